From an optimization exercise on the open Yosys and OpenROAD flow, aimed at small area, a short achievable clock period and few clock cycles per item; shortcuts taken in it are not production practice. At most, simulation tests tie the RTL to the original design; equivalence was not proved. Runs are listed by start time; runs that overlapped did not see each other's results, and the first one shown may already differ from the original design. Some runs may be left out. An edit can pass the tests and still lose a function that they never use. Only the layout flow was run in run 1; the RTL was not checked for function there. Power figures rest on the tool's default switching activity, not on a simulated workload.

===== design.v =====
package mips_alu_pkg;
    typedef struct packed {
        logic [5:0]              opcode;
        logic [5-1:0] rs;
        logic [5-1:0] rt;
        logic [5-1:0] rd;
        logic [4:0]              shamt;
        logic [5:0]              funct;
    } r_fields_t;
    typedef struct packed {
        logic [5:0]              opcode;
        logic [5-1:0] rs;
        logic [5-1:0] rt;
        logic [15:0]             imm16;
    } i_fields_t;
    typedef union packed {
        r_fields_t r;
        i_fields_t i;
    } inst_word_u;
    typedef enum logic [3:0] {
        alu_add,
        alu_sub,
        alu_slt,
        alu_sltu,
        alu_sll,
        alu_srl,
        alu_sra,
        alu_and,
        alu_or,
        alu_xor,
        alu_nor,
        alu_lui
    } alu_op_e;
    typedef struct packed {
        logic                    valid;
        alu_op_e                 op;
        logic [5-1:0] rs;
        logic [5-1:0] rt;
        logic [5-1:0] wr_addr;
        logic                    wr_en;
        logic                    use_imm;
        logic [32-1:0]    imm;
        logic                    shift_by_reg;
        logic [4:0]              shamt;
        logic                    ovf_check;
        logic                    ri;
    } dec_rec_t;
    typedef struct packed {
        logic                    valid;
        logic                    wr_en;
        logic [5-1:0] wr_addr;
        logic [32-1:0]    result;
        logic                    ovf;
        logic                    ri;
    } exe_rec_t;
    typedef struct packed {
        logic                 cyc;
        logic                 stb;
        logic                 we;
        logic [6-1:0] adr;
        logic [32-1:0] dat_w;
    } wb_req_t;
endpackage
`timescale 1ns/1ns
module mips_alu_top (
    input  logic        clk,
    input  logic        reset,
    input  logic        wb_cyc,
    input  logic        wb_stb,
    input  logic        wb_we,
    input  logic [5:0]  wb_adr,
    input  logic [31:0] wb_dat_w,
    output logic [31:0] wb_dat_r,
    output logic        wb_ack
);
    logic [31:0] regs [1:31];
    logic [1:0]  status;    
    logic [5:0]  op;
    logic [4:0]  rs, rt, rd, sa;
    logic [5:0]  fn;
    logic [15:0] imm16;
    assign op    = wb_dat_w[31:26];
    assign rs    = wb_dat_w[25:21];
    assign rt    = wb_dat_w[20:16];
    assign rd    = wb_dat_w[15:11];
    assign sa    = wb_dat_w[10:6];
    assign fn    = wb_dat_w[5:0];
    assign imm16 = wb_dat_w[15:0];
    logic req;
    logic stall;
    assign req    = wb_cyc & wb_stb;
    assign wb_ack = req & ~stall;    
    logic        p_we;         
    logic [4:0]  p_dest;
    logic [31:0] p_a, p_b;
    logic        p_sub, p_ovf_check;
    logic        p_arith, p_slt, p_sltu, p_shift, p_left, p_sra;
    logic        p_and, p_or, p_xor, p_nor, p_pass;
    logic [32:0] p_sum;
    logic [31:0] p_bx;
    logic        p_ovf_raw, p_ovf, p_lt_s, p_lt_u;
    logic [31:0] p_result;
    logic        p_wr;
    assign p_bx      = p_b;
    assign p_sum     = {1'b0, p_a} + {1'b0, p_bx} + {32'd0, p_sub};
    assign p_ovf_raw = (p_a[31] == p_bx[31]) && (p_sum[31] != p_a[31]);
    assign p_ovf     = p_ovf_check & p_ovf_raw;
    assign p_lt_s    = p_sum[31] ^ p_ovf_raw;
    assign p_lt_u    = ~p_sum[32];
    logic [31:0] sh_in, sh_out, sh_res;
    logic        sh_fill;
    assign sh_fill = p_sra & p_b[31];
    always_comb begin
        for (int i = 0; i < 32; i++) sh_in[i] = p_left ? p_b[31-i] : p_b[i];
    end
    assign sh_out = 32'({{32{sh_fill}}, sh_in} >> p_a[4:0]);
    always_comb begin
        for (int i = 0; i < 32; i++) sh_res[i] = p_left ? sh_out[31-i] : sh_out[i];
    end
    always_comb begin
        p_result = ({32{p_arith}} & p_sum[31:0])
                 | ({32{p_slt}}   & {31'd0, p_lt_s})
                 | ({32{p_sltu}}  & {31'd0, p_lt_u})
                 | ({32{p_shift}} & sh_res)
                 | ({32{p_and}}   & (p_a & p_b))
                 | ({32{p_or}}    & (p_a | p_b))
                 | ({32{p_xor}}   & (p_a ^ p_b))
                 | ({32{p_nor}}   & ~(p_a | p_b))
                 | ({32{p_pass}}  & p_b);
    end
    assign p_wr = p_we & ~p_ovf;
    logic [4:0]  a_addr;
    logic [31:0] rf_a, rf_b, a_data, b_data;
    logic        a_hit, b_hit;
    assign a_addr = wb_adr[5] ? rs : wb_adr[4:0];
    assign a_hit  = p_wr & (p_dest == a_addr);
    assign b_hit  = p_wr & (p_dest == rt);
    always_comb begin
        rf_a = '0;
        rf_b = '0;
        for (int i = 1; i < 32; i++) begin
            rf_a = rf_a | ({32{a_addr == 5'(i)}} & regs[i]);
            rf_b = rf_b | ({32{rt == 5'(i)}} & regs[i]);
        end
    end
    assign a_data = a_hit ? p_result : rf_a;
    assign b_data = b_hit ? p_result : rf_b;
    logic special;
    logic sa_zero, rs_zero;
    logic kept;
    logic ovf_check;
    logic c_arith, c_slt, c_sltu, c_shift, c_and, c_or, c_xor, c_nor, c_lui;
    assign special = (op == 6'd0);
    assign sa_zero = (sa == 5'd0);
    assign rs_zero = (rs == 5'd0);
    always_comb begin
        kept      = 1'b0;
        ovf_check = 1'b0;
        c_arith   = 1'b0;
        c_slt     = 1'b0;
        c_sltu    = 1'b0;
        c_shift   = 1'b0;
        c_and     = 1'b0;
        c_or      = 1'b0;
        c_xor     = 1'b0;
        c_nor     = 1'b0;
        c_lui     = 1'b0;
        if (special) begin
            case (fn)
                6'h00, 6'h02, 6'h03: begin kept = rs_zero; c_shift = 1'b1; end
                6'h04, 6'h06, 6'h07: begin kept = sa_zero; c_shift = 1'b1; end
                6'h20, 6'h22:        begin kept = sa_zero; c_arith = 1'b1; ovf_check = 1'b1; end
                6'h21, 6'h23:        begin kept = sa_zero; c_arith = 1'b1; end
                6'h24:               begin kept = sa_zero; c_and = 1'b1; end
                6'h25:               begin kept = sa_zero; c_or  = 1'b1; end
                6'h26:               begin kept = sa_zero; c_xor = 1'b1; end
                6'h27:               begin kept = sa_zero; c_nor = 1'b1; end
                6'h2A:               begin kept = sa_zero; c_slt  = 1'b1; end
                6'h2B:               begin kept = sa_zero; c_sltu = 1'b1; end
                default:             kept = 1'b0;
            endcase
        end else begin
            case (op)
                6'h08:   begin kept = 1'b1; c_arith = 1'b1; ovf_check = 1'b1; end
                6'h09:   begin kept = 1'b1; c_arith = 1'b1; end
                6'h0A:   begin kept = 1'b1; c_slt  = 1'b1; end
                6'h0B:   begin kept = 1'b1; c_sltu = 1'b1; end
                6'h0C:   begin kept = 1'b1; c_and = 1'b1; end
                6'h0D:   begin kept = 1'b1; c_or  = 1'b1; end
                6'h0E:   begin kept = 1'b1; c_xor = 1'b1; end
                6'h0F:   begin kept = rs_zero; c_lui = 1'b1; end
                default: kept = 1'b0;
            endcase
        end
    end
    logic is_inst, is_reg_wr, is_stat_wr;
    logic [4:0] w_dest;
    assign is_inst    = req & wb_we & (wb_adr == 6'd32);
    assign is_reg_wr  = req & wb_we & ~wb_adr[5];
    assign is_stat_wr = req & wb_we & (wb_adr == 6'd33);
    assign w_dest     = wb_adr[5] ? (special ? rd : rt) : wb_adr[4:0];
    logic [31:0] a_next, b_next, b_sel;
    logic        sub;
    logic        fixed_shift;
    assign fixed_shift = special & (fn[5:2] == 4'd0);
    assign a_next = fixed_shift ? {27'd0, sa} : a_data;
    always_comb begin
        if (~wb_adr[5])          b_sel = wb_dat_w;
        else if (special)        b_sel = b_data;
        else if (c_lui)          b_sel = {imm16, 16'd0};
        else if (op[2])          b_sel = {16'd0, imm16};
        else                     b_sel = {{16{imm16[15]}}, imm16};
    end
    assign sub    = wb_adr[5] & (c_arith | c_slt | c_sltu) & (special ? fn[1] : op[1]);
    assign b_next = b_sel ^ {32{sub}};
    always_ff @(posedge clk) begin
        if (reset) begin
            p_we        <= 1'b0;
            p_ovf_check <= 1'b0;
        end else begin
            p_we        <= (is_inst & kept | is_reg_wr) & (w_dest != 5'd0);
            p_ovf_check <= is_inst & ovf_check;
        end
    end
    always_ff @(posedge clk) begin
        p_dest      <= w_dest;
        p_a         <= a_next;
        p_b         <= b_next;
        p_sub       <= sub;
        p_arith     <= wb_adr[5] & c_arith;
        p_slt       <= wb_adr[5] & c_slt;
        p_sltu      <= wb_adr[5] & c_sltu;
        p_shift     <= wb_adr[5] & c_shift;
        p_left      <= (fn[1:0] == 2'b00);
        p_sra       <= (fn[1:0] == 2'b11);
        p_and       <= wb_adr[5] & c_and;
        p_or        <= wb_adr[5] & c_or;
        p_xor       <= wb_adr[5] & c_xor;
        p_nor       <= wb_adr[5] & c_nor;
        p_pass      <= ~wb_adr[5] | c_lui;
    end
    logic [31:0] rf_wdata;
    assign rf_wdata = reset ? 32'd0 : p_result;
    for (genvar i = 1; i < 32; i++) begin : g_reg
        always_ff @(posedge clk) begin
            if (reset || (p_wr && p_dest == 5'(i))) regs[i] <= rf_wdata;
        end
    end
    always_ff @(posedge clk) begin
        if (reset || is_stat_wr) begin
            status <= 2'b00;
        end else begin
            status[0] <= status[0] | p_ovf;
            status[1] <= status[1] | (is_inst & ~kept);
        end
    end
    assign stall = ~wb_we & (wb_adr[5] ? (wb_adr[4:0] == 5'd1) & p_ovf_check
                                       : p_we & (p_dest == wb_adr[4:0]));
    assign wb_dat_r = wb_adr[5] ? ((wb_adr[4:0] == 5'd1) ? {30'd0, status} : 32'd0) : rf_a;
endmodule

===== flow/run.sh =====
#!/bin/bash
# Own layout flow: the standard flow (standard.sh) unchanged except that the ABC step of
# synthesis maps with flow/abc_map.script, an area-recovering mapping, in place of ORFS's
# abc_speed.script. Registers, hierarchy handling, flattening and renaming are the standard flow's own.
set -euo pipefail
WORK=$PWD
export MY_ABC_SCRIPT=$WORK/flow/abc_map.script
# synthesis script: override abc's -script, then run the standard flow's own synthesis script
{
  echo 'proc abc {args} {'
  echo '  set i [lsearch -exact $args -script]'
  echo '  if { $i >= 0 } { lset args [expr {$i + 1}] $::env(MY_ABC_SCRIPT) }'
  echo '  puts "abc with script $::env(MY_ABC_SCRIPT)"'
  echo '  yosys abc {*}$args'
  echo '}'
  echo "source $WORK/synth_recipe.tcl"
} > $WORK/own_synth.tcl
sed "s|SYNTH_SCRIPT=[^ ]*|SYNTH_SCRIPT=$WORK/own_synth.tcl|" standard.sh > own_standard.sh
grep -q "SYNTH_SCRIPT=$WORK/own_synth.tcl" own_standard.sh
bash own_standard.sh finish > own_flow_make.log 2>&1

===== flow/abc_map.script =====
&get -n
&st
&dch -f
&nf -R 1000
&put
buffer -c
topo
stime -c
upsize -c
dnsize -c

===== standard.sh =====
#!/bin/bash
# synth_recipe.tcl (not shown) runs the flow's synth.tcl, then flattens the netlist and writes it again
# the make line also repeats each setting of config.mk as NAME=value (left out here)
make -C /OpenROAD-flow-scripts/flow DESIGN_CONFIG=/design/flow/config.mk WORK_HOME=/design/flow/orfs CLKGATE_MAP_FILE= SYNTH_SCRIPT=/design/flow/synth_recipe.tcl "${@:-finish}"

===== config.mk =====
export PLATFORM = sky130hd
export DESIGN_NAME = mips_alu_top
export DESIGN_NICKNAME = mips_alu_top
export VERILOG_FILES = /design/flow/design.v
export SDC_FILE = /design/flow/constraint.sdc
export NUM_CORES = 4
export LEC_CHECK = 0
export CAP_MARGIN = 20
export CORE_MARGIN = 2
export CORE_UTILIZATION = 40
export SETUP_SLACK_MARGIN = 3.5
export SLEW_MARGIN = 20

===== constraint.sdc =====
create_clock -name core_clock -period 10.0 [get_ports {clk}]
set_input_delay 2.0000 -clock core_clock [delete_from_list [all_inputs] [get_ports {clk}]]
set_output_delay 2.0000 -clock core_clock [all_outputs]
set_load 0.01 [all_outputs]

==> metrics.yaml, run 1 <==
outcome:
  outcome: "no timing/DRC/antenna violations"
final_layout:
  multi_input_comb_area_sq_um: 19100
  area_growth_pct: 20.8
  fillerInstances: 10700
  final_layout_size_suffix_gt1_frac: 0.186
  fin_nets: 4457
  regArea_sq_um: 31500
sta:
  relSlewSlack: 0.220
  finClkSkew_ns: 0.0478
  slew_viol_final: 0
  rsz0062_at_grt: "yes"
  holdWs_ns: 0.454
  fmax_mhz: 150
  period_needed_ns: 6.66
  setup_viol_count_final: 0
  worstMarginPinSlew_ns: 1.16
  fin_tns_setup_ns: 0
  hold_viol_final: 0
  fin_crit_sh: 0.666
route:
  num_vias: 44000
  first_iter_violations: 11300
  wl_per_cell_um: 37.8
  firstDrtPassIters: 14
  finalWirelength_mm: 230
  drc_errors: 0
  drtAntennaViolNets: 0
  drt-vias-per-instance: 7.22
synthesis:
  synth_adder_area_share: 0.0166
  synth-xor-area-share: 0.0130
  yosysMostFrequentCell: "edfxtp_1"
  synthArstFlopShare: 0
  synth_ff_type: "edfxtp_1"
  syn-cell-area_sq_um: 50500
  yosys.cell_types.count: 72
  synth.yosys.seq_area_share: 0.623
  ys_ff_latch: 1077
  synth_mux_area_frac: 0.0109
  synth_top_area_share: 0.590
  yosys_warnings: 2
  synth_comb_area_leader: "compound AO/OA/AOI/OAI gates"
  synth_compound_area_frac: 0.207
  synthTopCellsByCount: "edfxtp_1 (992), nand2_1 (359), a222oi_1 (354)"
  synth_simple_gate_area_share: 0.0973
  synth_top_cell_by_area: "edfxtp_1"
  ys_top_cells_by_area: "edfxtp_1 (59%), a222oi_1 (7.0%), a22oi_1 (3.7%)"
  syn_area_per_cell_sq_um: 12.2
  synth_edf_count: 992
  syn_inst: 4134
global_routing:
  grt.overflow.total: 0
  grt_pass1_wl_mm: 310
  grt_pass1_vias: 40900
  grt_start_max_net_pins: 106
  grt_antenna_before_repair: 9
  grt.total_usage: 0.338
floorplan:
  die_area_sq_um: 129000
  die_w_um: 359
  std_cell_rows: 130
  core_area_sq_um: 125000
  start_util: 0.403
  pin_count: 76
  die_height_um: 359
worst_setup_path:
  worst_r2r_endpoint: "p_b[8]"
  required_ns: 8.00
  rr_startpoint: "p_a[2]"
  start_kind: "input pin"
  worstPathMaxFanout: 23
  critPathKind: "in2out"
  r2r_cells: 24
  critPathArrivalTime_ns: 4.66
  crit_path_end_kind: "output port"
  reg2reg_slack_ns: 3.82
cts:
  clk_latency_ns: 0.75
  clock_sinks: 1077
  postCtsHoldBufs: 0
  cts_root_buf: "clkbuf_16"
  path_clk_slew_ns: 0.06
  htree_levels: 3
  numCtsBuffers: 109
  clk_path_buf_depth: 3
  tritoncts: "done"
worst_hold_path:
  min_from: "status[0]"
  hp-class: "reg2reg"
  whs_path_depth: 2
  min_to: "status[0]"
place:
  gp_congestion: 0.973
  portBuffers: 75
  hpwl_mm: 134
power_and_ir_drop:
  ir_drop_mv: 0.148
  p_per_area_nw_per_um2: 193
  p_leak_nw: 21.5
flow_run:
  cap_viol_max_count: 0
power by group:
group | total [mW] | switching (mW) | leakage (nW) | internal (mW)
registers | 5.56 | 0.242 | 10.9 | 5.32
logic | 2.09 | 1.42 | 8.90 | 0.672
clock network | 4.11 | 1.82 | 1.72 | 2.29
worst max-delay path, stage by stage:
cell and delay, ns:
buf_16 0.12, buf_4 0.14, nand2_4 0.07, buf_4 0.13
and2_4 0.29, nor3_2 0.11, buf_12 0.19, a222oi_1 0.49
and4_2 0.34, nand4_1 0.17, nor2_4 0.18, buf_12 0.16
nor2_4 0.04, buf_6 0.14
repair_timing:
action,CTS,global route
gates resized for setup,341,117
setup endpoints to repair,32,32
setup buffers,127,51
gates cloned,14,5
pin swaps,121,119
routing by layer:
| metal | vias up | track usage | routed length, um |
|---|---|---|---|
| met5 | - | 0 | 157 |
| met4 | 16 | 0.209 | 17400 |
| met3 | 1035 | 0.129 | 37000 |
| met2 | 4425 | 0.507 | 98900 |
| met1 | 21100 | 0.409 | 77100 |
| li1 | 17400 | - | - |
flip-flops by register name, indices dropped and copies added (netlist names), 2 cells and up:
| register | flops |
|---|---|
| status | 2 |
| p_dest | 5 |
| p_b | 32 |
| regs | 992 |
| p_a | 32 |
cell usage in the layout, fill, tap and decap left out, types with 76 or more instances in the layout:
| cell type | netlist | routed |
|---|---|---|
| a21oi_1 | 203 | 189 |
| a221oi_1 | 110 | 84 |
| clkbuf_16 | 0 | 115 |
| a222oi_1 | 354 | 354 |
| o21ai_0 | 181 | 163 |
| edfxtp_1 | 992 | 992 |
| a22oi_1 | 249 | 244 |
| inv_1 | 81 | 79 |
| nand3_1 | 108 | 98 |
| nand4_1 | 121 | 121 |
| buf_4 | 0 | 253 |
| nor2_1 | 301 | 246 |
| a22o_1 | 76 | 76 |
| dfxtp_1 | 85 | 82 |
| nand2_1 | 359 | 347 |
worst max-delay path by stage:
stage / from / to / slack [ns] / depth (start not counted)
2_1_floorplan: wb_adr[5] / wb_dat_r[25] / 3.51 / 12
3_3_place_gp: wb_adr[5] / wb_dat_r[10] / 1.77 / 12
3_5_place_dp: wb_adr[5] / wb_dat_r[20] / 1.73 / 12
4_1_cts: wb_adr[5] / wb_dat_r[0] / 3.44 / 13
5_1_grt: wb_adr[5] / wb_dat_r[17] / 3.35 / 14
6_report: wb_adr[5] / wb_dat_r[17] / 3.34 / 14
through the flow:
step / util / instance area [sq um] / worst slack, ns / std cells / power (mW)
after floorplan: - / 50500 / 3.51 / 4134 / 6.62
after global placement: 0.431 / 54100 / 1.77 / 5690 / 7.41
after detailed placement: 0.431 / 54100 / 1.73 / 5690 / 7.41
after CTS: 0.480 / 60200 / 3.44 / 6032 / 11.6
after global routing: 0.487 / 61000 / 3.35 / 6088 / 12.0
final: 0.487 / 61000 / 3.34 / 6090 / 11.8
cell type report:
class                   instances  area share
flip-flops and latches       1077       0.516
multi-input cells            2643       0.313
repair buffers                434      0.0738
clock buffers                 131      0.0466
well taps                    1650      0.0338
clock inverters                70      0.0112
inverters                      83     0.00515
diodes                          2   0.0000820
logic make-up after synthesis:
| kind of cell | after synthesis |
|---|---|
| AOI/OAI and AO/OA | 1378 |
| DFF | 1077 |
| and+or+nand+nor | 1068 |
| buffers and inverters | 418 |
| xor gates and xnor gates | 75 |
| adders and majority gates | 66 |
| muxes | 52 |
==> inputs of run 2 (changes only) <==
--- a/design.v
+++ b/design.v
@@ -62,4 +62,78 @@
     } wb_req_t;
 endpackage
+`timescale 1ns/1ns
+module alu_execute (
+    input  logic [31:0] a,
+    input  logic [31:0] b,
+    input  logic        sub,
+    input  logic        c_arith,
+    input  logic        c_slt,
+    input  logic        c_sltu,
+    input  logic        c_shift,
+    input  logic        sh_left,
+    input  logic        sh_arith,
+    input  logic        c_and,
+    input  logic        c_or,
+    input  logic        c_xor,
+    input  logic        c_nor,
+    input  logic        c_pass,
+    output logic [31:0] result,
+    output logic        ovf_raw
+);
+    logic [32:0] sum;
+    logic        lt_s, lt_u;
+    assign sum     = {1'b0, a} + {1'b0, b} + {32'd0, sub};
+    assign ovf_raw = (a[31] == b[31]) && (sum[31] != a[31]);
+    assign lt_s    = sum[31] ^ ovf_raw;
+    assign lt_u    = ~sum[32];
+    logic [31:0] sh_in, sh_out, sh_res;
+    logic        sh_fill;
+    assign sh_fill = sh_arith & b[31];
+    always_comb begin
+        for (int i = 0; i < 32; i++) sh_in[i] = sh_left ? b[31-i] : b[i];
+    end
+    assign sh_out = 32'({{32{sh_fill}}, sh_in} >> a[4:0]);
+    always_comb begin
+        for (int i = 0; i < 32; i++) sh_res[i] = sh_left ? sh_out[31-i] : sh_out[i];
+    end
+    always_comb begin
+        result = ({32{c_arith}} & sum[31:0])
+               | ({32{c_slt}}   & {31'd0, lt_s})
+               | ({32{c_sltu}}  & {31'd0, lt_u})
+               | ({32{c_shift}} & sh_res)
+               | ({32{c_and}}   & (a & b))
+               | ({32{c_or}}    & (a | b))
+               | ({32{c_xor}}   & (a ^ b))
+               | ({32{c_nor}}   & ~(a | b))
+               | ({32{c_pass}}  & b);
+    end
+endmodule
+`timescale 1ns/1ns
+module rf_read_port (
+    input  logic [31*32-1:0] regs_flat,    
+    input  logic [4:0]       addr,
+    input  logic             en,
+    output logic [31:0]      data
+);
+    logic [31:0] sel;
+    always_comb begin
+        sel = '0;
+        for (int i = 1; i < 32; i++) sel[i] = en & (addr == 5'(i));
+    end
+    logic [31:0] lvl0 [0:31];
+    logic [31:0] lvl1 [0:15];
+    logic [31:0] lvl2 [0:7];
+    logic [31:0] lvl3 [0:3];
+    logic [31:0] lvl4 [0:1];
+    always_comb begin
+        lvl0[0] = '0;
+        for (int i = 1; i < 32; i++) lvl0[i] = {32{sel[i]}} & regs_flat[32*(i-1) +: 32];
+        for (int i = 0; i < 16; i++) lvl1[i] = lvl0[2*i] | lvl0[2*i+1];
+        for (int i = 0; i < 8; i++)  lvl2[i] = lvl1[2*i] | lvl1[2*i+1];
+        for (int i = 0; i < 4; i++)  lvl3[i] = lvl2[2*i] | lvl2[2*i+1];
+        for (int i = 0; i < 2; i++)  lvl4[i] = lvl3[2*i] | lvl3[2*i+1];
+        data = lvl4[0] | lvl4[1];
+    end
+endmodule
 `timescale 1ns/1ns
 module mips_alu_top (
@@ -97,36 +171,26 @@
     logic        p_arith, p_slt, p_sltu, p_shift, p_left, p_sra;
     logic        p_and, p_or, p_xor, p_nor, p_pass;
-    logic [32:0] p_sum;
-    logic [31:0] p_bx;
-    logic        p_ovf_raw, p_ovf, p_lt_s, p_lt_u;
+    logic        p_ovf_raw, p_ovf;
     logic [31:0] p_result;
     logic        p_wr;
-    assign p_bx      = p_b;
-    assign p_sum     = {1'b0, p_a} + {1'b0, p_bx} + {32'd0, p_sub};
-    assign p_ovf_raw = (p_a[31] == p_bx[31]) && (p_sum[31] != p_a[31]);
-    assign p_ovf     = p_ovf_check & p_ovf_raw;
-    assign p_lt_s    = p_sum[31] ^ p_ovf_raw;
-    assign p_lt_u    = ~p_sum[32];
-    logic [31:0] sh_in, sh_out, sh_res;
-    logic        sh_fill;
-    assign sh_fill = p_sra & p_b[31];
-    always_comb begin
-        for (int i = 0; i < 32; i++) sh_in[i] = p_left ? p_b[31-i] : p_b[i];
-    end
-    assign sh_out = 32'({{32{sh_fill}}, sh_in} >> p_a[4:0]);
-    always_comb begin
-        for (int i = 0; i < 32; i++) sh_res[i] = p_left ? sh_out[31-i] : sh_out[i];
-    end
-    always_comb begin
-        p_result = ({32{p_arith}} & p_sum[31:0])
-                 | ({32{p_slt}}   & {31'd0, p_lt_s})
-                 | ({32{p_sltu}}  & {31'd0, p_lt_u})
-                 | ({32{p_shift}} & sh_res)
-                 | ({32{p_and}}   & (p_a & p_b))
-                 | ({32{p_or}}    & (p_a | p_b))
-                 | ({32{p_xor}}   & (p_a ^ p_b))
-                 | ({32{p_nor}}   & ~(p_a | p_b))
-                 | ({32{p_pass}}  & p_b);
-    end
+    alu_execute alu_i (
+        .a        (p_a),
+        .b        (p_b),
+        .sub      (p_sub),
+        .c_arith  (p_arith),
+        .c_slt    (p_slt),
+        .c_sltu   (p_sltu),
+        .c_shift  (p_shift),
+        .sh_left  (p_left),
+        .sh_arith (p_sra),
+        .c_and    (p_and),
+        .c_or     (p_or),
+        .c_xor    (p_xor),
+        .c_nor    (p_nor),
+        .c_pass   (p_pass),
+        .result   (p_result),
+        .ovf_raw  (p_ovf_raw)
+    );
+    assign p_ovf = p_ovf_check & p_ovf_raw;
     assign p_wr = p_we & ~p_ovf;
     logic [4:0]  a_addr;
@@ -136,12 +200,20 @@
     assign a_hit  = p_wr & (p_dest == a_addr);
     assign b_hit  = p_wr & (p_dest == rt);
-    always_comb begin
-        rf_a = '0;
-        rf_b = '0;
-        for (int i = 1; i < 32; i++) begin
-            rf_a = rf_a | ({32{a_addr == 5'(i)}} & regs[i]);
-            rf_b = rf_b | ({32{rt == 5'(i)}} & regs[i]);
-        end
-    end
+    logic [31*32-1:0] regs_flat;
+    always_comb begin
+        for (int i = 1; i < 32; i++) regs_flat[32*(i-1) +: 32] = regs[i];
+    end
+    rf_read_port port_a_i (
+        .regs_flat (regs_flat),
+        .addr      (a_addr),
+        .en        (1'b1),
+        .data      (rf_a)
+    );
+    rf_read_port port_b_i (
+        .regs_flat (regs_flat),
+        .addr      (rt),
+        .en        (1'b1),
+        .data      (rf_b)
+    );
     assign a_data = a_hit ? p_result : rf_a;
     assign b_data = b_hit ? p_result : rf_b;
==> flow/run.sh (replaced) <==
#!/bin/bash
# Own layout flow: the standard flow (standard.sh) with two changes.
#  - Synthesis: the ABC step maps with flow/abc_map.script, an area-recovering mapping, in
#    place of ORFS's abc_speed.script. Registers, hierarchy handling, flattening and renaming are
#    the standard flow's own (synth_recipe.tcl).
#  - CTS: no dummy loads, and larger sink clusters (fewer leaf buffers).
set -euo pipefail
WORK=$PWD
export MY_ABC_SCRIPT=$WORK/flow/abc_map.script
{
  echo 'proc abc {args} {'
  echo '  set i [lsearch -exact $args -script]'
  echo '  if { $i >= 0 } { lset args [expr {$i + 1}] $::env(MY_ABC_SCRIPT) }'
  echo '  puts "abc with script $::env(MY_ABC_SCRIPT)"'
  echo '  yosys abc {*}$args'
  echo '}'
  echo "source $WORK/synth_recipe.tcl"
} > $WORK/own_synth.tcl
CTS="-sink_clustering_enable -repair_clock_nets -dont_use_dummy_load -sink_clustering_size 25 -sink_clustering_max_diameter 100"
sed -e "s|SYNTH_SCRIPT=[^ ]*|SYNTH_SCRIPT=$WORK/own_synth.tcl|" \
    -e "s|CLKGATE_MAP_FILE= |CLKGATE_MAP_FILE= 'CTS_ARGS=$CTS' |" standard.sh > own_standard.sh
grep -q "SYNTH_SCRIPT=$WORK/own_synth.tcl" own_standard.sh
grep -q "CTS_ARGS=" own_standard.sh
bash own_standard.sh finish > own_flow_make.log 2>&1
--- a/config.mk
+++ b/config.mk
@@ -11,2 +11,3 @@
 export SETUP_SLACK_MARGIN = 3.5
 export SLEW_MARGIN = 20
+export SYNTH_HIERARCHICAL = 1
==> metrics.yaml, run 2 <==
worst_setup_path:
  crit_path_end_kind: "output port"
  path_delay_family: "simple AND/OR/NAND/NOR gates"
  crit_path_top_delay_cell: "or3_4"
  crit_chain: "buf_16 -> mux2i_4 -> buf_12 -> clkinvlp_4 -> buf_6 -> nand2_4 -> nor2_4 -> buf_12 -> buf_8 -> a22o_1 -> a221oi_4 -> nand4_1 -> or3_4 -> a22o_1 -> buf_2"
  timing.critical_path.buf_inv: 7  # +1
  critPathKind: "in2out"
  critical-path-max-stage-delay_ns: 0.54  # +0.05 ns
  start_kind: "input pin"
  critPathArrivalTime_ns: 5.11  # +0.45 ns
  crit_cells: 15  # +1
  r2r_cells: 19  # -21%
  required_ns: 8.00  # about the same
  worstPathMaxFanout: 5  # -78%
outcome:
  outcome: "no timing/DRC/antenna violations"
sta:
  relSlewSlack: 0.219  # -0.00103
  fin_crit_sh: 0.711  # +0.0458
  slew_viol_final: 0  # unchanged
  layout_setup_ws_ns: 2.89  # -0.458 ns
  setup_viol_count_final: 0  # unchanged
  fin_tns_setup_ns: 0  # unchanged
  finClkSkew_ns: 0.0405  # -0.00733 ns
  rsz0062_at_grt: "yes"
  fmax_mhz: 141  # -6.4%
  worstMarginPinSlew_ns: 1.17  # +0.00788 ns
  period_needed_ns: 7.11  # +0.458 ns
  hold_viol_final: 0  # unchanged
floorplan:
  die_height_um: 365  # +1.5%
  die_w_um: 365  # +1.5%
  start_util: 0.403  # about the same
  pin_count: 76  # unchanged
  std_cell_rows: 132  # +1.5%
  core_area_sq_um: 129000  # +3.1%
  die_area_sq_um: 133000  # +3.1%
global_routing:
  grt_pass1_vias: 40600  # -0.70%
  grt_pass1_wl_mm: 296  # -4.5%
  grt.overflow.total: 0  # unchanged
  grt.total_usage: 0.310  # -0.0275
  grt_start_max_net_pins: 94  # -11%
  grt_antenna_before_repair: 11  # +2
synthesis:
  synth_top_area_share: 0.572  # -0.0178
  synth_top_cell_by_area: "edfxtp_1"
  ys_top_cells_by_area: "edfxtp_1 (57%), a22oi_1 (7.7%), a221oi_1 (3.4%)"
  yosys_warnings: 15  # +13
  yosys.cell_types.count: 77  # +6.9%
  synth_ff_type: "edfxtp_1"
  synth_edf_count: 992  # unchanged
  synth.yosys.seq_area_share: 0.605  # -0.0188
  syn_area_per_cell_sq_um: 12.3  # +0.65%
  synthArstFlopShare: 0  # unchanged
  syn_inst: 4235  # +2.4%
  ys_ff_latch: 1077  # unchanged
  synthTopCellsByCount: "edfxtp_1 (992), a22oi_1 (535), nor2_1 (273)"
  syn-cell-area_sq_um: 52100  # +3.1%
  yosysMostFrequentCell: "edfxtp_1"
final_layout:
  area_growth_pct: 15.1
  final_cell_mix: "edfxtp_1 (992), a22oi_1 (532), nand2_1 (248)"
  fillerInstances: 11500  # +7.4%
  top_register: "regs"
  reg_top3: "regs (992), p_a (32), p_b (32)"
  largest_register_ffs: 992  # unchanged
  final_layout_size_suffix_gt1_frac: 0.182  # -0.00358
  fin_nets: 4477  # +0.45%
  final_common_cell: "edfxtp_1"
place:
  gp_congestion: 1.08  # +11%
  dp_slack_ns: 1.30  # -0.428 ns
  portBuffers: 75  # unchanged
  hpwl_mm: 128  # -4.5%
power_and_ir_drop:
  p_per_area_nw_per_um2: 157  # -18%
  ir_drop_mv: 0.121  # -18%
  p_leak_nw: 20.9  # -2.6%
cts:
  clock_sinks: 1077  # unchanged
  cts_root_buf: "clkbuf_16"
  clk_latency_ns: 0.67  # -0.08 ns
  path_clk_slew_ns: 0.11  # +0.05 ns
  tritoncts: "done"
  numCtsBuffers: 50  # -54%
  clk_path_buf_depth: 3  # unchanged
  htree_levels: 2  # -1
worst_hold_path:
  whs_path_depth: 1  # -1
  hp-class: "reg2reg"
route:
  num_vias: 42500  # -3.4%
  drtAntennaViolNets: 0  # unchanged
  firstDrtPassIters: 10  # -4
  drt-vias-per-instance: 6.95  # -3.7%
  wl_per_cell_um: 34.8  # -8.1%
  finalWirelength_mm: 212  # -7.8%
  first_iter_violations: 7453  # -34%
  drc_errors: 0  # unchanged
flow_run:
  cap_viol_max_count: 0  # unchanged
[run 2: cell count changes after synthesis, sizes merged, moves of 60 or more]
cell,change
a221oi,+113
a222oi,-285
a22o,+118
a22oi,+286
buf,+62
clkbuf,-60
nand2,-96
nand3,-83
nand4,+84
nor2b,+61
or3,+64
[run 2: worst reg2reg max path: stages, from the launching register on]
cell and delay [ns]:
dfxtp_1 0.31, buf_4 0.40, clkinv_2 0.46, ha_1 0.45, nand3_1 0.08, nand2_1 0.12
nand3_1 0.09, nand2_1 0.20, a21boi_0 0.27, o41ai_2 0.45, nand3_1 0.30, nand3_1 0.17
nand2_1 0.15, xnor2_1 0.18, nor2_1 0.11, a21boi_0 0.42, buf_4 0.26, nor2b_4 0.47
a21o_2 0.61, buf_4 0.49
[run 2: what timing repair did]
action / in CTS / in global routing
setup buffers: 151 / 29
pin swaps: 148 / 97
endpoints found under the setup margin: 1000 / 77
cloned: 24 / 1
hold buffers: 0 / 0
gates resized for setup: 449 / 64
hold endpoints to repair: 0 / 0
[run 2: stage by stage]
step           total power [mW]  hold slack, ns  instances  cell area [sq um]  utilization
2_1_floorplan              6.41           0.441       4238              52100            -
3_3_place_gp               7.01           0.454       5853              55000        0.425
3_5_place_dp               7.03           0.457       5853              55000        0.426
4_1_cts                    9.34           0.481       6078              59400        0.459
5_1_grt                    9.69           0.501       6109              59900        0.464
6_report                   9.43           0.485       6109              59900        0.464
[run 2: power by group]
part / switching, mW / internal (mW)
sequential: 0.213 / 5.29
clock: 1.38 / 0.895
combinational: 1.13 / 0.525
total: 2.72 / 6.71
[run 2: worst paths after layout]
check	to	start	slack, ns
setup / recovery	wb_dat_r[0]	wb_adr[5]	2.89
hold / removal	status[1]	status[1]	0.49
setup reg to reg	regs[10][4]	p_a[1]	3.68
hold reg to reg	status[1]	status[1]	0.49
[run 2: final cells by class]
class                   instances  area, sq um  share of cell area
clock buffers                  50         1250              0.0209
flip-flops and latches       1077        31500               0.525
multi-input cells            2760        20700               0.346
repair buffers                400         4000              0.0666
inverters                      79          309             0.00516
well taps                    1742         2180              0.0364
diodes                          1         2.50           0.0000417
[run 2: routing by layer]
| metal | share of wire | track usage |
|---|---|---|
| met5 | 0.00031 | 0 |
| met3 | 0.13 | 0.0860 |
| met4 | 0.066 | 0.179 |
| met2 | 0.44 | 0.476 |
| met1 | 0.36 | 0.394 |
[run 2: logic make-up after synthesis]
group,Yosys count,synth area share
other,1,0.0000720
XOR/XNOR,76,0.0128
flip-flops,1077,0.605
buffers and inverters,416,0.0368
multiplexers,70,0.0135
AND/OR/NAND/NOR,998,0.0964
adder cells (fa/ha/maj),66,0.0161
AO/OA/AOI/OAI,1531,0.220
[run 2: Yosys stat by module, one instance, submodules excluded]
module        cells inside  flops+latches
mips_alu_top          1721           1077
alu_execute            992              0
rf_read_port           761              0
Testbench counts for the RTL of run 2, summed over its fixed seeds: cycles 84,463, transfers 83,662.
==> inputs of run 3 (changes only) <==
--- a/design.v
+++ b/design.v
@@ -197,5 +197,7 @@
     logic [31:0] rf_a, rf_b, a_data, b_data;
     logic        a_hit, b_hit;
-    assign a_addr = wb_adr[5] ? rs : wb_adr[4:0];
+    logic        a_en;
+    assign a_addr = wb_adr[4:0] | (rs & {5{wb_adr[5]}});
+    assign a_en   = ~wb_adr[5] | wb_we;
     assign a_hit  = p_wr & (p_dest == a_addr);
     assign b_hit  = p_wr & (p_dest == rt);
@@ -207,5 +209,5 @@
         .regs_flat (regs_flat),
         .addr      (a_addr),
-        .en        (1'b1),
+        .en        (a_en),
         .data      (rf_a)
     );
@@ -329,4 +331,4 @@
     assign stall = ~wb_we & (wb_adr[5] ? (wb_adr[4:0] == 5'd1) & p_ovf_check
                                        : p_we & (p_dest == wb_adr[4:0]));
-    assign wb_dat_r = wb_adr[5] ? ((wb_adr[4:0] == 5'd1) ? {30'd0, status} : 32'd0) : rf_a;
+    assign wb_dat_r = rf_a | {30'd0, status & {2{wb_adr == 6'd33}}};
 endmodule
--- a/flow/run.sh
+++ b/flow/run.sh
@@ -1,15 +1,18 @@
 #!/bin/bash
 # Own layout flow: the standard flow (standard.sh) with two changes.
-#  - Synthesis: the ABC step maps with flow/abc_map.script, an area-recovering mapping, in
-#    place of ORFS's abc_speed.script. Registers, hierarchy handling, flattening and renaming are
-#    the standard flow's own (synth_recipe.tcl).
+#  - Synthesis: the ABC step maps with flow/abc_map.script (area-recovering mapping) in place of
+#    ORFS's abc_speed.script, and leaves out the slow wide OR cells listed in
+#    flow/abc_dont_use.txt. Registers, flattening and renaming are the standard flow's own (synth_recipe.tcl).
 #  - CTS: no dummy loads, and larger sink clusters (fewer leaf buffers).
+# All tool output goes to own_flow_make.log here and to ORFS's per-step logs under orfs/logs.
 set -euo pipefail
 WORK=$PWD
 export MY_ABC_SCRIPT=$WORK/flow/abc_map.script
+export MY_ABC_DONT_USE="$(cat $WORK/flow/abc_dont_use.txt)"
 {
   echo 'proc abc {args} {'
   echo '  set i [lsearch -exact $args -script]'
   echo '  if { $i >= 0 } { lset args [expr {$i + 1}] $::env(MY_ABC_SCRIPT) }'
+  echo '  foreach c $::env(MY_ABC_DONT_USE) { lappend args -dont_use $c }'
   echo '  puts "abc with script $::env(MY_ABC_SCRIPT)"'
   echo '  yosys abc {*}$args'
==> flow/abc_dont_use.txt (new file) <==
sky130_fd_sc_hd__or3_1 sky130_fd_sc_hd__or3_2 sky130_fd_sc_hd__or3_4 sky130_fd_sc_hd__or3b_1 sky130_fd_sc_hd__or3b_2 sky130_fd_sc_hd__or3b_4 sky130_fd_sc_hd__or4_1 sky130_fd_sc_hd__or4_2 sky130_fd_sc_hd__or4_4 sky130_fd_sc_hd__or4b_1 sky130_fd_sc_hd__or4b_2 sky130_fd_sc_hd__or4b_4 sky130_fd_sc_hd__or4bb_1 sky130_fd_sc_hd__or4bb_2 sky130_fd_sc_hd__or4bb_4 
--- a/config.mk
+++ b/config.mk
@@ -11,3 +11,2 @@
 export SETUP_SLACK_MARGIN = 3.5
 export SLEW_MARGIN = 20
-export SYNTH_HIERARCHICAL = 1
==> metrics.yaml, run 3 <==
outcome:
  outcome: "no timing/DRC/antenna violations"
sta:
  fmax_mhz: 154  # +9.3%
  relSlewSlack: 0.121  # -0.0986
  slew_viol_final: 0  # unchanged
  layout_setup_ws_ns: 3.49  # +0.608 ns
  worstMarginPinSlew_ns: 1.31  # +0.134 ns
  finClkSkew_ns: 0.0803  # +0.0398 ns
  rsz0062_at_grt: "yes"
  setup_viol_count_final: 0  # unchanged
  period_needed_ns: 6.51  # -0.608 ns
  hold_viol_final: 0  # unchanged
  fin_tns_setup_ns: 0  # unchanged
  fin_crit_sh: 0.651  # -0.0608
route:
  num_vias: 44000  # +3.7%
  wl_per_cell_um: 39.8  # +14%
  drtAntennaViolNets: 0  # unchanged
  drt-vias-per-instance: 7.38  # +6.1%
  firstDrtPassIters: 13  # +3
  first_iter_violations: 11800  # +59%
  finalWirelength_mm: 237  # +12%
  drc_errors: 0  # unchanged
global_routing:
  grt_start_max_net_pins: 95  # +1.1%
  grt.overflow.total: 0  # unchanged
  grt_pass1_vias: 40500  # -0.24%
  grt_pass1_wl_mm: 322  # +8.6%
  grt.total_usage: 0.352  # +0.0419
  grt_antenna_before_repair: 14  # +3
cts:
  clk_path_buf_depth: 3  # unchanged
  numCtsBuffers: 50  # unchanged
  cts_root_buf: "clkbuf_16"
  postCtsHoldBufs: 0  # unchanged
  tritoncts: "done"
  path_clk_slew_ns: 0.10  # about the same
  clk_latency_ns: 0.71  # +0.04 ns
  clock_sinks: 1077  # unchanged
  htree_levels: 2  # unchanged
floorplan:
  die_height_um: 360  # -1.3%
  start_util: 0.403  # about the same
  die_w_um: 360  # -1.3%
  pin_count: 76  # unchanged
  core_area_sq_um: 126000  # -2.8%
  std_cell_rows: 130  # -1.5%
  die_area_sq_um: 130000  # -2.7%
final_layout:
  multi_input_comb_area_sq_um: 19000  # -8.2%
  fin_nets: 4417  # -1.3%
  fillerInstances: 11100  # -3.0%
  regArea_sq_um: 31500  # about the same
  final_cell_mix: "edfxtp_1 (992), nand2_1 (360), a222oi_1 (329)"
  final_core_util: 0.465  # +0.00105
  area_growth_pct: 15.3
  final_layout_size_suffix_gt1_frac: 0.157  # -0.0251
  top_register: "regs"
  final_common_cell: "edfxtp_1"
  reg_top3: "regs (992), p_a (32), p_b (32)"
  largest_register_ffs: 992  # unchanged
synthesis:
  synthArstFlopShare: 0  # unchanged
  synth.yosys.seq_area_share: 0.621  # +0.0168
  yosys.cell_types.count: 71  # -7.8%
  syn_inst: 4146  # -2.1%
  synth_ff_type: "edfxtp_1"
  ys_ff_latch: 1077  # unchanged
  syn_area_per_cell_sq_um: 12.2  # -0.62%
  synth_edf_count: 992  # unchanged
  synth_top_area_share: 0.588  # +0.0159
  synthTopCellsByCount: "edfxtp_1 (992), nand2_1 (379), a222oi_1 (329)"
  ys_top_cells_by_area: "edfxtp_1 (59%), a222oi_1 (6.5%), a22oi_1 (4.7%)"
  yosys_warnings: 9  # -6
  syn-cell-area_sq_um: 50700  # -2.7%
  yosysMostFrequentCell: "edfxtp_1"
  synth_top_cell_by_area: "edfxtp_1"
worst_setup_path:
  r2r_cells: 19  # unchanged
  worstPathMaxFanout: 9  # +4
  critPathKind: "in2out"
  start_kind: "input pin"
  critPathArrivalTime_ns: 4.51  # -0.60 ns
  required_ns: 8.00  # about the same
  crit_path_end_kind: "output port"
flow_run:
  cap_viol_max_count: 0  # unchanged
power_and_ir_drop:
  ir_drop_mv: 0.141  # +17%
  clkPwrFrac: 0.237  # -0.004
  p_per_area_nw_per_um2: 166  # +5.6%
  p_leak_nw: 20.2  # -3.4%
  power_switching_mw: 2.96  # +9.0%
  seqPwrFrac: 0.567  # -0.017
  combPwrFrac: 0.196  # +0.021
  p_int_mw: 6.74  # +0.43%
  p_sw_frac: 0.305  # +0.0171
worst_hold_path:
  whs_path_depth: 2  # +1
  hp-class: "reg2reg"
place:
  hpwl_mm: 145  # +13%
  gp_congestion: 1.03  # -4.1%
  portBuffers: 75  # unchanged
  dp_slack_ns: 1.80  # +0.501 ns
run 3: power groups by stage:
stage | logic (mW) | registers, mW | clock network, mW
CTS | 1.79 | 5.48 | 2.29
floorplan | 0.975 | 5.51 | 0
global placement | 1.70 | 5.58 | 0
global route | 1.97 | 5.52 | 2.44
finish | 1.90 | 5.50 | 2.30
detailed placement | 1.70 | 5.59 | 0
run 3: cell type report:
class,instances,share of cell area
inverters,79,0.00520
well taps,1650,0.0353
multi-input cells,2670,0.326
repair buffers,430,0.0728
flip-flops and latches,1077,0.539
diodes,10,0.000428
clock buffers,50,0.0214
run 3: path summary, 6_finish.rpt:
kind         startpoint           to  slack (ns)
max reg2reg      p_a[1]      p_b[22]        3.67
min           status[0]    status[0]        0.54
max           wb_adr[5]  wb_dat_r[1]        3.49
min reg2reg   status[0]    status[0]        0.54
run 3: metrics by stage:
stage | hold WS (ns) | instance area, sq um | power [mW] | instances
5_1_grt | 0.571 | 58400 | 9.94 | 5957
3_5_place_dp | 0.521 | 54400 | 7.29 | 5721
6_report | 0.543 | 58400 | 9.70 | 5966
4_1_cts | 0.536 | 58000 | 9.56 | 5930
2_1_floorplan | 0.479 | 50700 | 6.49 | 4146
3_3_place_gp | 0.504 | 54400 | 7.28 | 5717
run 3: per-layer routing:
metal / vias to the layer above / share of wire / global-route usage
met2: 4398 / 0.40 / 0.484
met1: 21500 / 0.35 / 0.457
li1: 17200 / - / -
met4: 14 / 0.074 / 0.215
met5: - / 0.00084 / 0.00666
met3: 861 / 0.17 / 0.149
run 3: logic make-up after synthesis:
group / Yosys count / share of synthesized area
adders and majority gates: 66 / 0.0166
xor gates and xnor gates: 77 / 0.0135
and+or+nand+nor: 1038 / 0.0938
muxes: 63 / 0.0125
buffers and inverters: 408 / 0.0324
DFF: 1077 / 0.621
AOI/OAI and AO/OA: 1417 / 0.210
run 3: critical path: stages:
cell and delay, ns:
buf_16 0.12, buf_4 0.13, a21o_4 0.23, nor2_2 0.29, nand2_4 0.20, nor2_4 0.36, buf_6 0.24, a222oi_1 0.14
and4_1 0.17, nand4_1 0.08, buf_6 0.16, a21o_1 0.11, dlygate4sd2_1 0.26
run 3: what timing repair did:
item	in CTS	in global routing
setup buffers	146	21
cloned	13	2
pin swaps	100	45
gates resized for setup	239	61
setup endpoints to repair	35	36
hold endpoints to repair	0	0
Testbench counts for the RTL of run 3, summed over its fixed seeds: cycles 84,463, transfers 83,662.
==> inputs of run 4 (changes only) <==
--- a/design.v
+++ b/design.v
@@ -162,7 +162,7 @@
     assign imm16 = wb_dat_w[15:0];
     logic req;
-    logic stall;
+    logic rd_q;    
     assign req    = wb_cyc & wb_stb;
-    assign wb_ack = req & ~stall;    
+    assign wb_ack = req & (wb_we | rd_q);
     logic        p_we;         
     logic [4:0]  p_dest;
@@ -200,5 +200,5 @@
     assign a_addr = wb_adr[4:0] | (rs & {5{wb_adr[5]}});
     assign a_en   = ~wb_adr[5] | wb_we;
-    assign a_hit  = p_wr & (p_dest == a_addr);
+    assign a_hit  = p_wr & a_en & (p_dest == a_addr);
     assign b_hit  = p_wr & (p_dest == rt);
     logic [31*32-1:0] regs_flat;
@@ -329,6 +329,17 @@
         end
     end
-    assign stall = ~wb_we & (wb_adr[5] ? (wb_adr[4:0] == 5'd1) & p_ovf_check
-                                       : p_we & (p_dest == wb_adr[4:0]));
-    assign wb_dat_r = rf_a | {30'd0, status & {2{wb_adr == 6'd33}}};
+    logic [31:0] rd_data;
+    logic [1:0]  status_now;
+    assign status_now = {status[1], status[0] | p_ovf};
+    always_ff @(posedge clk) begin
+        if (reset) begin
+            rd_q <= 1'b0;
+        end else begin
+            rd_q <= req & ~wb_we & ~rd_q;
+        end
+    end
+    always_ff @(posedge clk) begin
+        rd_data <= a_data | {30'd0, status_now & {2{wb_adr == 6'd33}}};
+    end
+    assign wb_dat_r = rd_data;
 endmodule
==> flow/run.sh (replaced) <==
#!/bin/bash
set -euo pipefail
WORK=$PWD
export MY_ABC_SCRIPT=$WORK/flow/abc_map.script
export MY_ABC_DONT_USE="$(cat $WORK/flow/abc_dont_use.txt)"
{
  echo 'proc abc {args} {'
  echo '  set i [lsearch -exact $args -script]'
  echo '  if { $i >= 0 } { lset args [expr {$i + 1}] $::env(MY_ABC_SCRIPT) }'
  echo '  foreach c $::env(MY_ABC_DONT_USE) { lappend args -dont_use $c }'
  echo '  puts "abc with script $::env(MY_ABC_SCRIPT)"'
  echo '  yosys abc {*}$args'
  echo '}'
  echo "source $WORK/synth_recipe.tcl"
} > $WORK/own_synth.tcl
CTS="-sink_clustering_enable -repair_clock_nets -dont_use_dummy_load -sink_clustering_size 25 -sink_clustering_max_diameter 100"
sed -e "s|SYNTH_SCRIPT=[^ ]*|SYNTH_SCRIPT=$WORK/own_synth.tcl|" \
    -e "s|CLKGATE_MAP_FILE= |CLKGATE_MAP_FILE= 'CTS_ARGS=$CTS' |" \
    -e "s|\"\${@:-finish}\"|SETUP_SLACK_MARGIN=5.5 \"\${@:-finish}\"|" standard.sh > own_standard.sh
grep -q "SYNTH_SCRIPT=$WORK/own_synth.tcl" own_standard.sh
grep -q "CTS_ARGS=" own_standard.sh
grep -q "SETUP_SLACK_MARGIN=5.5" own_standard.sh
bash own_standard.sh finish > own_flow_make.log 2>&1
--- a/config.mk
+++ b/config.mk
@@ -9,4 +9,3 @@
 export CORE_MARGIN = 2
 export CORE_UTILIZATION = 40
-export SETUP_SLACK_MARGIN = 3.5
 export SLEW_MARGIN = 20
==> metrics.yaml, run 4 <==
synthesis:
  ys_ff_latch: 1110  # +3.1%
  synth_ff_type: "edfxtp_1"
  syn_area_per_cell_sq_um: 12.2  # about the same
  synth_top_area_share: 0.578  # -0.00954
  yosysMostFrequentCell: "edfxtp_1"
  syn_inst: 4213  # +1.6%
  synth.yosys.seq_area_share: 0.624  # +0.00274
  synthArstFlopShare: 0  # unchanged
  syn-cell-area_sq_um: 51500  # +1.6%
  synthTopCellsByCount: "edfxtp_1 (992), nand2_1 (374), a22oi_1 (309)"
  synth_top_cell_by_area: "edfxtp_1"
  ys_top_cells_by_area: "edfxtp_1 (58%), a222oi_1 (5.9%), dfxtp_1 (4.6%)"
  yosys_warnings: 9  # unchanged
  yosys.cell_types.count: 72  # +1.4%
  synth_edf_count: 992  # unchanged
final_layout:
  largest_register_ffs: 992  # unchanged
  final_core_util: 0.466  # +0.000997
  final_cell_mix: "edfxtp_1 (992), nand2_1 (354), a22oi_1 (308)"
  top_register: "regs"
  final_common_cell: "edfxtp_1"
  final_layout_size_suffix_gt1_frac: 0.162  # +0.00518
  area_growth_pct: 15.4
  fin_nets: 4415  # -0.045%
worst_hold_path:
  hp-class: "reg2reg"
  whs_path_depth: 2  # unchanged
worst_setup_path:
  crit_path_end_kind: "register"
  crit_path_top_delay_cell: "nor2_4"
  required_ns: 10.63  # +2.63 ns
  critPathArrivalTime_ns: 5.20  # +0.69 ns
  path_delay_family: "simple AND/OR/NAND/NOR gates"
  crit_chain: "dlygate4sd2_1 -> a21o_4 -> nor2_1 -> nand2_2 -> nor2_4 -> buf_4 -> a22o_1 -> a21oi_1 -> and4_1 -> nand4_1 -> o21ai_0 -> o21ai_1 -> mux2_2"
  critical-path-max-stage-delay_ns: 0.52  # +0.16 ns
  crit_cells: 13  # unchanged
  r2r_cells: 19  # unchanged
  critPathKind: "in2reg"
  start_kind: "input pin"
  worstPathMaxFanout: 13  # +4
  timing.critical_path.buf_inv: 2  # -3
route:
  drc_errors: 0  # unchanged
  dr_wl_met3_mm: 34.5  # -16%
  num_vias: 43000  # -2.3%
  highest_layer: "met5"
  first_iter_violations: 10700  # -9.8%
  wl_met1_mm: 77.6  # -7.1%
  wl_met2_mm: 97.0  # +2.4%
  wl_per_cell_um: 37.6  # -5.4%
  firstDrtPassIters: 13  # unchanged
  drtAntennaViolNets: 0  # unchanged
  drt-vias-per-instance: 7.20  # -2.4%
  finalWirelength_mm: 225  # -5.3%
sta:
  fmax_mhz: 218  # +42%
  slew_viol_final: 0  # unchanged
  period_needed_ns: 4.58  # -1.93 ns
  fin_tns_setup_ns: 0  # unchanged
  worstMarginPinSlew_ns: 1.14  # -0.170 ns
  rsz0062_at_grt: "yes"
  relSlewSlack: 0.242  # +0.121
  fin_crit_sh: 0.458  # -0.193
  hold_viol_final: 0  # unchanged
  finClkSkew_ns: 0.117  # +0.0369 ns
  setup_viol_count_final: 0  # unchanged
cts:
  clk_latency_ns: 0.71  # about the same
  numCtsBuffers: 52  # +4.0%
  clk_path_buf_depth: 3  # unchanged
  cts_root_buf: "clkbuf_16"
  path_clk_slew_ns: 0.09  # about the same
  tritoncts: "done"
  clock_sinks: 1110  # +3.1%
  htree_levels: 2  # unchanged
floorplan:
  die_w_um: 363  # +0.81%
  std_cell_rows: 131  # +0.77%
  pin_count: 76  # unchanged
  die_area_sq_um: 132000  # +1.6%
  start_util: 0.403  # about the same
  die_height_um: 363  # +0.81%
  core_area_sq_um: 128000  # +1.6%
global_routing:
  grt_pass1_vias: 39300  # -2.9%
  grt_start_max_net_pins: 56  # -41%
  grt_antenna_before_repair: 7  # -7
  grt.total_usage: 0.323  # -0.0295
  grt.overflow.total: 0  # unchanged
  grt_pass1_wl_mm: 305  # -5.3%
power_and_ir_drop:
  p_leak_nw: 20.5  # +1.6%
  power.total_mw: 10.0  # +3.4%
  p_per_area_nw_per_um2: 169  # +1.6%
  ir_drop_mv: 0.135  # -4.6%
outcome:
  outcome: "no timing/DRC/antenna violations"
place:
  hpwl_mm: 139  # -4.0%
  portBuffers: 75  # unchanged
  gp_congestion: 1.00  # -2.9%
flow_run:
  cap_viol_max_count: 0  # unchanged
[run 4: cell types whose count changed in the layout (fill, tap and decap cells not counted), moves of 24 or more]
cell | before | now
and2_1 | 8 | 34
o21ai_0 | 147 | 110
a22o_1 | 67 | 93
clkdlybuf4s50_1 | 30 | 54
dfxtp_1 | 82 | 109
nand3_1 | 117 | 144
a222oi_1 | 329 | 303
buf_4 | 264 | 177
o21ai_1 | 71 | 106
a21oi_1 | 207 | 172
[run 4: worst paths after layout]
kind | start | end | slack [ns]
worst max-delay path | wb_adr[3] | p_a[3] | 5.42
worst min-delay path | status[0] | status[0] | 0.48
worst max register to register | p_a[3] | p_b[17] | 5.54
worst min register to register | status[0] | status[0] | 0.48
[run 4: power by group]
part | switching, mW | total, mW | internal (mW)
sequential | 0.268 | 5.71 | 5.45
clock | 1.44 | 2.37 | 0.929
combinational | 1.31 | 1.95 | 0.634
total | 3.02 | 10.0 | 7.01
[run 4: worst register-to-register path: cells and delay by family (launching register included)]
family	cells	cell delay (ns)
adders and majority gates	1	0.42
DFF	1	0.43
xor gates and xnor gates	2	0.37
and+or+nand+nor	8	1.29
buffers and inverters	4	0.78
AOI/OAI and AO/OA	4	1.12
[run 4: stage by stage]
step / instance area, sq um / worst slack (ns) / hold WS (ns) / cells
floorplan: 51500 / 5.20 / 0.398 / 4213
global placement: 54800 / 3.29 / 0.409 / 5765
detailed placement: 54900 / 3.27 / 0.412 / 5766
CTS: 58300 / 5.40 / 0.424 / 5909
global route: 59400 / 5.44 / 0.524 / 5966
finish: 59400 / 5.42 / 0.477 / 5970
[run 4: final cells by class]
| type | count | area [sq um] |
|---|---|---|
| fillers | 11200 | 68200 |
| multi-input cells | 2695 | 19600 |
| clock buffers | 52 | 1300 |
| flip-flops and latches | 1110 | 32200 |
| well taps | 1662 | 2080 |
| diodes | 4 | 10.0 |
| repair buffers | 367 | 3990 |
| inverters | 80 | 303 |
[run 4: metal layers]
metal | track usage | vias to the layer above
li1 | - | 17200
met2 | 0.494 | 3964
met1 | 0.417 | 21100
met3 | 0.0979 | 720
met4 | 0.155 | 6
met5 | 0 | -
[run 4: cells by family after synthesis]
logic type / synth area share
compound gates: 0.207
xor+xnor: 0.0121
fa+ha+maj: 0.0163
buf+inv: 0.0318
flops: 0.624
mux: 0.0123
simple gates: 0.0963
[run 4: repair_timing]
item | CTS | global route
gates resized for setup | 317 | 170
gates cloned | 7 | 12
setup buffers | 84 | 45
pin swaps | 77 | 48
hold buffers | 0 | 0
setup endpoints to repair | 1687 | 1217
Testbench counts for the RTL of run 4, summed over its fixed seeds: cycles 106,782, transfers 83,662.
==> inputs of run 5 (changes only) <==
--- a/design.v
+++ b/design.v
@@ -66,4 +66,5 @@
     input  logic [31:0] a,
     input  logic [31:0] b,
+    input  logic [4:0]  shamt,
     input  logic        sub,
     input  logic        c_arith,
@@ -93,5 +94,5 @@
         for (int i = 0; i < 32; i++) sh_in[i] = sh_left ? b[31-i] : b[i];
     end
-    assign sh_out = 32'({{32{sh_fill}}, sh_in} >> a[4:0]);
+    assign sh_out = 32'({{32{sh_fill}}, sh_in} >> shamt);
     always_comb begin
         for (int i = 0; i < 32; i++) sh_res[i] = sh_left ? sh_out[31-i] : sh_out[i];
@@ -168,4 +169,6 @@
     logic [4:0]  p_dest;
     logic [31:0] p_a, p_b;
+    logic        p_fixed;      
+    logic [4:0]  p_sa;
     logic        p_sub, p_ovf_check;
     logic        p_arith, p_slt, p_sltu, p_shift, p_left, p_sra;
@@ -176,4 +179,5 @@
     alu_execute alu_i (
         .a        (p_a),
+        .shamt    (p_fixed ? p_sa : p_a[4:0]),
         .b        (p_b),
         .sub      (p_sub),
@@ -278,5 +282,5 @@
     logic        fixed_shift;
     assign fixed_shift = special & (fn[5:2] == 4'd0);
-    assign a_next = fixed_shift ? {27'd0, sa} : a_data;
+    assign a_next = a_data;
     always_comb begin
         if (~wb_adr[5])          b_sel = wb_dat_w;
@@ -300,4 +304,6 @@
         p_dest      <= w_dest;
         p_a         <= a_next;
+        p_fixed     <= fixed_shift;
+        p_sa        <= sa;
         p_b         <= b_next;
         p_sub       <= sub;
==> metrics.yaml, run 5 <==
floorplan:
  die_area_sq_um: 130000  # -1.1%
  pin_count: 76  # unchanged
  die_height_um: 361  # -0.55%
  std_cell_rows: 130  # -0.76%
  die_w_um: 361  # -0.55%
  core_area_sq_um: 126000  # -1.3%
  start_util: 0.404  # +0.000675
cts:
  path_clk_slew_ns: 0.11  # +0.02 ns
  clk_latency_ns: 0.72  # about the same
  tritoncts: "done"
  clk_path_buf_depth: 3  # unchanged
  cts_root_buf: "clkbuf_16"
  postCtsHoldBufs: 0  # unchanged
  clock_sinks: 1086  # -2.2%
  htree_levels: 2  # unchanged
  numCtsBuffers: 51  # -1.9%
power_and_ir_drop:
  p_per_area_nw_per_um2: 168  # -0.27%
  power_switching_mw: 2.92  # -3.5%
  p_sw_frac: 0.301  # -0.000628
  combPwrFrac: 0.184  # -0.010
  seqPwrFrac: 0.577  # +0.007
  p_int_mw: 6.79  # -3.2%
  p_leak_nw: 19.6  # -4.4%
  clkPwrFrac: 0.239  # +0.003
  ir_drop_mv: 0.128  # -4.8%
global_routing:
  grt.total_usage: 0.316  # -0.00709
  grt_start_max_net_pins: 77  # +38%
  grt.overflow.total: 0  # unchanged
  grt_pass1_wl_mm: 296  # -3.0%
  grt_antenna_before_repair: 4  # -3
  grt_pass1_vias: 38600  # -1.8%
place:
  gp_congestion: 0.997  # -0.41%
  hpwl_mm: 136  # -2.8%
  dp_slack_ns: 3.65  # +0.381 ns
  placed_cells: 5703  # -1.1%
  placed_area_sq_um: 54300  # -1.1%
  portBuffers: 75  # unchanged
worst_setup_path:
  reg2reg_slack_ns: 5.61  # +0.07 ns
  r2r_cells: 15  # -4
  critPathArrivalTime_ns: 5.15  # -0.05 ns
  crit_path_end_kind: "register"
  critPathKind: "in2reg"
  startpoint: "wb_dat_w[17]"
  required_ns: 10.56  # -0.07 ns
  rr_startpoint: "p_a[0]"
  worst_r2r_endpoint: "regs[28][0]"
  start_kind: "input pin"
  worstPathMaxFanout: 32  # +19
  endpoint: "p_b[17]"
final_layout:
  area_growth_pct: 13.2
  largest_register_ffs: 992  # unchanged
  finalNonFillerCells: 5841  # -2.2%
  top_register: "regs"
  fillerInstances: 11200  # -0.51%
  reg_top3: "regs (992), p_b (32), p_a (31)"
  final_common_cell: "edfxtp_1"
  fin_area_sq_um: 57700  # -3.0%
  final_cell_mix: "edfxtp_1 (992), nand2_1 (379), a22oi_1 (315)"
  final_layout_size_suffix_gt1_frac: 0.137  # -0.0256
  fin_nets: 4298  # -2.7%
route:
  num_vias: 42000  # -2.3%
  first_iter_violations: 9947  # -6.7%
  drt-vias-per-instance: 7.20  # about the same
  dr_wl_met3_mm: 31.0  # -10%
  wl_per_cell_um: 36.9  # -2.0%
  firstDrtPassIters: 13  # unchanged
  drc_errors: 0  # unchanged
  finalWirelength_mm: 215  # -4.1%
  wl_met2_mm: 95.5  # -1.5%
  wl_met1_mm: 76.7  # -1.1%
  highest_layer: "met5"
  drtAntennaViolNets: 0  # unchanged
synthesis:
  synth-xor-area-share: 0.0122  # +0.000135
  synth_comb_area_leader: "compound AO/OA/AOI/OAI gates"
  synth.yosys.seq_area_share: 0.622  # -0.00244
  synth_simple_gate_area_share: 0.0944  # -0.00194
  synthArstFlopShare: 0  # unchanged
  synth_compound_area_frac: 0.206  # -0.000579
  synth_ff_type: "edfxtp_1"
  ys_top_cells_by_area: "edfxtp_1 (58%), a222oi_1 (6.1%), a22oi_1 (4.6%)"
  synth_edf_count: 992  # unchanged
  yosysMostFrequentCell: "edfxtp_1"
  synth_adder_area_share: 0.0165  # +0.000183
  yosys.cell_types.count: 63  # -13%
  syn-cell-area_sq_um: 50900  # -1.1%
  yosys_warnings: 9  # unchanged
  synth_top_area_share: 0.585  # +0.00648
  synth_mux_area_frac: 0.0117  # -0.000575
  syn_area_per_cell_sq_um: 12.2  # -0.45%
  synthTopCellsByCount: "edfxtp_1 (992), nand2_1 (387), a22oi_1 (315)"
  ys_ff_latch: 1086  # -2.2%
  synth_top_cell_by_area: "edfxtp_1"
  syn_inst: 4185  # -0.66%
worst_hold_path:
  hp-class: "reg2reg"
sta:
  rsz0062_at_grt: "yes"
  relSlewSlack: 0.238  # -0.00378
  fmax_mhz: 218  # -0.36%
  holdWs_ns: 0.452  # -0.0249 ns
  layout_setup_ws_ns: 5.41  # -0.0168 ns
  setup_viol_count_final: 0  # unchanged
  slew_viol_final: 0  # unchanged
  hold_viol_final: 0  # unchanged
  period_needed_ns: 4.59  # +0.0168 ns
  finClkSkew_ns: 0.0937  # -0.0236 ns
  fin_tns_setup_ns: 0  # unchanged
  worstMarginPinSlew_ns: 1.14  # +0.00566 ns
  fin_crit_sh: 0.459  # +0.00168
outcome:
  outcome: "no timing/DRC/antenna violations"
flow_run:
  cap_viol_max_count: 0  # unchanged
==> run 5: changes by cell type in the layout (fill, tap and decap cells not counted), moves of 17 or more <==
cell,delta
a21oi_1,+50
and2_1,-27
buf_4,-17
dfxtp_1,-21
nand2_1,+25
nor2_1,-20
o21ai_1,-29
==> run 5: worst min-delay path by stage <==
stage,start,end,slack [ns],depth (start not counted)
2_1_floorplan,rd_q,rd_q,0.40,1
3_3_place_gp,rd_q,rd_q,0.41,1
3_5_place_dp,rd_q,rd_q,0.42,1
4_1_cts,rd_q,rd_q,0.43,1
5_1_grt,rd_q,rd_q,0.47,1
6_report,rd_q,rd_q,0.45,1
==> run 5: final cells by class <==
type / count / area, sq um / share of cell area
tap: 1650 / 2060 / 0.0358
clock buffer: 51 / 1280 / 0.0221
sequential: 1086 / 31700 / 0.549
timing repair buffer: 315 / 3250 / 0.0563
multi-input combinational: 2657 / 19100 / 0.331
inverter: 78 / 299 / 0.00519
antenna: 4 / 10.0 / 0.000174
==> run 5: power groups by stage <==
stage	logic [mW]	registers (mW)	clock network (mW)
after detailed placement	1.63	5.68	0
final	1.79	5.60	2.32
after global routing	1.87	5.62	2.47
after floorplan	0.989	5.57	0
after CTS	1.69	5.58	2.32
after global placement	1.63	5.68	0
==> run 5: through the flow <==
stage	total power, mW	utilization
2_1_floorplan	6.56	-
3_3_place_gp	7.30	0.430
3_5_place_dp	7.31	0.431
4_1_cts	9.59	0.451
5_1_grt	9.96	0.457
6_report	9.71	0.458
==> run 5: cell families (layout without fill, tap and decap cells) <==
kind of cell,Yosys count,count (layout)
AO/OA/AOI/OAI,1413,1413
flip-flops,1086,1086
AND/OR/NAND/NOR,1048,1049
buffers and inverters,443,444
XOR/XNOR,71,71
adder cells (fa/ha/maj),66,66
multiplexers,58,58
other,0,4
==> run 5: what timing repair did <==
item	in CTS	in global routing
cloned	3	6
pin swaps	59	39
resized for setup	231	106
endpoints found under the setup margin	1466	947
setup buffers	33	41
==> run 5: worst max-delay path: stages <==
cell           delay (ns)
dlygate4sd2_1        0.26
buf_12               0.16
buf_12               0.14
nand2b_4             0.10
buf_4                0.12
nor4_2               0.04
bufbuf_16            0.33
a21oi_2              0.21
nand4_1              0.32
a2111oi_4            0.46
nand4_1              0.31
a21oi_4              0.31
o21ai_0              0.11
o21ai_0              0.10
xnor2_1              0.08
==> run 5: layer usage <==
| metal | up-vias | GRT usage |
|---|---|---|
| met5 | - | 0.00851 |
| met1 | 20800 | 0.407 |
| met4 | 6 | 0.137 |
| met3 | 670 | 0.0968 |
| li1 | 17000 | - |
| met2 | 3626 | 0.489 |
Testbench counts for the RTL of run 5, summed over its fixed seeds: cycles 106,782, transfers 83,662.
==> inputs of run 6 (changes only) <==
--- a/flow/run.sh
+++ b/flow/run.sh
@@ -17,7 +17,7 @@
 sed -e "s|SYNTH_SCRIPT=[^ ]*|SYNTH_SCRIPT=$WORK/own_synth.tcl|" \
     -e "s|CLKGATE_MAP_FILE= |CLKGATE_MAP_FILE= 'CTS_ARGS=$CTS' |" \
-    -e "s|\"\${@:-finish}\"|SETUP_SLACK_MARGIN=5.5 \"\${@:-finish}\"|" standard.sh > own_standard.sh
+    -e "s|\"\${@:-finish}\"|SETUP_SLACK_MARGIN=5.75 \"\${@:-finish}\"|" standard.sh > own_standard.sh
 grep -q "SYNTH_SCRIPT=$WORK/own_synth.tcl" own_standard.sh
 grep -q "CTS_ARGS=" own_standard.sh
-grep -q "SETUP_SLACK_MARGIN=5.5" own_standard.sh
+grep -q "SETUP_SLACK_MARGIN=5.75" own_standard.sh
 bash own_standard.sh finish > own_flow_make.log 2>&1
==> metrics.yaml, run 6 <==
outcome:
  outcome: "no timing/DRC/antenna violations"
final_layout:
  regArea_sq_um: 31700  # about the same
  top_register: "regs"
  multi_input_comb_area_sq_um: 19800  # +3.6%
  final_cell_mix: "edfxtp_1 (992), nand2_1 (373), a22oi_1 (312)"
  fillerInstances: 11000  # -1.9%
  final_common_cell: "edfxtp_1"
  largest_register_ffs: 992  # unchanged
  final_layout_size_suffix_gt1_frac: 0.182  # +0.0449
  fin_nets: 4408  # +2.6%
  area_growth_pct: 17.1
  reg_top3: "regs (992), p_b (32), p_a (31)"
sta:
  setup_viol_count_final: 0  # unchanged
  layout_setup_ws_ns: 5.59  # +0.187 ns
  holdWs_ns: 0.484  # +0.0324 ns
  fmax_mhz: 227  # +4.2%
  worstMarginPinSlew_ns: 1.27  # +0.131 ns
  finClkSkew_ns: 0.0442  # -0.0495 ns
  relSlewSlack: 0.152  # -0.0860
  fin_tns_setup_ns: 0  # unchanged
  hold_viol_final: 0  # unchanged
  fin_crit_sh: 0.441  # -0.0187
  slew_viol_final: 0  # unchanged
  period_needed_ns: 4.41  # -0.187 ns
  rsz0062_at_grt: "yes"
worst_setup_path:
  crit_path_top_delay_cell: "a221oi_1"
  cp_common_cell: "buf_12"
  crit_path_end_kind: "register"
  critPathArrivalTime_ns: 4.94  # -0.21 ns
  required_ns: 10.53  # -0.03 ns
  worstPathMaxFanout: 7  # -78%
  path_delay_family: "compound AO/OA/AOI/OAI gates"
  start_kind: "input pin"
  timing.critical_path.buf_inv: 6  # +1
  critical-path-max-stage-delay_ns: 0.81  # +0.35 ns
  crit_chain: "buf_6 -> buf_12 -> buf_12 -> nand2b_4 -> buf_12 -> nor3_4 -> buf_12 -> buf_4 -> a22o_1 -> a221oi_1 -> nand4_1 -> nor3_1 -> o21ai_0 -> nand2_1 -> a21oi_1 -> xor2_1"
  critPathKind: "in2reg"
cts:
  clock_sinks: 1086  # unchanged
  numCtsBuffers: 50  # -2.0%
  postCtsHoldBufs: 0  # unchanged
  cts_root_buf: "clkbuf_16"
  path_clk_slew_ns: 0.08  # -0.03 ns
  tritoncts: "done"
  clk_path_buf_depth: 3  # unchanged
  htree_levels: 2  # unchanged
  clk_latency_ns: 0.68  # -0.04 ns
power_and_ir_drop:
  ir_drop_mv: 0.145  # +13%
  p_leak_nw: 20.5  # +4.6%
  clkPwrFrac: 0.231  # -0.008
  p_per_area_nw_per_um2: 165  # -2.2%
  power_switching_mw: 2.97  # +1.9%
  seqPwrFrac: 0.572  # -0.005
  combPwrFrac: 0.197  # +0.013
  p_sw_frac: 0.303  # +0.00217
  p_int_mw: 6.85  # +0.85%
route:
  num_vias: 43000  # +2.3%
  drtAntennaViolNets: 0  # unchanged
  first_iter_violations: 10800  # +8.3%
  drt-vias-per-instance: 7.23  # +0.42%
  wl_per_cell_um: 37.5  # +1.8%
  drc_errors: 0  # unchanged
  finalWirelength_mm: 223  # +3.8%
  firstDrtPassIters: 16  # +3
flow_run:
  cap_viol_max_count: 0  # unchanged
synthesis:
  synth_top_area_share: 0.585  # unchanged
  synth.yosys.seq_area_share: 0.622  # unchanged
  synth_edf_count: 992  # unchanged
  yosys.cell_types.count: 63  # unchanged
  synthTopCellsByCount: "edfxtp_1 (992), nand2_1 (387), a22oi_1 (315)"
  syn_inst: 4185  # unchanged
  synth_top_cell_by_area: "edfxtp_1"
  syn_area_per_cell_sq_um: 12.2  # unchanged
  yosysMostFrequentCell: "edfxtp_1"
  synth_ff_type: "edfxtp_1"
  synthArstFlopShare: 0  # unchanged
  yosys_warnings: 9  # unchanged
  syn-cell-area_sq_um: 50900  # unchanged
  ys_ff_latch: 1086  # unchanged
  ys_top_cells_by_area: "edfxtp_1 (58%), a222oi_1 (6.1%), a22oi_1 (4.6%)"
floorplan:
  start_util: 0.404  # unchanged
  core_area_sq_um: 126000  # unchanged
  die_height_um: 361  # unchanged
  pin_count: 76  # unchanged
  std_cell_rows: 130  # unchanged
  die_w_um: 361  # unchanged
  die_area_sq_um: 130000  # unchanged
place:
  gp_congestion: 1.02  # +2.0%
  portBuffers: 75  # unchanged
  hpwl_mm: 138  # +1.6%
  dp_slack_ns: 3.23  # -0.420 ns
global_routing:
  grt.total_usage: 0.326  # +0.0102
  grt_pass1_wl_mm: 304  # +2.8%
  grt_pass1_vias: 39400  # +1.9%
  grt.overflow.total: 0  # unchanged
  grt_antenna_before_repair: 9  # +5
  grt_start_max_net_pins: 58  # -25%
worst_hold_path:
  hp-class: "reg2reg"
==> run 6: cell types whose count changed in the layout (fill, tap and decap cells not counted), sizes merged, moves of 3 or more <==
cell / previous run / this run
buf: 235 / 346
bufbuf: 5 / 10
clkbuf: 62 / 67
dlymetal6s2s: 4 / 0
dlygate4sd2: 4 / 1
==> run 6: worst reg2reg max path, stage by stage (launching register included) <==
cell	delay, ns
dfxtp_1	0.46
inv_1	0.14
ha_1	0.41
a21oi_1	0.30
nand2_1	0.21
a21oi_4	0.31
nor3_1	0.15
a21oi_1	0.42
xnor2_1	0.16
a221oi_1	0.32
o21ai_1	0.11
a221o_1	0.35
a21oi_4	0.28
o21ai_1	0.14
a21oi_2	0.13
o21ai_1	0.07
o21ai_1	0.10
xnor2_1	0.13
==> run 6: per-stage QoR <==
step                power (mW)  instances  utilization  instance area, sq um
finish                    9.82       5953        0.473                 59700
global route              10.1       5948        0.473                 59700
CTS                       9.62       5877        0.462                 58300
detailed placement        7.32       5698        0.431                 54300
global placement          7.32       5694        0.430                 54300
floorplan                 6.56       4185            -                 51200
==> run 6: logic make-up (layout without fill, tap and decap cells) <==
kind of cell    count (synthesis)  count (layout)  share of synthesized area
xor+xnor                       71              71                     0.0122
mux                            58              58                     0.0117
buf+inv                       443             555                     0.0370
other cells                     0               6                          0
flops                        1086            1086                      0.622
compound gates               1413            1413                      0.206
fa+ha+maj                      66              66                     0.0165
simple gates                 1048            1048                     0.0944
==> run 6: layout make-up <==
| type | count | area share |
|---|---|---|
| flip-flops and latches | 1086 | 0.532 |
| multi-input cells | 2656 | 0.331 |
| repair buffers | 427 | 0.0760 |
| well taps | 1650 | 0.0346 |
| clock buffers | 50 | 0.0210 |
| inverters | 78 | 0.00516 |
| diodes | 6 | 0.000252 |
==> run 6: what timing repair did <==
action,CTS,global route
gates resized for setup,383,190
pin swaps,94,123
cloned,12,7
endpoints found under the setup margin,1800,1523
setup buffers,117,63
==> run 6: per-layer routing <==
metal,global-route usage,part of all wire,wire length (um),vias to the layer above
li1,-,-,-,17200
met1,0.412,0.34,77000,21200
met2,0.494,0.44,97500,3876
met3,0.119,0.15,34500,779
met4,0.158,0.063,14100,8
met5,0,0.00091,204,-
==> run 6: final timing paths <==
path | from | endpoint | slack [ns] | cells after the start
setup / recovery | wb_dat_w[16] | p_b[24] | 5.59 | 16
hold / removal | rd_q | rd_q | 0.48 | 1
setup reg to reg | p_a[4] | p_b[25] | 5.76 | 17
hold reg to reg | rd_q | rd_q | 0.48 | 1
==> run 6: power by group through the flow <==
stage          clock network [mW]  registers [mW]  logic (mW)
4_1_cts                      2.26            5.59        1.76
2_1_floorplan                   0            5.56       0.998
6_report                     2.27            5.62        1.93
5_1_grt                      2.40            5.64        2.01
3_5_place_dp                    0            5.70        1.63
3_3_place_gp                    0            5.69        1.62

-- afterwards: timing with drivers on the ports --
How much do the figures lean on ideal ports? The routed layouts below were timed once more, with nothing changed but the port constraints.
Step 1, drivers: a clkbuf_16 drives clk and a buf_2 each remaining input, both assumed.
Step 2 also shifts input and output timing later by t, the mid clock arrival at the registers, as if the neighbouring blocks saw the same clock.
a / b / c = ideal ports / drivers / drivers and shift; a / b = the first two.
run	shift t [ns]	setup WS [ns]	latest minus earliest clock arrival (ns)
run 1	0.803	3.344 / 3.127 / 2.921	0.048 / 0.047
run 2	0.730	2.885 / 2.727 / 2.727	0.040 / 0.040
run 3	0.758	3.493 / 3.361 / 2.943	0.082 / 0.082
run 4	0.716	5.423 / 5.324 / 4.609	0.117 / 0.117
run 5	0.752	5.406 / 5.407 / 4.655	0.094 / 0.094
run 6	0.732	5.593 / 5.582 / 4.863	0.044 / 0.044
After both steps setup and hold are still met in every run listed. For run 4, which loses most, drivers alone change the setup slack by -0.099 ns; drivers and shift together by -0.814 ns.
